Source: an optimization exercise on an open RTL-to-GDS flow (aim: small area and a short achievable clock period). Production flows keep margins and buffers that such runs may drop. Where RTL was checked, it was by simulation tests only, not by an equivalence proof against the original. Runs are listed by start time; runs that overlapped did not see each other's results, and the first one shown may already differ from the original design. Not every run is shown, and edits may drop behaviour that the tests do not exercise. No functional check of the RTL was part of run 2. Power is estimated from default activity; no workload was simulated.

==> design.v <==
`default_nettype none
package execPkg;
  localparam int XLEN = 32;
  typedef enum logic [4:0] {
    addOp,
    subOp,
    sllOp,
    sltOp,
    sltuOp,
    xorOp,
    srlOp,
    sraOp,
    orOp,
    andOp,
    luiOp,
    auipcOp,
    jalOp,
    jalrOp,
    beqOp,
    bneOp,
    bltOp,
    bgeOp,
    bltuOp,
    bgeuOp,
    lbOp,
    lhOp,
    lwOp,
    lbuOp,
    lhuOp,
    sbOp,
    shOp,
    swOp
  } AluOp;
  typedef enum logic [1:0] {
    bypassNone = 2'd0,
    bypassExec = 2'd1,
    bypassMem  = 2'd2
  } BypassSel;
  typedef enum logic [1:0] {
    memByte = 2'd0,
    memHalf = 2'd1,
    memWord = 2'd2
  } MemWidth;
endpackage
`default_nettype wire
`timescale 1ns/1ps
`default_nettype none
module operandSelect (
  input  logic [execPkg::XLEN-1:0] rs1Data,
  input  logic [execPkg::XLEN-1:0] rs2Data,
  input  logic [execPkg::XLEN-1:0] exFwdData,
  input  logic [execPkg::XLEN-1:0] memFwdData,
  input  logic [execPkg::XLEN-1:0] pc,
  input  logic [execPkg::XLEN-1:0] imm,
  input  execPkg::BypassSel        op1Bypass,
  input  execPkg::BypassSel        op2Bypass,
  input  execPkg::AluOp            aluOp,
  output logic [execPkg::XLEN-1:0] rs1Val,
  output logic [execPkg::XLEN-1:0] rs2Val,
  output logic [execPkg::XLEN-1:0] aluA,
  output logic [execPkg::XLEN-1:0] aluB,
  output logic [execPkg::XLEN-1:0] tgtBase,
  output logic [execPkg::XLEN-1:0] tgtOffset
);
  function automatic logic [execPkg::XLEN-1:0] pickOperand(
    input execPkg::BypassSel        sel,
    input logic [execPkg::XLEN-1:0] regVal,
    input logic [execPkg::XLEN-1:0] exVal,
    input logic [execPkg::XLEN-1:0] memVal
  );
    case (sel)
      execPkg::bypassExec: pickOperand = exVal;
      execPkg::bypassMem:  pickOperand = memVal;
      default:    pickOperand = regVal;
    endcase
  endfunction
  assign rs1Val = pickOperand(op1Bypass, rs1Data, exFwdData, memFwdData);
  assign rs2Val = pickOperand(op2Bypass, rs2Data, exFwdData, memFwdData);
  always_comb begin
    case (aluOp)
      execPkg::addOp, execPkg::subOp, execPkg::sllOp, execPkg::sltOp, execPkg::sltuOp, execPkg::xorOp, execPkg::srlOp, execPkg::sraOp, execPkg::orOp, execPkg::andOp,
      execPkg::beqOp, execPkg::bneOp, execPkg::bltOp, execPkg::bgeOp, execPkg::bltuOp, execPkg::bgeuOp: begin
        aluA = rs1Val;
        aluB = rs2Val;
      end
      execPkg::jalOp, execPkg::jalrOp: begin
        aluA = pc;
        aluB = execPkg::XLEN'(4);
      end
      execPkg::auipcOp: begin
        aluA = pc;
        aluB = imm;
      end
      execPkg::luiOp: begin
        aluA = '0;
        aluB = imm;
      end
      default: begin
        aluA = rs1Val;
        aluB = imm;
      end
    endcase
  end
  assign tgtBase   = (aluOp == execPkg::jalrOp) ? rs1Val : pc;
  assign tgtOffset = imm;
endmodule
`default_nettype wire
`timescale 1ns/1ps
`default_nettype none
module alu (
  input  execPkg::AluOp            aluOp,
  input  logic [execPkg::XLEN-1:0] aluA,
  input  logic [execPkg::XLEN-1:0] aluB,
  output logic [execPkg::XLEN-1:0] result,
  output logic                     isBranch,
  output logic                     taken,
  output logic                     isLoad,
  output logic                     isStore,
  output logic                     loadUnsigned,
  output execPkg::MemWidth         memWidth
);
  logic [4:0]      shamt;
  logic [execPkg::XLEN-1:0] sum;
  logic            equal;
  logic            lessSigned;
  logic            lessUnsigned;
  assign shamt        = aluB[4:0];
  assign sum          = aluA + aluB;
  assign equal        = (aluA == aluB);
  assign lessSigned   = ($signed(aluA) < $signed(aluB));
  assign lessUnsigned = (aluA < aluB);
  always_comb begin
    case (aluOp)
      execPkg::subOp:   result = aluA - aluB;
      execPkg::sllOp:   result = aluA << shamt;
      execPkg::sltOp:   result = execPkg::XLEN'(lessSigned);
      execPkg::sltuOp:  result = execPkg::XLEN'(lessUnsigned);
      execPkg::xorOp:   result = aluA ^ aluB;
      execPkg::srlOp:   result = aluA >> shamt;
      execPkg::sraOp:   result = $signed(aluA) >>> shamt;
      execPkg::orOp:    result = aluA | aluB;
      execPkg::andOp:   result = aluA & aluB;
      default: result = sum;
    endcase
  end
  always_comb begin
    isBranch = 1'b1;
    case (aluOp)
      execPkg::beqOp:         taken = equal;
      execPkg::bneOp:         taken = !equal;
      execPkg::bltOp:         taken = lessSigned;
      execPkg::bgeOp:         taken = !lessSigned;
      execPkg::bltuOp:        taken = lessUnsigned;
      execPkg::bgeuOp:        taken = !lessUnsigned;
      execPkg::jalOp, execPkg::jalrOp: taken = 1'b1;
      default: begin
        isBranch = 1'b0;
        taken    = 1'b0;
      end
    endcase
  end
  always_comb begin
    isLoad       = 1'b0;
    isStore      = 1'b0;
    loadUnsigned = 1'b0;
    memWidth     = execPkg::memWord;
    case (aluOp)
      execPkg::lbOp, execPkg::lbuOp: begin
        isLoad       = 1'b1;
        loadUnsigned = (aluOp == execPkg::lbuOp);
        memWidth     = execPkg::memByte;
      end
      execPkg::lhOp, execPkg::lhuOp: begin
        isLoad       = 1'b1;
        loadUnsigned = (aluOp == execPkg::lhuOp);
        memWidth     = execPkg::memHalf;
      end
      execPkg::lwOp: begin
        isLoad = 1'b1;
      end
      execPkg::sbOp: begin
        isStore  = 1'b1;
        memWidth = execPkg::memByte;
      end
      execPkg::shOp: begin
        isStore  = 1'b1;
        memWidth = execPkg::memHalf;
      end
      execPkg::swOp: begin
        isStore = 1'b1;
      end
      default: begin
      end
    endcase
  end
endmodule
`default_nettype wire
`timescale 1ns/1ps
`default_nettype none
module branchUnit (
  input  logic [execPkg::XLEN-1:0] pc,
  input  logic [execPkg::XLEN-1:0] tgtBase,
  input  logic [execPkg::XLEN-1:0] tgtOffset,
  input  logic [execPkg::XLEN-1:0] predNextPc,
  input  logic                     isBranch,
  input  logic                     taken,
  input  execPkg::AluOp            aluOp,
  output logic [execPkg::XLEN-1:0] nextPc,
  output logic                     mispredict
);
  logic [execPkg::XLEN-1:0] targetSum;
  logic [execPkg::XLEN-1:0] target;
  logic [execPkg::XLEN-1:0] seqPc;
  assign targetSum = tgtBase + tgtOffset;
  assign seqPc     = pc + execPkg::XLEN'(4);
  always_comb begin
    target = targetSum;
    if (aluOp == execPkg::jalrOp) begin
      target[0] = 1'b0;
    end
  end
  assign nextPc     = taken ? target : seqPc;
  assign mispredict = (nextPc != predNextPc);
endmodule
`default_nettype wire
`timescale 1ns/1ps
`default_nettype none
module exMemReg (
  input  logic                     clk,
  input  logic                     arstN,
  input  logic                     flush,
  input  logic                     inValid,
  output logic                     inReady,
  input  logic [execPkg::XLEN-1:0] pc,
  input  logic [execPkg::XLEN-1:0] result,
  input  logic [execPkg::XLEN-1:0] storeData,
  input  execPkg::MemWidth         memWidth,
  input  logic                     isLoad,
  input  logic                     isStore,
  input  logic                     loadUnsigned,
  input  logic                     rdWrite,
  input  logic [4:0]               rd,
  input  logic                     isBranch,
  input  logic                     taken,
  input  logic [execPkg::XLEN-1:0] nextPc,
  input  logic                     mispredict,
  output logic                     outValid,
  input  logic                     outReady,
  output logic [execPkg::XLEN-1:0] outPc,
  output logic [execPkg::XLEN-1:0] outResult,
  output logic [execPkg::XLEN-1:0] outStoreData,
  output execPkg::MemWidth         outMemWidth,
  output logic                     outIsLoad,
  output logic                     outIsStore,
  output logic                     outLoadUnsigned,
  output logic                     outRdWrite,
  output logic [4:0]               outRd,
  output logic                     outIsBranch,
  output logic                     outTaken,
  output logic [execPkg::XLEN-1:0] outNextPc,
  output logic                     outMispredict
);
  logic load;
  assign inReady = !flush && (!outValid || outReady);
  assign load    = inValid && inReady;
  always_ff @(posedge clk or negedge arstN) begin
    if (!arstN) begin
      outValid      <= 1'b0;
      outIsLoad     <= 1'b0;
      outIsStore    <= 1'b0;
      outRdWrite    <= 1'b0;
      outIsBranch   <= 1'b0;
      outTaken      <= 1'b0;
      outMispredict <= 1'b0;
    end else if (flush) begin
      outValid <= 1'b0;
    end else if (inReady) begin
      outValid <= inValid;
      if (inValid) begin
        outIsLoad     <= isLoad;
        outIsStore    <= isStore;
        outRdWrite    <= rdWrite;
        outIsBranch   <= isBranch;
        outTaken      <= taken;
        outMispredict <= mispredict;
      end
    end
  end
  always_ff @(posedge clk) begin
    if (load) begin
      outPc           <= pc;
      outResult       <= result;
      outStoreData    <= storeData;
      outMemWidth     <= memWidth;
      outLoadUnsigned <= loadUnsigned;
      outRd           <= rd;
      outNextPc       <= nextPc;
    end
  end
endmodule
`default_nettype wire
`timescale 1ns/1ps
`default_nettype none
module executeStage (
  input  logic                     clk,
  input  logic                     arstN,
  input  logic                     flush,
  input  logic                     inValid,
  output logic                     inReady,
  input  logic [execPkg::XLEN-1:0] inPc,
  input  logic [execPkg::XLEN-1:0] inRs1Data,
  input  logic [execPkg::XLEN-1:0] inRs2Data,
  input  logic [execPkg::XLEN-1:0] inImm,
  input  execPkg::AluOp            inAluOp,
  input  execPkg::BypassSel        inOp1Bypass,
  input  execPkg::BypassSel        inOp2Bypass,
  input  logic [execPkg::XLEN-1:0] inPredNextPc,
  input  logic [4:0]               inRd,
  input  logic                     inRdWrite,
  input  logic [execPkg::XLEN-1:0] exFwdData,
  input  logic [execPkg::XLEN-1:0] memFwdData,
  output logic                     outValid,
  input  logic                     outReady,
  output logic [execPkg::XLEN-1:0] outPc,
  output logic [execPkg::XLEN-1:0] outResult,
  output logic [execPkg::XLEN-1:0] outStoreData,
  output execPkg::MemWidth         outMemWidth,
  output logic                     outIsLoad,
  output logic                     outIsStore,
  output logic                     outLoadUnsigned,
  output logic                     outRdWrite,
  output logic [4:0]               outRd,
  output logic                     outIsBranch,
  output logic                     outTaken,
  output logic [execPkg::XLEN-1:0] outNextPc,
  output logic                     outMispredict
);
  logic [execPkg::XLEN-1:0] rs1Val;
  logic [execPkg::XLEN-1:0] rs2Val;
  logic [execPkg::XLEN-1:0] aluA;
  logic [execPkg::XLEN-1:0] aluB;
  logic [execPkg::XLEN-1:0] tgtBase;
  logic [execPkg::XLEN-1:0] tgtOffset;
  logic [execPkg::XLEN-1:0] result;
  logic [execPkg::XLEN-1:0] nextPc;
  logic            isBranch;
  logic            taken;
  logic            isLoad;
  logic            isStore;
  logic            loadUnsigned;
  logic            mispredict;
  execPkg::MemWidth         memWidth;
  operandSelect uOperandSelect (
    .rs1Data(inRs1Data), .rs2Data(inRs2Data),
    .exFwdData(exFwdData), .memFwdData(memFwdData),
    .pc(inPc), .imm(inImm),
    .op1Bypass(inOp1Bypass), .op2Bypass(inOp2Bypass), .aluOp(inAluOp),
    .rs1Val(rs1Val), .rs2Val(rs2Val), .aluA(aluA), .aluB(aluB),
    .tgtBase(tgtBase), .tgtOffset(tgtOffset)
  );
  alu uAlu (
    .aluOp(inAluOp), .aluA(aluA), .aluB(aluB), .result(result),
    .isBranch(isBranch), .taken(taken), .isLoad(isLoad), .isStore(isStore),
    .loadUnsigned(loadUnsigned), .memWidth(memWidth)
  );
  branchUnit uBranchUnit (
    .pc(inPc), .tgtBase(tgtBase), .tgtOffset(tgtOffset), .predNextPc(inPredNextPc),
    .isBranch(isBranch), .taken(taken), .aluOp(inAluOp),
    .nextPc(nextPc), .mispredict(mispredict)
  );
  exMemReg uExMemReg (
    .clk(clk), .arstN(arstN), .flush(flush),
    .inValid(inValid), .inReady(inReady),
    .pc(inPc), .result(result), .storeData(rs2Val), .memWidth(memWidth),
    .isLoad(isLoad), .isStore(isStore), .loadUnsigned(loadUnsigned),
    .rdWrite(inRdWrite), .rd(inRd), .isBranch(isBranch), .taken(taken),
    .nextPc(nextPc), .mispredict(mispredict),
    .outValid(outValid), .outReady(outReady),
    .outPc(outPc), .outResult(outResult), .outStoreData(outStoreData),
    .outMemWidth(outMemWidth), .outIsLoad(outIsLoad), .outIsStore(outIsStore),
    .outLoadUnsigned(outLoadUnsigned), .outRdWrite(outRdWrite), .outRd(outRd),
    .outIsBranch(outIsBranch), .outTaken(outTaken), .outNextPc(outNextPc),
    .outMispredict(outMispredict)
  );
endmodule
`default_nettype wire
==> run.sh <==
#!/bin/bash
# synth_recipe.tcl (not shown) runs the flow's synth.tcl, then flattens the netlist and writes it again
# the make line also repeats each setting of config.mk as NAME=value (left out here)
make -C /OpenROAD-flow-scripts/flow DESIGN_CONFIG=/design/flow/config.mk WORK_HOME=/design/flow/orfs CLKGATE_MAP_FILE= SYNTH_SCRIPT=/design/flow/synth_recipe.tcl finish
==> config.mk <==
export PLATFORM = sky130hd
export DESIGN_NAME = executeStage
export DESIGN_NICKNAME = executeStage
export VERILOG_FILES = /design/flow/design.v
export SDC_FILE = /design/flow/constraint.sdc
export NUM_CORES = 4
export LEC_CHECK = 0
export CAP_MARGIN = 20
export CORE_MARGIN = 2
export CORE_UTILIZATION = 40
export SETUP_SLACK_MARGIN = 0.2
export SLEW_MARGIN = 20
==> constraint.sdc <==
create_clock -name core_clock -period 6.5 [get_ports {clk}]
set_input_delay 1.3000 -clock core_clock [delete_from_list [all_inputs] [get_ports {clk}]]
set_output_delay 1.3000 -clock core_clock [all_outputs]
set_load 0.01 [all_outputs]
==> out/metrics.csv, run 1 <==
metric,value,unit
ant_nets,0,
max_freq,163,MHz
worstMarginPinSlew,0.889,ns
cp_slowest_stage_delay,0.55,ns
max_slew_margin,40.3,%
overflow,0,
drcViolationCount,0,
finClkSkew,0.0213,ns
rsz0062_at_grt,false,
leakage,11.2,nW
ioPinCount,388,
synth.avg_cell_area,7.83,sq um
fin_tns_setup,0,ns
worst_slack,0.375,ns
synth.area.top_cells,"edfxtp_1 22%, ha_1 8.8%, mux2i_1 7.1%",
final_cells,3650,
ir_drop,0.215,mV
placed_cells,3617,
cp.arrival,6.51,ns
antenna_found_initial,0,
register_area,4260,sq um
wl_per_cell,27.5,um
crit_fanout,22,
hold_path.class,register to register,
core-area,46600,sq um
period_share,94.2,%
period_minus_slack,6.13,ns
fin_util,57.2,%
path_clk_slew,0.07,ns
drv_cap,0,
drt_iter0_markers,3152,
dp_hpwl,81300,um
cts_sinks,143,
dieArea,48900,sq um
hold_viol_final,0,
grt_pass1_wl,146000,um
dr.pass1.iters,8,
nets,3410,
via_per_inst,6.32,
synthCells,2407,
grtUsageTotal,39.7,%
drive_above_1_share,16.6,%
syn_nets,2787,
crit_chain,clkdlybuf4s50_1 > inv_1 > ha_1 > buf_6 > buf_12 > a221o_1 > o21ai_0 > o2bb2ai_1 > ha_1 > nor4_4 > nand4_2 > or4_1 > nand4_1 > o31ai_2 > a41oi_4 > nand2_4 > or4_4 > a2111oi_4 > nand4_1 > nor4_1 > nor2_1,
post-place-ws,-0.316,ns
vias,23100,
die_w,221,um
maxSlewViolCount,0,
numCtsBuffers,17,
cp_slowest_cell,or4_4,
cts_buffer_depth,2,
multi_input_area,13500,sq um
fillers,4297,
crit_type,input port to register,
yosysUniqueCellTypes,96,
rows,79,
outcome,finished clean,
async_flop_share,4.90,%
end_kind,register,
ys.flop_type,edfxtp_1,
clkLatencyLatePin,0.51,ns
tritoncts,built,
cts_max_level,4,
powerDensity,219,nW/um^2
grt_max_degree,74,
cp-start-kind,input port,
setup_viol,0,
place_congestion,1.07,
synth_top_area_share,21.7,%
ctsHoldBuffers,0,
drt_wl_total,100000,um
hold_ws,0.506,ns
synth_edf_count,136,
synth_top_area_cell,edfxtp_1,
grt_pass1_vias,22300,
syn_area,18900,sq um
ys_seq_area_share,22.6,%
critPathRequiredTime,6.88,ns
io_buffers,387,
cts-root-buf,clkbuf_16,
syn_to_final_growth,41.2,%
start_util,40.5,%
ys_ff_latch,143,
n_antenna_cell,0,
synth_warnings,4,
die_h,221,um
layout by cell type (no fill, tap or decap), types with 10 or more instances in the layout:
master,Yosys,final
a211oi_1,42,41
a21o_1,34,34
a21oi_1,170,168
a221o_1,71,71
a221oi_1,15,15
a22oi_1,17,17
a31oi_1,22,21
and3_1,25,25
buf_4,7,366
clkbuf_16,0,17
clkdlybuf4s50_1,0,386
edfxtp_1,136,136
ha_1,133,129
inv_1,153,152
mux2_2,14,14
mux2i_1,134,134
nand2_1,262,262
nand2b_1,32,32
nand3_1,36,35
nand4_1,22,22
nor2_1,182,181
nor2b_1,16,16
nor3_1,41,39
nor4_1,14,12
o2111ai_1,13,12
o211ai_1,17,17
o21a_1,12,10
o21ai_0,245,220
o21ai_1,3,25
o21bai_1,24,24
o221ai_1,18,18
o22ai_1,28,28
o2bb2ai_1,33,21
o2bb2ai_2,0,12
o31ai_1,15,13
or2_2,10,10
or3_1,12,12
xnor2_1,57,57
xor2_1,35,35
state kept, by name, summed over array words and instances (netlist names), 2 cells and up:
name / count
uExMemReg.outResult: 32
uExMemReg.outRd: 5
uExMemReg.outPc: 32
uExMemReg.outNextPc: 32
uExMemReg.outMemWidth: 2
uExMemReg.outStoreData: 32
stage by stage:
step                      power, W  instance area, sq um
after floorplan            0.00303                 18900
after global placement     0.00461                 25800
after detailed placement   0.00462                 25800
after CTS                  0.00569                 26400
after global routing       0.00607                 26600
final                      0.00582                 26600
critical path: cells and delay by family:
kind	cells	cell delay [ns]
AOI/OAI and AO/OA	6	1.31
and+or+nand+nor	9	2.27
adders and majority gates	2	0.72
buffers and inverters	4	0.90
layer usage:
metal / wire [um] / vias to the layer above / GRT usage [%]
li1: - / 10200 / -
met1: 40500 / 11000 / 51.4
met2: 45600 / 1493 / 64.0
met3: 8640 / 271 / 6.71
met4: 5740 / 0 / 19.4
met5: 0 / - / 0
path summary, 6_finish.rpt:
path                                      start                       to  cells past startpoint  slack, ns
max                              inOp1Bypass[0]  uExMemReg.outMispredict                     21       0.37
min                        uExMemReg.outRdWrite     uExMemReg.outRdWrite                      2       0.51
max reg2reg                  uExMemReg.outValid  uExMemReg.outMispredict                     14       3.60
min reg2reg                uExMemReg.outRdWrite     uExMemReg.outRdWrite                      2       0.51
max in group asynchronous                 arstN       uExMemReg.outTaken                      1       4.81
min in group asynchronous                 arstN     uExMemReg.outRdWrite                      1       1.23
cell families (layout without fill, tap and decap cells):
| kind of cell | Yosys count | count (layout) | synth area share (%) |
|---|---|---|---|
| multiplexers | 150 | 150 | 8.19 |
| flip-flops | 143 | 143 | 22.6 |
| XOR/XNOR | 96 | 96 | 4.75 |
| AND/OR/NAND/NOR | 696 | 696 | 17.4 |
| AO/OA/AOI/OAI | 865 | 865 | 31.2 |
| adder cells (fa/ha/maj) | 136 | 136 | 9.15 |
| buffers and inverters | 321 | 957 | 6.80 |
final cells by class:
type,count,share of cell area [%]
clock buffer,17,1.60
timing repair buffer,768,25.8
multi-input combinational,1943,50.9
sequential,143,16.0
inverter,157,2.24
tap,607,2.85
clock inverter,15,0.625
timing repair:
item | CTS | global route
setup buffers | 0 | 1
endpoints found under the setup margin | 0 | 9
gates resized for setup | 0 | 62
report_power, final:
group | total, W | internal [W] | switching (W)
logic | 0.00364 | 0.00152 | 0.00212
registers | 0.00113 | 0.00111 | 0.0000209
clock network | 0.00105 | 0.000545 | 0.000504
total | 0.00582 | 0.00318 | 0.00265
cell usage after synthesis, types with 32 or more instances:
master / n
ha_1: 133
a221o_1: 71
inv_1: 153
xor2_1: 35
a211oi_1: 42
nand2b_1: 32
a21oi_1: 170
clkbuf_1: 103
nand2_1: 262
mux2i_1: 134
o21ai_0: 245
edfxtp_1: 136
xnor2_1: 57
a21o_1: 34
nand3_1: 36
nor3_1: 41
o2bb2ai_1: 33
nor2_1: 182
==> inputs of run 2 (changes only) <==
==> design.v (replaced) <==
`default_nettype none
package execPkg;
  localparam int XLEN = 32;
  typedef enum logic [4:0] {
    addOp,
    subOp,
    sllOp,
    sltOp,
    sltuOp,
    xorOp,
    srlOp,
    sraOp,
    orOp,
    andOp,
    luiOp,
    auipcOp,
    jalOp,
    jalrOp,
    beqOp,
    bneOp,
    bltOp,
    bgeOp,
    bltuOp,
    bgeuOp,
    lbOp,
    lhOp,
    lwOp,
    lbuOp,
    lhuOp,
    sbOp,
    shOp,
    swOp
  } AluOp;
  typedef enum logic [1:0] {
    bypassNone = 2'd0,
    bypassExec = 2'd1,
    bypassMem  = 2'd2
  } BypassSel;
  typedef enum logic [1:0] {
    memByte = 2'd0,
    memHalf = 2'd1,
    memWord = 2'd2
  } MemWidth;
endpackage
`default_nettype wire
`timescale 1ns/1ps
`default_nettype none
module operandSelect (
  input  logic [31:0] regVal,
  input  logic [31:0] exVal,
  input  logic [31:0] memVal,
  input  logic [1:0]  sel,
  output logic [31:0] val
);
  assign val = sel[1] ? memVal : (sel[0] ? exVal : regVal);
endmodule
`default_nettype wire
`timescale 1ns/1ps
`default_nettype none
module addCarry (
  input  logic [31:0] a,
  input  logic [31:0] b,
  input  logic        cin,
  output logic [31:0] sum,
  output logic        cout
);
  assign {cout, sum} = {1'b0, a} + {1'b0, b} + {32'd0, cin};
endmodule
module shiftRight (
  input  logic [31:0] a,
  input  logic [4:0]  shamt,
  input  logic        fill,
  output logic [31:0] y
);
  assign y = 32'($signed({fill, a}) >>> shamt);
endmodule
`default_nettype wire
`timescale 1ns/1ps
`default_nettype none
module pcIncrement (
  input  logic [31:0] pc,
  output logic [31:0] seqPc
);
  assign seqPc = {pc[31:2] + 30'd1, pc[1:0]};
endmodule
`default_nettype wire
`timescale 1ns/1ps
`default_nettype none
`default_nettype wire
`timescale 1ns/1ps
`default_nettype none
module executeStage (
  input  logic                     clk,
  input  logic                     arstN,
  input  logic                     flush,
  input  logic                     inValid,
  output logic                     inReady,
  input  logic [execPkg::XLEN-1:0] inPc,
  input  logic [execPkg::XLEN-1:0] inRs1Data,
  input  logic [execPkg::XLEN-1:0] inRs2Data,
  input  logic [execPkg::XLEN-1:0] inImm,
  input  execPkg::AluOp            inAluOp,
  input  execPkg::BypassSel        inOp1Bypass,
  input  execPkg::BypassSel        inOp2Bypass,
  input  logic [execPkg::XLEN-1:0] inPredNextPc,
  input  logic [4:0]               inRd,
  input  logic                     inRdWrite,
  input  logic [execPkg::XLEN-1:0] exFwdData,
  input  logic [execPkg::XLEN-1:0] memFwdData,
  output logic                     outValid,
  input  logic                     outReady,
  output logic [execPkg::XLEN-1:0] outPc,
  output logic [execPkg::XLEN-1:0] outResult,
  output logic [execPkg::XLEN-1:0] outStoreData,
  output execPkg::MemWidth         outMemWidth,
  output logic                     outIsLoad,
  output logic                     outIsStore,
  output logic                     outLoadUnsigned,
  output logic                     outRdWrite,
  output logic [4:0]               outRd,
  output logic                     outIsBranch,
  output logic                     outTaken,
  output logic [execPkg::XLEN-1:0] outNextPc,
  output logic                     outMispredict
);
  logic [4:0]  op;
  logic [31:0] rs1, rs2;
  assign op = inAluOp;
  operandSelect uSel1 (.regVal(inRs1Data), .exVal(exFwdData), .memVal(memFwdData),
                       .sel(inOp1Bypass), .val(rs1));
  operandSelect uSel2 (.regVal(inRs2Data), .exVal(exFwdData), .memVal(memFwdData),
                       .sel(inOp2Bypass), .val(rs2));
  logic isJal, isJalr, isJump, isCondBr, isSll, isSra;
  logic selAdd, selTgt, selSeq, selLui, selSr, selSl, selSlt, selXor, selOr, selAnd;
  logic invB, useRs1;
  logic isLoad, isStore, loadUnsigned, isBranch;
  logic [1:0] memWidth;
  assign isJal    = (op == 5'd12);
  assign isJalr   = (op == 5'd13);
  assign isJump   = (op[4:1] == 4'b0110);
  assign isCondBr = (op[4:1] == 4'b0111) || (op[4:2] == 3'b100);
  assign isBranch = isJump || isCondBr;
  assign isSll    = (op == 5'd2);
  assign isSra    = op[0];
  assign selAdd = (op[4:1] == 4'b0000);
  assign selTgt = op[4] || (op == 5'd11);
  assign selSeq = (op[4:1] == 4'b0110);
  assign selLui = (op == 5'd10);
  assign selSl  = (op == 5'd2);
  assign selSr  = (op[4:1] == 4'b0011);
  assign selSlt = (op == 5'd3) || (op == 5'd4);
  assign selXor = (op == 5'd5);
  assign selOr  = (op == 5'd8);
  assign selAnd = (op == 5'd9);
  assign invB   = op[4] | op[2] | op[0];
  assign useRs1 = (op[4] & (op[3] | op[2])) | isJalr;
  assign isLoad       = (op >= 5'd20) && (op <= 5'd24);
  assign isStore      = (op >= 5'd25) && (op <= 5'd27);
  assign loadUnsigned = (op == 5'd23) || (op == 5'd24);
  always_comb begin
    case (op)
      5'd21, 5'd24, 5'd26: memWidth = 2'd1;
      5'd22, 5'd27:        memWidth = 2'd2;
      default:             memWidth = 2'd0;
    endcase
  end
  logic [31:0] sum, xorv, andv, orv;
  logic        cout, ltu, lts, eq, lt;
  addCarry uAdd (.a(rs1), .b(rs2 ^ {32{invB}}), .cin(invB), .sum(sum), .cout(cout));
  assign xorv = rs1 ^ rs2;
  assign andv = rs1 & rs2;
  assign orv  = rs1 | rs2;
  assign eq   = ~|xorv;
  assign ltu  = ~cout;
  assign lts  = (rs1[31] ^ rs2[31]) ? rs1[31] : ltu;
  assign lt   = op[0] ? lts : ltu;    
  logic [31:0] shIn, shOut, shRev, rs1Rev;
  always_comb for (int i = 0; i < 32; i++) rs1Rev[i] = rs1[31-i];
  assign shIn = isSll ? rs1Rev : rs1;
  shiftRight uShift (.a(shIn), .shamt(rs2[4:0]), .fill(isSra & rs1[31]), .y(shOut));
  always_comb for (int i = 0; i < 32; i++) shRev[i] = shOut[31-i];
  logic [31:0] tsum, tgt, seq;
  logic        tcout;
  addCarry uTgt (.a(useRs1 ? rs1 : inPc), .b(inImm), .cin(1'b0), .sum(tsum), .cout(tcout));
  assign tgt = {tsum[31:1], tsum[0] & ~isJalr};
  pcIncrement uInc (.pc(inPc), .seqPc(seq));
  logic cond, taken, mispredict;
  logic [31:0] nextPc;
  assign cond  = ~op[4] ? eq : (op[1] ? ltu : lts);
  assign taken = isJump | (isCondBr & (cond ^ op[0]));
  assign nextPc = taken ? tgt : seq;
  assign mispredict = taken ? (tgt != inPredNextPc) : (seq != inPredNextPc);
  logic [31:0] result;
  assign result = ({32{selAdd}} & sum)  | ({32{selTgt}} & tsum) | ({32{selSeq}} & seq) |
                  ({32{selLui}} & inImm) | ({32{selSr}} & shOut) | ({32{selSl}} & shRev) |
                  ({32{selXor}} & xorv) | ({32{selOr}} & orv)   | ({32{selAnd}} & andv) |
                  {31'd0, selSlt & lt};
  logic load;
  assign inReady = !flush && (!outValid || outReady);
  assign load    = inValid && inReady;
  always_ff @(posedge clk or negedge arstN) begin
    if (!arstN)       outValid <= 1'b0;
    else if (flush)   outValid <= 1'b0;
    else if (inReady) outValid <= inValid;
  end
  always_ff @(posedge clk) begin
    if (load) begin
      outPc           <= inPc;
      outResult       <= result;
      outStoreData    <= rs2;
      outMemWidth     <= execPkg::MemWidth'(memWidth);
      outIsLoad       <= isLoad;
      outIsStore      <= isStore;
      outLoadUnsigned <= loadUnsigned;
      outRdWrite      <= inRdWrite;
      outRd           <= inRd;
      outIsBranch     <= isBranch;
      outTaken        <= taken;
      outNextPc       <= nextPc;
      outMispredict   <= mispredict;
    end
  end
endmodule
`default_nettype wire
==> out/metrics.csv, run 2 <==
metric,value,unit
fin_tns_setup,0,ns
synth.most_common_cell,nand2_1,
period_minus_slack,5.95,ns
p_int,0.00273,W
dieArea,41100,sq um
synth_top_area_cell,edfxtp_1,
leakage,9.49,nW
overflow,0,
cts_max_level,4,
antenna_found_initial,2,
hold_path.class,register to register,
synth_warnings,1,
synth.avg_cell_area,8.14,sq um
ys.flop_type,edfxtp_1,
combPwrFrac,52.3,%
fin_util,58.3,%
wl_per_cell,25.6,um
drive_above_1_share,13.8,%
synth_top_area_share,27.0,%
end_kind,register,
syn_to_final_growth,43.3,%
syn_area,15800,sq um
ys_seq_area_share,27.2,%
layout_common_cells,"383 x clkdlybuf4s50_1, 253 x buf_4, 220 x nand2_1",
ctsHoldBuffers,0,
critPathRequiredTime,6.70,ns
synth_edf_count,142,
synth_comb_area_leader,compound AO/OA/AOI/OAI gates,
power_switching,0.00183,W
ys_ff_latch,143,
die_h,203,um
p_clk_share,23.3,%
tritoncts,built,
cts_sinks,143,
synth_mux_area_share,9.21,%
max_slew_margin,41.2,%
outcome,finished clean,
vias,17900,
grt_pass1_wl,111000,um
path_clk_slew,0.06,ns
rsz0062_at_grt,false,
worstMarginPinSlew,0.877,ns
drcViolationCount,0,
multi_input_area,10800,sq um
nets,2863,
drt_iter0_markers,2026,
layout_commonest_cell,clkdlybuf4s50_1,
period_share,91.5,%
yosysUniqueCellTypes,75,
dp_hpwl,64500,um
switching_share,40.1,%
cts-root-buf,clkbuf_16,
synth_compound_area_share,24.5,%
cp-start-kind,input port,
hold_viol_final,0,
maxSlewViolCount,0,
ant_nets,0,
drt_wl_total,77200,um
ir_drop,0.172,mV
ioPinCount,388,
register_area,4290,sq um
drv_cap,0,
grtUsageTotal,36.8,%
grt_max_degree,53,
clkLatencyLatePin,0.47,ns
grt_pass1_vias,17000,
power_frac_seq,24.4,%
dr.pass1.iters,5,
cp.arrival,6.15,ns
via_per_inst,5.94,
fillers,3478,
rows,72,
synth_xor_area_share,7.32,%
numCtsBuffers,17,
yosys.area_share.adder,10.3,%
core-area,38800,sq um
n_antenna_cell,0,
io_buffers,387,
synth.area.top_cells,"edfxtp_1 27%, ha_1 10%, mux2i_1 8.5%",
powerDensity,201,nW/um^2
yosys-top-cells-count,"220 x nand2_1, 179 x nor2_1, 168 x o21ai_0",
cts_buffer_depth,2,
syn_nets,2312,
setup_viol,0,
place_congestion,1.04,
synthCells,1939,
die_w,203,um
finClkSkew,0.0146,ns
max_freq,168,MHz
start_util,40.7,%
crit_fanout,20,
crit_type,input port to register,
synthSimpleGateAreaFrac,16.5,%
async_flop_share,0.699,%
run 2: cell types whose count changed after synthesis, moves of 32 or more:
cell,delta
a221o_1,-50
inv_1,-68
nand2_1,-42
o21ai_0,-77
o2bb2ai_1,-32
xor2_1,+38
run 2: critical path: stages:
cell and delay [ns]:
clkdlybuf4s50_1 0.50, nor3_2 0.19, buf_4 0.18, buf_12 0.12
buf_12 0.18, xor2_1 0.19, ha_1 0.28, a21o_1 0.20
o21bai_1 0.20, a22oi_2 0.19, nand4b_4 0.17, or3_1 0.43
o21a_2 0.26, nand2_1 0.14, inv_2 0.08, buf_4 0.18
a21oi_1 0.29, xor2_1 0.14, nor4_2 0.29, nand4_1 0.21
nor4_2 0.29, nand4_1 0.10
run 2: what timing repair did:
| item | in CTS | in global routing |
|---|---|---|
| setup endpoints to repair | 0 | 1 |
| setup buffers | 0 | 0 |
| resized for setup | 0 | 13 |
run 2: area by class of cell:
cell class | instances | area share [%]
multi-input cells | 1592 | 47.8
inverters | 88 | 1.46
repair buffers | 648 | 26.1
flip-flops and latches | 143 | 19.0
clock inverters | 13 | 0.769
well taps | 518 | 2.87
clock buffers | 19 | 2.00
run 2: layer usage:
metal | vias up | share of wire, % | wire length, um | track usage (%)
met3 | 128 | 9.4 | 7260 | 6.84
met1 | 8496 | 42 | 32700 | 49.8
li1 | 8265 | - | - | -
met4 | 2 | 4.5 | 3460 | 15.3
met2 | 1052 | 44 | 33800 | 57.7
met5 | - | 0.016 | 12 | 0
run 2: stage by stage:
stage | cell area, sq um | hold WS [ns] | instances | worst slack [ns] | power [W]
4_1_cts | 22600 | 0.696 | 3021 | 0.407 | 0.00450
3_5_place_dp | 21900 | 0.685 | 2989 | -0.0659 | 0.00343
6_report | 22600 | 0.696 | 3021 | 0.553 | 0.00456
5_1_grt | 22600 | 0.733 | 3021 | 0.204 | 0.00474
2_1_floorplan | 15800 | 0.684 | 1939 | 0.356 | 0.00229
3_3_place_gp | 21900 | 0.639 | 2989 | -0.0829 | 0.00342
run 2: kinds of logic after synthesis:
logic type	after synthesis
AOI/OAI and AO/OA	606
xor gates and xnor gates	132
adders and majority gates	129
buffers and inverters	204
DFF	143
muxes	144
and+or+nand+nor	581
run 2: power by group through the flow:
stage	clock (W)	combinational [W]	sequential, W
2_1_floorplan	0	0.00112	0.00117
3_3_place_gp	0	0.00228	0.00113
3_5_place_dp	0	0.00230	0.00113
4_1_cts	0.00107	0.00231	0.00111
5_1_grt	0.00110	0.00252	0.00112
6_report	0.00106	0.00238	0.00111
run 2: path summary, 6_finish.rpt:
check,start,end,slack [ns],cells past startpoint
worst max-delay path,inAluOp[0],outMispredict,0.55,22
worst min-delay path,outValid,outValid,0.70,3
worst max register to register,outValid,outIsLoad,4.20,4
worst min register to register,outValid,outValid,0.70,3
max in group asynchronous,arstN,outValid,5.42,1
min in group asynchronous,arstN,outValid,0.98,1
==> inputs of run 3 (changes only) <==
==> design.v (replaced) <==
`default_nettype none
package execPkg;
  localparam int XLEN = 32;
  typedef enum logic [4:0] {
    addOp,
    subOp,
    sllOp,
    sltOp,
    sltuOp,
    xorOp,
    srlOp,
    sraOp,
    orOp,
    andOp,
    luiOp,
    auipcOp,
    jalOp,
    jalrOp,
    beqOp,
    bneOp,
    bltOp,
    bgeOp,
    bltuOp,
    bgeuOp,
    lbOp,
    lhOp,
    lwOp,
    lbuOp,
    lhuOp,
    sbOp,
    shOp,
    swOp
  } AluOp;
  typedef enum logic [1:0] {
    bypassNone = 2'd0,
    bypassExec = 2'd1,
    bypassMem  = 2'd2
  } BypassSel;
  typedef enum logic [1:0] {
    memByte = 2'd0,
    memHalf = 2'd1,
    memWord = 2'd2
  } MemWidth;
endpackage
`default_nettype wire
`timescale 1ns/1ps
`default_nettype none
module operandSelect (
  input  logic [31:0] regVal,
  input  logic [31:0] exVal,
  input  logic [31:0] memVal,
  input  logic [1:0]  sel,
  output logic [31:0] val
);
  assign val = ({32{~sel[1] & ~sel[0]}} & regVal) | ({32{sel[0]}} & exVal) |
               ({32{sel[1]}} & memVal);
endmodule
`default_nettype wire
`timescale 1ns/1ps
`default_nettype none
module prefixAdd #(parameter int N = 32) (
  input  logic [N-1:0] a,
  input  logic [N-1:0] b,
  input  logic         cin,
  output logic [N-1:0] sum
);
  localparam int LG = 5;    
  logic [N-1:0] g0, p0, g, p;
  logic [N:0]   c;
  assign g0 = a & b;
  assign p0 = a ^ b;
  always_comb begin
    g = g0;
    p = p0;
    g[0] = g0[0] | (p0[0] & cin);
    for (int l = 0; l < LG; l++)
      for (int i = 0; i < N; i++)
        if ((i >> l) & 1) begin
          g[i] = g[i] | (p[i] & g[((i >> l) << l) - 1]);
          p[i] = p[i] & p[((i >> l) << l) - 1];
        end
    c[0] = cin;
    for (int i = 0; i < N; i++) c[i+1] = g[i];
  end
  assign sum = p0 ^ c[N-1:0];
endmodule
module aluAddSub (
  input  logic [31:0] a,
  input  logic [31:0] b,
  input  logic        sub,
  output logic [31:0] sum
);
  prefixAdd #(.N(32)) uAdd (.a(a), .b(b ^ {32{sub}}), .cin(sub), .sum(sum));
endmodule
module compareLogic (
  input  logic [31:0] a,
  input  logic [31:0] b,
  output logic        eq,
  output logic        ltu,
  output logic        lts,
  output logic [31:0] xorv,
  output logic [31:0] orv,
  output logic [31:0] andv
);
  logic [31:0] g, p;
  logic        geu;
  assign g = a & ~b;
  assign p = ~(a ^ b);
  logic [31:0] gt, pt;
  always_comb begin
    gt = g;
    pt = p;
    for (int l = 0; l < 5; l++)
      for (int i = 0; i < 32; i++)
        if ((i % (2 << l)) == (2 << l) - 1) begin
          gt[i] = gt[i] | (pt[i] & gt[i - (1 << l)]);
          pt[i] = pt[i] & pt[i - (1 << l)];
        end
  end
  assign geu  = gt[31] | pt[31];    
  assign ltu  = ~geu;
  assign lts  = (a[31] ^ b[31]) ? a[31] : ltu;
  assign xorv = a ^ b;
  assign orv  = a | b;
  assign andv = a & b;
  assign eq   = ~|xorv;
endmodule
module shifter (
  input  logic [31:0] a,
  input  logic [4:0]  shamt,
  input  logic        left,
  input  logic        arith,
  output logic [31:0] y
);
  logic [31:0] aRev, x;
  always_comb for (int i = 0; i < 32; i++) aRev[i] = a[31-i];
  assign x = left ? aRev : a;
  assign y = 32'($signed({arith & a[31], x}) >>> shamt);
endmodule
`default_nettype wire
`timescale 1ns/1ps
`default_nettype none
module targetUnit (
  input  logic [31:0] pc,
  input  logic [31:0] rs1,
  input  logic [31:0] imm,
  input  logic [31:0] pred,
  input  logic        useRs1,
  input  logic        usePc,
  input  logic        isJalr,
  output logic [31:0] sum,
  output logic [31:0] target,
  output logic        differs
);
  logic [31:0] base;
  assign base = ({32{useRs1}} & rs1) | ({32{usePc}} & pc);
  prefixAdd #(.N(32)) uAdd (.a(base), .b(imm), .cin(1'b0), .sum(sum));
  assign target  = {sum[31:1], sum[0] & ~isJalr};
  assign differs = (target != pred);
endmodule
module seqUnit (
  input  logic [31:0] pc,
  input  logic [31:0] pred,
  output logic [31:0] seq,
  output logic        differs
);
  assign seq     = {pc[31:2] + 30'd1, pc[1:0]};
  assign differs = (seq != pred);
endmodule
`default_nettype wire
`timescale 1ns/1ps
`default_nettype none
module opDecode (
  input  logic [4:0] op,
  output logic       selAdd, selTgt, selSeq, selSr, selSl, selSlt, selXor, selOr, selAnd,
  output logic       isSub, useRs1, usePc, isJalr, isJump, isCondBr, shLeft, shArith,
  output logic       isLoad, isStore, loadUnsigned, isBranch,
  output logic [1:0] memWidth
);
  logic isLui;
  assign isLui    = (op == 5'd10);
  assign isJalr   = (op == 5'd13);
  assign isJump   = (op[4:1] == 4'b0110);
  assign isCondBr = (op[4:1] == 4'b0111) || (op[4:2] == 3'b100);
  assign isBranch = isJump || isCondBr;
  assign shLeft   = ~op[2];
  assign shArith  = op[0];
  assign selAdd = (op[4:1] == 4'b0000);
  assign selTgt = op[4] || (op[4:1] == 4'b0101);
  assign selSeq = (op[4:1] == 4'b0110);
  assign selSl  = (op == 5'd2);
  assign selSr  = (op[4:1] == 4'b0011);
  assign selSlt = (op == 5'd3) || (op == 5'd4);
  assign selXor = (op == 5'd5);
  assign selOr  = (op == 5'd8);
  assign selAnd = (op == 5'd9);
  assign isSub  = op[0];
  assign useRs1 = (op[4] & (op[3] | op[2])) | isJalr;
  assign usePc  = ~useRs1 & ~isLui;
  assign isLoad       = (op >= 5'd20) && (op <= 5'd24);
  assign isStore      = (op >= 5'd25) && (op <= 5'd27);
  assign loadUnsigned = (op == 5'd23) || (op == 5'd24);
  always_comb begin
    case (op)
      5'd21, 5'd24, 5'd26: memWidth = 2'd1;
      5'd22, 5'd27:        memWidth = 2'd2;
      default:             memWidth = 2'd0;
    endcase
  end
endmodule
`default_nettype wire
`timescale 1ns/1ps
`default_nettype none
module executeStage (
  input  logic                     clk,
  input  logic                     arstN,
  input  logic                     flush,
  input  logic                     inValid,
  output logic                     inReady,
  input  logic [execPkg::XLEN-1:0] inPc,
  input  logic [execPkg::XLEN-1:0] inRs1Data,
  input  logic [execPkg::XLEN-1:0] inRs2Data,
  input  logic [execPkg::XLEN-1:0] inImm,
  input  execPkg::AluOp            inAluOp,
  input  execPkg::BypassSel        inOp1Bypass,
  input  execPkg::BypassSel        inOp2Bypass,
  input  logic [execPkg::XLEN-1:0] inPredNextPc,
  input  logic [4:0]               inRd,
  input  logic                     inRdWrite,
  input  logic [execPkg::XLEN-1:0] exFwdData,
  input  logic [execPkg::XLEN-1:0] memFwdData,
  output logic                     outValid,
  input  logic                     outReady,
  output logic [execPkg::XLEN-1:0] outPc,
  output logic [execPkg::XLEN-1:0] outResult,
  output logic [execPkg::XLEN-1:0] outStoreData,
  output execPkg::MemWidth         outMemWidth,
  output logic                     outIsLoad,
  output logic                     outIsStore,
  output logic                     outLoadUnsigned,
  output logic                     outRdWrite,
  output logic [4:0]               outRd,
  output logic                     outIsBranch,
  output logic                     outTaken,
  output logic [execPkg::XLEN-1:0] outNextPc,
  output logic                     outMispredict
);
  logic [31:0] rs1, rs2;
  operandSelect uSel1 (.regVal(inRs1Data), .exVal(exFwdData), .memVal(memFwdData),
                       .sel(inOp1Bypass), .val(rs1));
  operandSelect uSel2 (.regVal(inRs2Data), .exVal(exFwdData), .memVal(memFwdData),
                       .sel(inOp2Bypass), .val(rs2));
  logic selAdd, selTgt, selSeq, selSr, selSl, selSlt, selXor, selOr, selAnd;
  logic isSub, useRs1, usePc, isJalr, isJump, isCondBr, shLeft, shArith;
  logic isLoad, isStore, loadUnsigned, isBranch;
  logic [1:0] memWidth;
  opDecode uDec (
    .op(inAluOp),
    .selAdd(selAdd), .selTgt(selTgt), .selSeq(selSeq), .selSr(selSr), .selSl(selSl),
    .selSlt(selSlt), .selXor(selXor), .selOr(selOr), .selAnd(selAnd),
    .isSub(isSub), .useRs1(useRs1), .usePc(usePc), .isJalr(isJalr), .isJump(isJump),
    .isCondBr(isCondBr), .shLeft(shLeft), .shArith(shArith),
    .isLoad(isLoad), .isStore(isStore), .loadUnsigned(loadUnsigned), .isBranch(isBranch),
    .memWidth(memWidth)
  );
  logic [31:0] sum, xorv, orv, andv, shOut, shRev;
  logic        eq, ltu, lts, lt;
  aluAddSub uAdd (.a(rs1), .b(rs2), .sub(isSub), .sum(sum));
  compareLogic uCmp (.a(rs1), .b(rs2), .eq(eq), .ltu(ltu), .lts(lts),
                     .xorv(xorv), .orv(orv), .andv(andv));
  shifter uShift (.a(rs1), .shamt(rs2[4:0]), .left(shLeft), .arith(shArith), .y(shOut));
  always_comb for (int i = 0; i < 32; i++) shRev[i] = shOut[31-i];
  assign lt = inAluOp[0] ? lts : ltu;    
  logic [31:0] tsum, tgt, seq;
  logic        tgtDiffers, seqDiffers;
  targetUnit uTgt (.pc(inPc), .rs1(rs1), .imm(inImm), .pred(inPredNextPc),
                   .useRs1(useRs1), .usePc(usePc), .isJalr(isJalr),
                   .sum(tsum), .target(tgt), .differs(tgtDiffers));
  seqUnit uSeq (.pc(inPc), .pred(inPredNextPc), .seq(seq), .differs(seqDiffers));
  logic cond, taken, mispredict;
  logic [31:0] nextPc;
  assign cond       = ~inAluOp[4] ? eq : (inAluOp[1] ? ltu : lts);
  assign taken      = isJump | (isCondBr & (cond ^ inAluOp[0]));
  assign nextPc     = taken ? tgt : seq;
  assign mispredict = taken ? tgtDiffers : seqDiffers;
  logic [31:0] result;
  assign result = ({32{selAdd}} & sum)   | ({32{selTgt}} & tsum) | ({32{selSeq}} & seq) |
                  ({32{selSr}}  & shOut) | ({32{selSl}}  & shRev) |
                  ({32{selXor}} & xorv)  | ({32{selOr}}  & orv)  | ({32{selAnd}} & andv) |
                  {31'd0, selSlt & lt};
  logic load;
  assign inReady = !flush && (!outValid || outReady);
  assign load    = inValid && inReady;
  always_ff @(posedge clk or negedge arstN) begin
    if (!arstN)       outValid <= 1'b0;
    else if (flush)   outValid <= 1'b0;
    else if (inReady) outValid <= inValid;
  end
  always_ff @(posedge clk) begin
    if (load) begin
      outPc           <= inPc;
      outResult       <= result;
      outStoreData    <= rs2;
      outMemWidth     <= execPkg::MemWidth'(memWidth);
      outIsLoad       <= isLoad;
      outIsStore      <= isStore;
      outLoadUnsigned <= loadUnsigned;
      outRdWrite      <= inRdWrite;
      outRd           <= inRd;
      outIsBranch     <= isBranch;
      outTaken        <= taken;
      outNextPc       <= nextPc;
      outMispredict   <= mispredict;
    end
  end
endmodule
`default_nettype wire
==> flow/run.sh (new file) <==
#!/bin/bash
# Standard ORFS layout (standard.sh), with the port buffers made from
# the smallest buffer cell instead of the resizer's default pick.
set -euo pipefail
bash standard.sh "BUFFER_PORTS_ARGS=-buffer_cell sky130_fd_sc_hd__buf_1" finish > standard_flow.log 2>&1
==> standard.sh (new file) <==
#!/bin/bash
# synth_recipe.tcl (not shown) runs the flow's synth.tcl, then flattens the netlist and writes it again
# the make line also repeats each setting of config.mk as NAME=value (left out here)
make -C /OpenROAD-flow-scripts/flow DESIGN_CONFIG=/design/flow/config.mk WORK_HOME=/design/flow/orfs CLKGATE_MAP_FILE= SYNTH_SCRIPT=/design/flow/synth_recipe.tcl "${@:-finish}"
--- a/config.mk
+++ b/config.mk
@@ -7,6 +7,6 @@
 export LEC_CHECK = 0
 export CAP_MARGIN = 20
 export CORE_MARGIN = 2
-export CORE_UTILIZATION = 40
-export SETUP_SLACK_MARGIN = 0.2
+export CORE_UTILIZATION = 60
+export SETUP_SLACK_MARGIN = 1.0
 export SLEW_MARGIN = 20
removed: run.sh
==> out/metrics.csv, run 3 <==
metric,value,unit
outcome,finished clean,
syn_to_final_growth,21.5,%
wl_met3,9040,um
place_congestion,1.12,
grt_pass1_wl,92400,um
ys_ff_latch,143,
yosys-top-cells-count,"156 x ha_1, 142 x edfxtp_1, 135 x nand2_1",
clkLatencyLatePin,0.43,ns
ys_seq_area_share,27.7,%
syn_nets,2076,
period_share,85.0,%
yosysUniqueCellTypes,74,
layout_common_cells,"380 x buf_1, 149 x ha_1, 142 x edfxtp_1",
rows,58,
period_minus_slack,5.52,ns
synthSimpleGateAreaFrac,11.8,%
hold_viol_final,0,
die_w,165,um
layout_commonest_cell,buf_1,
power_frac_seq,27.2,%
grtUsageTotal,46.1,%
end_kind,register,
cts_sinks,143,
worstMarginPinSlew,1.13,ns
nets,2476,
power_switching,0.00173,W
synth_compound_area_share,25.1,%
async_flop_share,0.699,%
cts_max_level,4,
yosys.area_share.adder,13.9,%
wl_met2,28300,um
leakage,7.62,nW
cts-root-buf,clkbuf_16,
ctsHoldBuffers,0,
dr.pass1.iters,14,
wl_per_cell,26.7,um
p_int,0.00239,W
synth_edf_count,142,
synth.most_common_cell,ha_1,
drt_wl_total,64500,um
via_per_inst,6.96,
synth_warnings,5,
synth_xor_area_share,7.53,%
hold_path.class,input port to async pin,
setup_viol,0,
grt_pass1_vias,15700,
rsz0062_at_grt,true,
numCtsBuffers,17,
synth_top_area_cell,edfxtp_1,
finClkSkew,0.0111,ns
fin_area,18800,sq um
synth_top_area_share,27.6,%
combPwrFrac,48.2,%
ys.flop_type,edfxtp_1,
p_clk_share,24.6,%
fin_util,74.4,%
ir_drop,0.191,mV
synth.area.top_cells,"edfxtp_1 28%, ha_1 13%, a22o_1 5.5%",
maxSlewViolCount,0,
crit_type,input port to register,
placed_area,17700,sq um
overflow,0,
fin_tns_setup,0,ns
synth_comb_area_leader,compound AO/OA/AOI/OAI gates,
ant_nets,0,
dieArea,27100,sq um
max_freq,181,MHz
ioPinCount,388,
syn_area,15500,sq um
r2r_slack,4.20,ns
switching_share,41.9,%
synthCells,1666,
vias,16800,
grt_max_degree,82,
max_slew_margin,24.6,%
highest_layer,met4,
crit_fanout,27,
io_buffers,387,
cp-start-kind,input port,
dp_hpwl,49800,um
synth.avg_cell_area,9.29,sq um
drt_iter0_markers,2642,
synth_mux_area_share,8.93,%
met1_length,23300,um
core-area,25300,sq um
drv_cap,0,
antenna_found_initial,0,
start_util,61.3,%
tritoncts,built,
critPathRequiredTime,6.67,ns
powerDensity,219,nW/um^2
path_clk_slew,0.07,ns
die_h,165,um
cp.arrival,5.69,ns
drcViolationCount,0,
cts_buffer_depth,2,
drive_above_1_share,13.5,%
==> run 3: cell type report <==
cell class / instances / area [sq um]
Antenna cell: 2 / 5.00
Clock buffer: 18 / 429
Clock inverter: 14 / 145
Fill cell: 1832 / 6450
Inverter: 99 / 377
Multi-Input combinational cell: 1324 / 10900
Sequential cell: 143 / 4290
Tap cell: 330 / 413
Timing Repair Buffer: 481 / 2250
==> run 3: worst max-delay path, stage by stage <==
cell and delay (ns):
buf_2 0.16, buf_6 0.19, a22o_1 0.22, a21o_1 0.27
ha_1 0.44, nor2b_1 0.06, o21ai_0 0.28, a21boi_0 0.15
o311a_1 0.42, or4_4 0.52, a31o_4 0.33, buf_6 0.20
nor4_2 0.26, a311oi_1 0.08, a211o_1 0.33, nor4_2 0.32
nand4_1 0.13
==> run 3: cells by family after synthesis <==
family / Yosys count
XOR/XNOR: 133
AND/OR/NAND/NOR: 380
buffers and inverters: 200
AO/OA/AOI/OAI: 547
flip-flops: 143
adder cells (fa/ha/maj): 166
multiplexers: 97
==> run 3: worst paths after layout <==
| kind | cells after the start | endpoint | start |
|---|---|---|---|
| setup / recovery | 17 | outMispredict | inOp1Bypass[0] |
| hold / removal | 1 | outValid | arstN |
| setup reg to reg | 4 | outStoreData[7] | outValid |
| hold reg to reg | 3 | outValid | outValid |
| max in group asynchronous | 1 | outValid | arstN |
| min in group core_clock | 3 | outValid | outValid |
==> run 3: repair_timing <==
action,4_1_cts,5_1_grt
resized for setup,49,45
gates cloned,1,0
pin swaps,4,7
setup endpoints to repair,11,6
setup buffers,1,3
==> run 3: routing by layer <==
layer / global-route usage [%] / up-vias
li1: - / 7133
met1: 59.5 / 7830
met2: 71.5 / 1525
met3: 12.1 / 300
met4: 23.4 / 0
met5: 0 / -
==> run 3: power by group through the flow <==
| stage | sequential, W | clock, W | combinational (W) |
|---|---|---|---|
| 2_1_floorplan | 0.00117 | 0 | 0.00114 |
| 5_1_grt | 0.00112 | 0.00103 | 0.00208 |
| 3_5_place_dp | 0.00114 | 0 | 0.00179 |
| 4_1_cts | 0.00112 | 0.00100 | 0.00185 |
| 3_3_place_gp | 0.00113 | 0 | 0.00176 |
| 6_report | 0.00112 | 0.00101 | 0.00198 |
==> run 3: through the flow <==
stage | setup slack [ns] | hold WS [ns] | instances | power, W
2_1_floorplan | 0.959 | 0.684 | 1666 | 0.00230
3_3_place_gp | -0.145 | 0.639 | 2372 | 0.00289
3_5_place_dp | -0.165 | 0.680 | 2372 | 0.00293
4_1_cts | 1.01 | 0.610 | 2406 | 0.00397
5_1_grt | 0.893 | 0.614 | 2409 | 0.00423
6_report | 0.977 | 0.612 | 2411 | 0.00411
==> inputs of run 4 (changes only) <==
--- a/design.v
+++ b/design.v
@@ -156,7 +156,13 @@
   assign base = ({32{useRs1}} & rs1) | ({32{usePc}} & pc);
   prefixAdd #(.N(32)) uAdd (.a(base), .b(imm), .cin(1'b0), .sum(sum));
   assign target  = {sum[31:1], sum[0] & ~isJalr};
-  assign differs = (target != pred);
+  logic [31:0] p, g, miss;
+  assign p = base ^ imm;
+  assign g = base & imm;
+  assign miss[0] = (p[0] & ~isJalr) ^ pred[0];
+  assign miss[1] = p[1] ^ pred[1] ^ g[0];
+  assign miss[31:2] = p[31:2] ^ pred[31:2] ^ (g[30:1] | (p[30:1] & ~pred[30:1]));
+  assign differs = |miss;
 endmodule
 module seqUnit (
   input  logic [31:0] pc,
@@ -164,7 +170,17 @@
   output logic [31:0] seq,
   output logic        differs
 );
-  assign seq     = {pc[31:2] + 30'd1, pc[1:0]};
+  logic [29:0] x, allOnes, carry;
+  assign x = pc[31:2];
+  always_comb begin
+    allOnes = x;
+    for (int l = 0; l < 5; l++)
+      for (int i = 0; i < 30; i++)
+        if ((i >> l) & 1)
+          allOnes[i] = allOnes[i] & allOnes[((i >> l) << l) - 1];
+  end
+  assign carry   = {allOnes[28:0], 1'b1};
+  assign seq     = {x ^ carry, pc[1:0]};
   assign differs = (seq != pred);
 endmodule
 `default_nettype wire
@@ -177,8 +193,6 @@
   output logic       isLoad, isStore, loadUnsigned, isBranch,
   output logic [1:0] memWidth
 );
-  logic isLui;
-  assign isLui    = (op == 5'd10);
   assign isJalr   = (op == 5'd13);
   assign isJump   = (op[4:1] == 4'b0110);
   assign isCondBr = (op[4:1] == 4'b0111) || (op[4:2] == 3'b100);
@@ -195,8 +209,8 @@
   assign selOr  = (op == 5'd8);
   assign selAnd = (op == 5'd9);
   assign isSub  = op[0];
-  assign useRs1 = (op[4] & (op[3] | op[2])) | isJalr;
-  assign usePc  = ~useRs1 & ~isLui;
+  assign useRs1 = op[4] ? (op[3] | op[2]) : (op[2] & ~op[1] & op[0]);
+  assign usePc  = ~useRs1 & ~(~op[4] & op[3] & ~op[2] & ~op[0]);
   assign isLoad       = (op >= 5'd20) && (op <= 5'd24);
   assign isStore      = (op >= 5'd25) && (op <= 5'd27);
   assign loadUnsigned = (op == 5'd23) || (op == 5'd24);
==> flow/run.sh (replaced) <==
#!/bin/bash
# Layout: the standard ORFS flow (standard.sh) with three changes:
#  - synthesis maps with ABC for a delay target (flow/abc_fast.script) in place of ORFS's
#    abc_speed script; the synthesis is otherwise ORFS's, so the registers are the same;
#  - no full-adder extraction before ABC (ADDER_MAP_FILE empty), so ABC maps the adders freely;
#  - the port buffers are the smallest buffer cell instead of the resizer's default pick.
# Each tool's output is in orfs/logs/ (ORFS's per-step logs); make's output is in
# standard_flow.log.
set -euo pipefail
W=$(pwd)
cat > "$W/my_synth.tcl" <<EOT
proc abc {args} {
  set i [lsearch -exact \$args -script]
  if {\$i >= 0} { lset args [expr {\$i + 1}] $W/flow/abc_fast.script }
  yosys abc {*}\$args
}
source $W/synth_recipe.tcl
EOT
bash standard.sh "SYNTH_SCRIPT=$W/my_synth.tcl" "ADDER_MAP_FILE=" \
  "BUFFER_PORTS_ARGS=-buffer_cell sky130_fd_sc_hd__buf_1" finish > standard_flow.log 2>&1
==> flow/abc_fast.script (new file) <==
strash
dch
map -D 1500
topo
buffer -c
upsize -c -D 1500
dnsize -c -D 1500
--- a/config.mk
+++ b/config.mk
@@ -8,5 +8,5 @@
 export CAP_MARGIN = 20
 export CORE_MARGIN = 2
 export CORE_UTILIZATION = 60
-export SETUP_SLACK_MARGIN = 1.0
+export SETUP_SLACK_MARGIN = 2.5
 export SLEW_MARGIN = 20
==> out/metrics.csv, run 4 <==
metric,value,unit
async_flop_share,0.699,%
synth_compound_area_share,25.8,%
die_h,173,um
synth.avg_cell_area,6.44,sq um
yosysUniqueCellTypes,75,
synth_comb_area_leader,simple AND/OR/NAND/NOR gates,
io_buffers,387,
cts_max_level,4,
ioPinCount,388,
ys_seq_area_share,25.1,%
synth_xor_area_share,3.63,%
synth_warnings,6,
synthCells,2649,
grt-worst-endpoint,outMispredict$_DFFE_PP_/D,
endpoint_type,register input,
numCtsBuffers,17,
syn_area,17100,sq um
die_w,173,um
synthSimpleGateAreaFrac,36.5,%
grt_max_degree,142,
cts-root-buf,clkbuf_16,
synth_top_area_share,25.0,%
ctsHoldBuffers,0,
overflow,1,
yosys.area_share.adder,0.0586,%
firstError,[ERROR GRT-0232] Routing congestion too high. Check the congestion heatmap in the GUI.,
yosys-top-cells-count,"786 x nand2_1, 271 x nor2_1, 206 x inv_1, 206 x o21ai_0, 196 x nand3_1",
dp_hpwl,63900,um
start_util,61.1,%
synth_mux_area_share,0.411,%
stop_stage,global routing,
synth.area.top_cells,"edfxtp_1 25%, nand2_1 17%, o21ai_0 6.0%",
grtUsageTotal,71.7,%
rows,61,
ys_ff_latch,143,
cts_sinks,143,
synth_top_area_cell,edfxtp_1,
cts_buffer_depth,2,
outcome,did not finish,
place_congestion,1.19,
synth.most_common_cell,nand2_1,
synth_edf_count,142,
ys.flop_type,edfxtp_1,
syn_nets,2893,
[run 4: changes by cell type after synthesis, sizes merged, moves of 41 or more]
cell / before / now
nor2: 86 / 280
a21o: 63 / 11
a22o: 97 / 5
xnor2: 88 / 5
a22oi: 19 / 64
nand4: 15 / 77
mux2i: 48 / 7
inv: 98 / 214
nand3: 32 / 197
nand2: 135 / 799
ha: 156 / 0
o22ai: 9 / 54
o21ai: 84 / 257
[run 4: power by group through the flow]
| stage | combinational, W | sequential [W] | clock [W] |
|---|---|---|---|
| 4_1_cts | 0.00192 | 0.00111 | 0.00110 |
| 3_5_place_dp | 0.00174 | 0.00113 | 0 |
| 3_3_place_gp | 0.00171 | 0.00113 | 0 |
| 2_1_floorplan | 0.00114 | 0.00116 | 0 |
[run 4: stage by stage]
step	total power [W]	std cells	hold WS [ns]	setup WS, ns	cell area [sq um]
floorplan	0.00230	2649	0.593	1.26	17100
global placement	0.00285	3349	0.561	0.717	18700
detailed placement	0.00288	3349	0.593	0.646	18700
CTS	0.00413	3458	0.597	2.48	20900
[run 4: timing repair]
| action | in CTS |
|---|---|
| setup buffers | 66 |
| gates cloned | 11 |
| gates resized for setup | 187 |
| pin swaps | 25 |
| setup endpoints to repair | 66 |
[run 4: worst max path at each step]
stage	start	endpoint	slack, ns	depth (start not counted)
3_5_place_dp	inOp1Bypass[1]	outNextPc[19]	0.65	16
3_3_place_gp	inOp1Bypass[1]	outNextPc[4]	0.72	16
4_1_cts	inAluOp[2]	outMispredict	2.48	17
2_1_floorplan	outReady	outIsBranch	1.26	4
[run 4: per-layer routing]
| layer | overflow | GRT usage, % |
|---|---|---|
| met5 | 0 | 20.0 |
| met4 | 0 | 64.1 |
| met3 | 0 | 55.7 |
| met2 | 1 | 89.5 |
| met1 | 0 | 74.4 |
[run 4: logic make-up after synthesis]
kind of cell,after synthesis
AOI/OAI and AO/OA,660
xor gates and xnor gates,66
adders and majority gates,1
buffers and inverters,325
DFF,143
muxes,7
and+or+nand+nor,1447
==> inputs of run 5 (changes only) <==
--- a/config.mk
+++ b/config.mk
@@ -7,6 +7,7 @@
 export LEC_CHECK = 0
 export CAP_MARGIN = 20
 export CORE_MARGIN = 2
-export CORE_UTILIZATION = 60
+export CORE_UTILIZATION = 45
+export CTS_BUF_LIST = sky130_fd_sc_hd__clkbuf_8
 export SETUP_SLACK_MARGIN = 2.5
 export SLEW_MARGIN = 20
==> out/metrics.csv, run 5 <==
metric,value,unit
dieArea,39500,sq um
syn_area,17100,sq um
end_kind,register,
period_share,62.0,%
ioPinCount,388,
async_flop_share,0.699,%
fin_tns_setup,0,ns
cts-root-buf,clkbuf_8,
worstReg2RegStart,outValid,
period_minus_slack,4.03,ns
core-area,37500,sq um
r2r_slack,4.56,ns
power_switching,0.00199,W
dp_hpwl,69100,um
setup_viol,0,
drive_above_1_share,16.8,%
crit_fanout,13,
worst_slack,2.47,ns
syn_nets,2893,
cts_buffer_depth,2,
cp_slowest_stage_delay,0.24,ns
grt_max_degree,143,
numCtsBuffers,17,
fin_util,57.8,%
ir_drop,0.160,mV
place_congestion,1.14,
synth.avg_cell_area,6.44,sq um
rows,71,
start_util,45.5,%
overflow,0,
post-place-ws,1.01,ns
rsz0062_at_grt,true,
final_cells,3622,
drcViolationCount,0,
cp_num_buf_inv,5,
nets,3343,
powerDensity,191,nW/um^2
placed_cells,3483,
cts_sinks,143,
path_clk_slew,0.10,ns
switching_share,48.1,%
die_h,199,um
wl_per_cell,25.3,um
endpoint,outMispredict,
power,0.00415,W
crit_chain,clkbuf_8 > nor2_8 > buf_4 > nand2_1 > nand2_2 > nand2_1 > nand2_2 > nand4_1 > buf_4 > nor3_4 > nand4_2 > and3_1 > a41oi_2 > nand2_2 > a31oi_4 > a2bb2oi_4 > buf_4 > clkbuf_16 > o21a_1,
cts_max_level,4,
leakage,9.09,nW
max_freq,248,MHz
dr.pass1.iters,6,
grt_pass1_wl,127000,um
grtUsageTotal,44.1,%
ctsHoldBuffers,0,
hold_viol_final,0,
startpoint,inOp2Bypass[0],
power_frac_seq,26.9,%
grt_pass1_vias,19900,
syn_to_final_growth,27.0,%
die_w,199,um
synthCells,2649,
p_int,0.00215,W
drv_cap,0,
drt_iter0_markers,3135,
worstMarginPinSlew,0.900,ns
reg2regPathDepth,4,
tritoncts,built,
yosys-top-cells-count,"786 x nand2_1, 271 x nor2_1, 206 x inv_1, 206 x o21ai_0, 196 x nand3_1",
synth_warnings,6,
p_clk_share,20.1,%
synth.area.top_cells,"edfxtp_1 25%, nand2_1 17%, o21ai_0 6.0%",
synth_top_area_share,25.0,%
critPathRequiredTime,6.80,ns
cp-start-kind,input port,
max_slew_margin,40.0,%
ys.flop_type,edfxtp_1,
layout_commonest_cell,nand2_1,
cp.arrival,4.33,ns
n_antenna_cell,0,
cp.depth,19,
cp_slowest_cell,nor2_8,
ant_nets,0,
hold_path.class,input port to async pin,
synth.most_common_cell,nand2_1,
antenna_found_initial,0,
synth_top_area_cell,edfxtp_1,
ys_ff_latch,143,
crit_type,input port to register,
via_per_inst,6.31,
vias,22900,
cpLargestDelayFamily,simple AND/OR/NAND/NOR gates,
clkLatencyLatePin,0.55,ns
maxSlewViolCount,0,
finClkSkew,0.0143,ns
yosysUniqueCellTypes,75,
ys_seq_area_share,25.1,%
drt_wl_total,91500,um
outcome,finished clean,
layout_common_cells,"732 x nand2_1, 378 x buf_1, 252 x nor2_1",
io_buffers,387,
reg2reg_to,outStoreData[25],
synth_edf_count,142,
combPwrFrac,53.0,%
run 5: worst min path at each step:
stage,to,slack (ns),cells past startpoint,startpoint
final,outValid,0.50,1,arstN
after global routing,outValid,0.50,1,arstN
after CTS,outValid,0.47,1,arstN
after detailed placement,outValid,0.58,2,outValid
after global placement,outValid,0.58,2,outValid
after floorplan,outValid,0.59,2,outValid
run 5: metal layers:
metal | global-route usage (%) | part of all wire, % | vias to the layer above
met4 | 24.2 | 6.9 | 0
met1 | 60.1 | 39 | 10500
met3 | 10.5 | 13 | 293
met5 | 0 | 0 | -
met2 | 64.1 | 41 | 1900
li1 | - | - | 10200
run 5: stage by stage:
step / area [sq um] / hold WS [ns]
4_1_cts: 20600 / 0.474
3_3_place_gp: 18900 / 0.579
3_5_place_dp: 18900 / 0.582
2_1_floorplan: 17100 / 0.593
5_1_grt: 21700 / 0.497
6_report: 21700 / 0.498
run 5: worst reg2reg max path: stages, from the launching register on:
cell     delay [ns]
dfrtp_1        0.43
nand2_4        0.09
inv_2          0.05
nor3_4         0.20
buf_12         0.62
run 5: logic make-up after synthesis:
| family | count (synthesis) | synth area share, % |
|---|---|---|
| compound gates | 660 | 25.8 |
| xor+xnor | 66 | 3.63 |
| fa+ha+maj | 1 | 0.0586 |
| buf+inv | 325 | 8.48 |
| flops | 143 | 25.1 |
| mux | 7 | 0.411 |
| simple gates | 1447 | 36.5 |
run 5: layout make-up:
| type | count | area, sq um |
|---|---|---|
| repair buffers | 532 | 2950 |
| multi-input cells | 2186 | 12500 |
| well taps | 511 | 639 |
| flip-flops and latches | 143 | 4290 |
| fillers | 3768 | 15800 |
| clock buffers | 17 | 234 |
| inverters | 218 | 837 |
| repair inverters | 1 | 7.51 |
| clock inverters | 14 | 181 |
run 5: timing repair:
item | CTS | global route
setup buffers | 58 | 37
gates resized for setup | 173 | 189
pin swaps | 30 | 37
setup endpoints to repair | 66 | 66
gates cloned | 10 | 3
run 5: power by group through the flow:
stage                     Sequential (W)  Clock [W]  Combinational [W]
after floorplan                  0.00116          0            0.00114
after global placement           0.00113          0            0.00178
after detailed placement         0.00113          0            0.00179
after CTS                        0.00111   0.000834            0.00196
after global routing             0.00112   0.000858            0.00231
final                            0.00112   0.000835            0.00220
==> inputs of run 6 (changes only) <==
--- a/design.v
+++ b/design.v
@@ -84,14 +84,6 @@
   end
   assign sum = p0 ^ c[N-1:0];
 endmodule
-module aluAddSub (
-  input  logic [31:0] a,
-  input  logic [31:0] b,
-  input  logic        sub,
-  output logic [31:0] sum
-);
-  prefixAdd #(.N(32)) uAdd (.a(a), .b(b ^ {32{sub}}), .cin(sub), .sum(sum));
-endmodule
 module compareLogic (
   input  logic [31:0] a,
   input  logic [31:0] b,
@@ -143,22 +135,28 @@
 module targetUnit (
   input  logic [31:0] pc,
   input  logic [31:0] rs1,
+  input  logic [31:0] rs2,
   input  logic [31:0] imm,
   input  logic [31:0] pred,
   input  logic        useRs1,
   input  logic        usePc,
+  input  logic        useRs2,
+  input  logic        sub,
   input  logic        isJalr,
   output logic [31:0] sum,
   output logic [31:0] target,
   output logic        differs
 );
-  logic [31:0] base;
-  assign base = ({32{useRs1}} & rs1) | ({32{usePc}} & pc);
-  prefixAdd #(.N(32)) uAdd (.a(base), .b(imm), .cin(1'b0), .sum(sum));
+  logic [31:0] base, offset;
+  logic        cin;
+  assign base   = ({32{useRs1}} & rs1) | ({32{usePc}} & pc);
+  assign offset = useRs2 ? (rs2 ^ {32{sub}}) : imm;
+  assign cin    = useRs2 & sub;
+  prefixAdd #(.N(32)) uAdd (.a(base), .b(offset), .cin(cin), .sum(sum));
   assign target  = {sum[31:1], sum[0] & ~isJalr};
   logic [31:0] p, g, miss;
-  assign p = base ^ imm;
-  assign g = base & imm;
+  assign p = base ^ offset;
+  assign g = base & offset;
   assign miss[0] = (p[0] & ~isJalr) ^ pred[0];
   assign miss[1] = p[1] ^ pred[1] ^ g[0];
   assign miss[31:2] = p[31:2] ^ pred[31:2] ^ (g[30:1] | (p[30:1] & ~pred[30:1]));
@@ -188,7 +186,7 @@
 `default_nettype none
 module opDecode (
   input  logic [4:0] op,
-  output logic       selAdd, selTgt, selSeq, selSr, selSl, selSlt, selXor, selOr, selAnd,
+  output logic       useRs2, selTgt, selSeq, selSr, selSl, selSlt, selXor, selOr, selAnd,
   output logic       isSub, useRs1, usePc, isJalr, isJump, isCondBr, shLeft, shArith,
   output logic       isLoad, isStore, loadUnsigned, isBranch,
   output logic [1:0] memWidth
@@ -199,8 +197,8 @@
   assign isBranch = isJump || isCondBr;
   assign shLeft   = ~op[2];
   assign shArith  = op[0];
-  assign selAdd = (op[4:1] == 4'b0000);
-  assign selTgt = op[4] || (op[4:1] == 4'b0101);
+  assign useRs2 = (op[4:1] == 4'b0000);
+  assign selTgt = op[4] || (op[4:1] == 4'b0101) || useRs2;
   assign selSeq = (op[4:1] == 4'b0110);
   assign selSl  = (op == 5'd2);
   assign selSr  = (op[4:1] == 4'b0011);
@@ -209,7 +207,7 @@
   assign selOr  = (op == 5'd8);
   assign selAnd = (op == 5'd9);
   assign isSub  = op[0];
-  assign useRs1 = op[4] ? (op[3] | op[2]) : (op[2] & ~op[1] & op[0]);
+  assign useRs1 = op[4] ? (op[3] | op[2]) : (~op[3] | (op[2] & ~op[1] & op[0]));
   assign usePc  = ~useRs1 & ~(~op[4] & op[3] & ~op[2] & ~op[0]);
   assign isLoad       = (op >= 5'd20) && (op <= 5'd24);
   assign isStore      = (op >= 5'd25) && (op <= 5'd27);
@@ -264,22 +262,21 @@
                        .sel(inOp1Bypass), .val(rs1));
   operandSelect uSel2 (.regVal(inRs2Data), .exVal(exFwdData), .memVal(memFwdData),
                        .sel(inOp2Bypass), .val(rs2));
-  logic selAdd, selTgt, selSeq, selSr, selSl, selSlt, selXor, selOr, selAnd;
+  logic useRs2, selTgt, selSeq, selSr, selSl, selSlt, selXor, selOr, selAnd;
   logic isSub, useRs1, usePc, isJalr, isJump, isCondBr, shLeft, shArith;
   logic isLoad, isStore, loadUnsigned, isBranch;
   logic [1:0] memWidth;
   opDecode uDec (
     .op(inAluOp),
-    .selAdd(selAdd), .selTgt(selTgt), .selSeq(selSeq), .selSr(selSr), .selSl(selSl),
+    .useRs2(useRs2), .selTgt(selTgt), .selSeq(selSeq), .selSr(selSr), .selSl(selSl),
     .selSlt(selSlt), .selXor(selXor), .selOr(selOr), .selAnd(selAnd),
     .isSub(isSub), .useRs1(useRs1), .usePc(usePc), .isJalr(isJalr), .isJump(isJump),
     .isCondBr(isCondBr), .shLeft(shLeft), .shArith(shArith),
     .isLoad(isLoad), .isStore(isStore), .loadUnsigned(loadUnsigned), .isBranch(isBranch),
     .memWidth(memWidth)
   );
-  logic [31:0] sum, xorv, orv, andv, shOut, shRev;
+  logic [31:0] xorv, orv, andv, shOut, shRev;
   logic        eq, ltu, lts, lt;
-  aluAddSub uAdd (.a(rs1), .b(rs2), .sub(isSub), .sum(sum));
   compareLogic uCmp (.a(rs1), .b(rs2), .eq(eq), .ltu(ltu), .lts(lts),
                      .xorv(xorv), .orv(orv), .andv(andv));
   shifter uShift (.a(rs1), .shamt(rs2[4:0]), .left(shLeft), .arith(shArith), .y(shOut));
@@ -287,8 +284,9 @@
   assign lt = inAluOp[0] ? lts : ltu;    
   logic [31:0] tsum, tgt, seq;
   logic        tgtDiffers, seqDiffers;
-  targetUnit uTgt (.pc(inPc), .rs1(rs1), .imm(inImm), .pred(inPredNextPc),
-                   .useRs1(useRs1), .usePc(usePc), .isJalr(isJalr),
+  targetUnit uTgt (.pc(inPc), .rs1(rs1), .rs2(rs2), .imm(inImm), .pred(inPredNextPc),
+                   .useRs1(useRs1), .usePc(usePc), .useRs2(useRs2), .sub(isSub),
+                   .isJalr(isJalr),
                    .sum(tsum), .target(tgt), .differs(tgtDiffers));
   seqUnit uSeq (.pc(inPc), .pred(inPredNextPc), .seq(seq), .differs(seqDiffers));
   logic cond, taken, mispredict;
@@ -298,7 +296,7 @@
   assign nextPc     = taken ? tgt : seq;
   assign mispredict = taken ? tgtDiffers : seqDiffers;
   logic [31:0] result;
-  assign result = ({32{selAdd}} & sum)   | ({32{selTgt}} & tsum) | ({32{selSeq}} & seq) |
+  assign result = ({32{selTgt}} & tsum)  | ({32{selSeq}} & seq) |
                   ({32{selSr}}  & shOut) | ({32{selSl}}  & shRev) |
                   ({32{selXor}} & xorv)  | ({32{selOr}}  & orv)  | ({32{selAnd}} & andv) |
                   {31'd0, selSlt & lt};
==> flow/run.sh (replaced) <==
#!/bin/bash
# Layout: the standard ORFS flow (standard.sh), run in two parts, with these changes:
#  - synthesis maps with ABC for a delay target (flow/abc_fast.script) in place of ORFS's
#    abc_speed script; the synthesis is otherwise ORFS's, so the registers are the same;
#  - no full-adder extraction before ABC (ADDER_MAP_FILE empty), so ABC maps the adders freely;
#  - the port buffers are the smallest buffer cell instead of the resizer's default pick;
#  - the timing repairs up to clock tree synthesis aim for EARLY ns of setup slack, and the
#    repair after global routing only for LATE ns, so it does not spend area chasing the
#    slack that the routed wires take back.
# Each tool's output is in orfs/logs/ (ORFS's per-step logs); make's output is in
# standard_flow_cts.log and standard_flow_finish.log.
set -euo pipefail
W=$(pwd)
EARLY=2.5
LATE=2.25
cat > "$W/my_synth.tcl" <<EOT
proc abc {args} {
  set i [lsearch -exact \$args -script]
  if {\$i >= 0} { lset args [expr {\$i + 1}] $W/flow/abc_fast.script }
  yosys abc {*}\$args
}
source $W/synth_recipe.tcl
EOT
COMMON=("SYNTH_SCRIPT=$W/my_synth.tcl" "ADDER_MAP_FILE="
        "BUFFER_PORTS_ARGS=-buffer_cell sky130_fd_sc_hd__buf_1")
bash standard.sh "${COMMON[@]}" "SETUP_SLACK_MARGIN=$EARLY" cts > standard_flow_cts.log 2>&1
bash standard.sh "${COMMON[@]}" "SETUP_SLACK_MARGIN=$LATE" finish > standard_flow_finish.log 2>&1
--- a/config.mk
+++ b/config.mk
@@ -8,6 +8,5 @@
 export CAP_MARGIN = 20
 export CORE_MARGIN = 2
 export CORE_UTILIZATION = 45
-export CTS_BUF_LIST = sky130_fd_sc_hd__clkbuf_8
 export SETUP_SLACK_MARGIN = 2.5
 export SLEW_MARGIN = 20
==> out/metrics.csv, run 6 <==
metric,value,unit
outcome,finished clean,
crit_type,input port to register,
synth_warnings,6,
cp-start-kind,input port,
synth.most_common_cell,nand2_1,
setup_viol,0,
fin_tns_setup,0,ns
grtUsageTotal,46.5,%
dp_hpwl,66700,um
hold_viol_final,0,
reg2regPathDepth,4,
fin_area,20300,sq um
ys.flop_type,edfxtp_1,
cp.arrival,4.41,ns
dieArea,36400,sq um
start_util,45.5,%
wl_per_cell,27.2,um
clkLatencyLatePin,0.48,ns
via_per_inst,6.59,
worstMarginPinSlew,1.10,ns
grt_pass1_wl,122000,um
finClkSkew,0.0245,ns
vias,21000,
cts_buffer_depth,2,
placed_area,17400,sq um
synth_mux_area_share,0.383,%
nets,2966,
core-area,34500,sq um
die_w,191,um
antenna_found_initial,3,
r2r_slack,4.63,ns
yosys-top-cells-count,"656 x nand2_1, 187 x o21ai_0, 174 x nor2_1",
io_buffers,387,
ioPinCount,388,
drcViolationCount,0,
leakage,7.97,nW
syn_area,15700,sq um
overflow,0,
period_share,65.2,%
worstReg2RegStart,outValid,
n_antenna_cell,0,
yosys.area_share.adder,0,%
cts_sinks,143,
synth.area.top_cells,"edfxtp_1 27%, nand2_1 16%, o21ai_0 6.0%",
synth_compound_area_share,29.8,%
crit_chain,clkbuf_8 > nor2_8 > nand2_1 > nand2_1 > inv_1 > buf_4 > nor2_1 > a31oi_1 > o21ai_0 > o21ai_0 > a221oi_2 > nand3_1,
placed_cells,3047,
reg2reg_to,outStoreData[21],
ir_drop,0.205,mV
ys_seq_area_share,27.3,%
critPathRequiredTime,6.68,ns
rsz0062_at_grt,true,
powerDensity,204,nW/um^2
drt_iter0_markers,3060,
drt_wl_total,86700,um
drv_cap,0,
ant_nets,0,
synth_top_area_share,27.2,%
synthCells,2273,
numCtsBuffers,17,
end_kind,register,
tritoncts,built,
layout_common_cells,"596 x nand2_1, 376 x buf_1, 166 x o21ai_0",
hold_ws,0.597,ns
synth_comb_area_leader,simple AND/OR/NAND/NOR gates,
syn_nets,2517,
cts-root-buf,clkbuf_16,
final_cells,3190,
die_h,191,um
synthSimpleGateAreaFrac,30.9,%
path_clk_slew,0.06,ns
place_congestion,1.11,
drive_above_1_share,18.4,%
layout_commonest_cell,nand2_1,
cp_slowest_stage_delay,0.60,ns
cp_slowest_cell,a221oi_2,
period_minus_slack,4.24,ns
grt_pass1_vias,18900,
synth.avg_cell_area,6.90,sq um
cts_max_level,4,
syn_to_final_growth,29.1,%
rows,68,
max_freq,236,MHz
maxSlewViolCount,0,
grt_max_degree,143,
yosysUniqueCellTypes,84,
max_slew_margin,26.3,%
async_flop_share,0.699,%
ys_ff_latch,143,
synth_edf_count,142,
crit_fanout,21,
dr.pass1.iters,7,
synth_xor_area_share,3.85,%
synth_top_area_cell,edfxtp_1,
hold_path.class,input port to async pin,
## run 6: logic make-up after synthesis
group	count (synthesis)
DFF	143
xor gates and xnor gates	65
AOI/OAI and AO/OA	692
muxes	6
and+or+nand+nor	1108
buffers and inverters	259
## run 6: worst max-delay path, delay by kind of cell
| family | cells | cell delay (ns) |
|---|---|---|
| compound gates | 4 | 1.25 |
| simple gates | 5 | 1.05 |
| buf+inv | 3 | 0.79 |
## run 6: layer usage
metal  global-route usage, %  up-vias  part of all wire, %
li1                        -     9047                    -
met1                    62.6     9769                   38
met2                    66.6     1848                   40
met3                    13.2      356                   14
met4                    25.9        4                  6.9
met5                       0        -                0.031
## run 6: through the flow
stage	util [%]	total power [W]	setup slack [ns]
after global routing	58.8	0.00424	2.20
final	58.8	0.00412	2.26
after floorplan	-	0.00218	1.26
after global placement	50.6	0.00277	0.953
after detailed placement	50.6	0.00278	0.900
after CTS	58.2	0.00399	2.45
## run 6: worst max path at each step
| stage | start | endpoint | depth (start not counted) |
|---|---|---|---|
| floorplan | outReady | outIsBranch | 4 |
| global placement | inAluOp[4] | outResult[19] | 17 |
| detailed placement | inAluOp[4] | outNextPc[18] | 15 |
| CTS | inAluOp[1] | outResult[30] | 19 |
| global route | inOp2Bypass[0] | outResult[30] | 16 |
| finish | inOp2Bypass[1] | outResult[19] | 12 |
## run 6: report_power, final
group          total [W]  internal [W]  switching [W]
sequential       0.00111       0.00110      0.0000187
clock            0.00100      0.000531       0.000469
combinational    0.00201      0.000622        0.00138
## run 6: final cells by class
cell class,count,area (sq um)
clock buffers,17,425
clock inverters,15,138
fillers,3343,14200
inverters,147,579
multi-input cells,1877,11300
flip-flops and latches,143,4290
well taps,455,569
repair buffers,536,2980
## run 6: repair_timing
action                                  CTS  global route
hold buffers                              0             0
cloned                                   10             0
setup buffers                            92             9
resized for setup                       262            36
pin swaps                                67            19
endpoints found under the setup margin   66            44
==> inputs of run 7 (changes only) <==
--- a/flow/run.sh
+++ b/flow/run.sh
@@ -11,7 +11,7 @@
 # standard_flow_cts.log and standard_flow_finish.log.
 set -euo pipefail
 W=$(pwd)
-EARLY=2.5
+EARLY=2.35
 LATE=2.25
 cat > "$W/my_synth.tcl" <<EOT
 proc abc {args} {
==> out/metrics.csv, run 7 <==
metric,value,unit
crit_chain,buf_2 > inv_2 > nand3_1 > a22oi_2 > buf_4 > buf_4 > nand2_1 > a21oi_1 > o21ai_1 > o21ai_1 > a21oi_2 > buf_4 > o31ai_1 > o21ai_1 > nand3_1 > o2111ai_1,
start_util,45.5,%
cp_slowest_stage_delay,0.28,ns
wl_per_cell,27.1,um
synth.area.top_cells,"edfxtp_1 27%, nand2_1 16%, o21ai_0 6.0%",
dp_hpwl,66700,um
cp.arrival,4.43,ns
finClkSkew,0.0172,ns
period_minus_slack,4.25,ns
yosysUniqueCellTypes,84,
hold_viol_final,0,
place_congestion,1.11,
cts-root-buf,clkbuf_16,
fillers,3388,
busiest_layer,met2,
cp-start-kind,input port,
cp_slowest_cell,o31ai_1,
cts_max_level,4,
overflow,0,
grt_pass1_vias,18100,
worstReg2RegStart,outValid,
ir_drop,0.206,mV
synth_warnings,6,
placed_area,17400,sq um
die_h,191,um
maxSlewViolCount,0,
dieArea,36400,sq um
syn_area,15700,sq um
use_met3,11.6,%
leakage,7.81,nW
nets,2947,
powerDensity,205,nW/um^2
cts_sinks,143,
rsz0062_at_grt,true,
critPathRequiredTime,6.68,ns
cts_buffer_depth,2,
syn_to_final_growth,26.7,%
numCtsBuffers,17,
hold_ws,0.593,ns
io_buffers,387,
layout_common_cells,"602 x nand2_1, 376 x buf_1, 170 x o21ai_0",
grt_pass1_wl,119000,um
ys.flop_type,edfxtp_1,
drive_above_1_share,17.0,%
rows,68,
grtUsageTotal,45.3,%
clkLatencyLatePin,0.47,ns
vias,20800,
outcome,finished clean,
ys_seq_area_share,27.3,%
startpoint,inAluOp[1],
placed_cells,3047,
core-area,34500,sq um
dr.pass1.iters,8,
async_flop_share,0.699,%
crit_fanout,8,
period_share,65.4,%
setup_viol,0,
synth_top_area_cell,edfxtp_1,
layout_commonest_cell,nand2_1,
path_clk_slew,0.07,ns
antenna_found_initial,4,
max_freq,235,MHz
yosys-top-cells-count,"656 x nand2_1, 187 x o21ai_0, 174 x nor2_1",
worstMarginPinSlew,1.10,ns
synth.avg_cell_area,6.90,sq um
via_per_inst,6.55,
synthCells,2273,
grt_max_degree,143,
ys_ff_latch,143,
die_w,191,um
crit_type,input port to register,
drt_iter0_markers,3201,
final_cells,3172,
drv_cap,0,
max_slew_margin,26.5,%
synth.most_common_cell,nand2_1,
synth_edf_count,142,
ant_nets,0,
hold_path.class,input port to async pin,
use_met1,62.1,%
ctsHoldBuffers,0,
fin_area,19900,sq um
synth_top_area_share,27.2,%
fin_tns_setup,0,ns
drcViolationCount,0,
syn_nets,2517,
tritoncts,built,
drt_wl_total,85900,um
grt_use_met2,65.7,%
ioPinCount,388,
end_kind,register,
[run 7: routing by layer]
metal / share of wire [%] / wire, um
met5: 0.047 / 40
met4: 6.1 / 5220
met1: 39 / 33100
met3: 14 / 12300
met2: 41 / 35300
[run 7: cell type report]
type                       instances  area [sq um]  area share, %
inverter                         147           587           2.95
tap                              455           569           2.86
multi-input combinational       1877         11100           56.0
antenna                            1          2.50         0.0126
clock inverter                    15           138          0.692
timing repair buffer             517          2750           13.8
clock buffer                      17           425           2.14
sequential                       143          4290           21.6
[run 7: metrics by stage]
step                      power, W  setup slack (ns)  util, %
after floorplan            0.00218              1.26        -
after global placement     0.00277             0.953     50.6
after detailed placement   0.00278             0.900     50.6
after CTS                  0.00389              2.28     55.3
after global routing       0.00419              2.13     57.7
final                      0.00407              2.25     57.7
[run 7: final timing paths]
check,cells after the start,to,slack [ns]
worst max-delay path,16,outResult[30],2.25
worst min-delay path,1,outValid,0.59
worst max register to register,4,outStoreData[21],4.62
worst min register to register,2,outValid,0.62
max in group asynchronous,1,outValid,5.81
min in group core_clock,2,outValid,0.62
[run 7: power by group]
part	switching, W	internal (W)
Clock	0.000468	0.000531
Sequential	0.0000190	0.00110
Combinational	0.00136	0.000593
Total	0.00185	0.00222
[run 7: logic make-up after synthesis]
kind of cell / share of synthesized area [%]
simple gates: 30.9
buf+inv: 7.80
mux: 0.383
flops: 27.3
compound gates: 29.8
xor+xnor: 3.85
[run 7: what timing repair did]
item | 4_1_cts | 5_1_grt
gates cloned | 7 | 2
endpoints found under the setup margin | 66 | 61
setup buffers | 45 | 38
pin swaps | 21 | 28
resized for setup | 143 | 124
[run 7: worst max-delay path: cells and delay by family]
kind	cells	cell delay [ns]
AO/OA/AOI/OAI	8	1.61
buffers and inverters	5	0.92
AND/OR/NAND/NOR	3	0.58
==> inputs of run 8 (changes only) <==
--- a/flow/run.sh
+++ b/flow/run.sh
@@ -11,7 +11,7 @@
 # standard_flow_cts.log and standard_flow_finish.log.
 set -euo pipefail
 W=$(pwd)
-EARLY=2.35
+EARLY=2.5
 LATE=2.25
 cat > "$W/my_synth.tcl" <<EOT
 proc abc {args} {
==> flow/abc_fast.script (replaced) <==
strash
dch
map -D 1500
strash
dch
map -D 1500
topo
buffer -c
upsize -c -D 1500
dnsize -c -D 1500
==> out/metrics.csv, run 8 <==
metric,value,unit
outcome,finished clean,
die_h,194,um
ioPinCount,388,
vias,21800,
finClkSkew,0.0141,ns
powerDensity,210,nW/um^2
cts_max_level,4,
yosys-top-cells-count,"673 x nand2_1, 178 x o21ai_0, 168 x nor2_1",
cp_num_buf_inv,3,
drt_iter0_markers,3486,
ys.flop_type,edfxtp_1,
die_w,194,um
synth_edf_count,142,
synth_top_area_share,26.2,%
nets,3007,
post-place-ws,1.11,ns
dr.pass1.iters,9,
yosysUniqueCellTypes,86,
overflow,0,
hold_path.class,input port to async pin,
grt_max_degree,143,
cts_buffer_depth,2,
ir_drop,0.223,mV
worst_slack,2.27,ns
numCtsBuffers,17,
dp_hpwl,71900,um
wl_per_cell,29.6,um
path_clk_slew,0.06,ns
ys_ff_latch,143,
tritoncts,built,
synth.avg_cell_area,6.91,sq um
leakage,8.07,nW
layout_common_cells,"659 x nand2_1, 376 x buf_1, 167 x o21ai_0",
rsz0062_at_grt,true,
placed_area,18000,sq um
cp.arrival,4.42,ns
cts_sinks,143,
synth_top_area_cell,edfxtp_1,
power,0.00417,W
synth.most_common_cell,nand2_1,
cp-start-kind,input port,
max_freq,236,MHz
synthCells,2357,
drcViolationCount,0,
syn_nets,2601,
drt_wl_total,95900,um
grt_pass1_wl,137000,um
synth_warnings,6,
period_share,65.1,%
layout_commonest_cell,nand2_1,
cts-root-buf,clkbuf_16,
cp_slowest_stage_delay,0.41,ns
setup_viol,0,
maxSlewViolCount,0,
period_minus_slack,4.23,ns
crit_chain,clkbuf_2 > buf_12 > a22oi_1 > nand2_2 > inv_1 > o21ai_0 > nand2_1 > nand2_1 > o221ai_1 > a21oi_1 > o21ai_0 > o21ai_2 > a221oi_4 > o211ai_1,
fin_tns_setup,0,ns
worstMarginPinSlew,0.957,ns
async_flop_share,0.699,%
start_util,45.8,%
drv_cap,0,
place_congestion,1.09,
crit_fanout,55,
crit_type,input port to register,
cpLargestDelayFamily,compound AO/OA/AOI/OAI gates,
rows,69,
critPathRequiredTime,6.69,ns
synth.area.top_cells,"edfxtp_1 26%, nand2_1 16%, o21ai_0 5.5%",
ys_seq_area_share,26.3,%
core-area,35600,sq um
grtUsageTotal,49.7,%
cp_slowest_cell,a221oi_4,
syn_to_final_growth,21.8,%
fin_area,19800,sq um
antenna_found_initial,2,
syn_area,16300,sq um
io_buffers,387,
end_kind,register,
dieArea,37700,sq um
hold_viol_final,0,
drive_above_1_share,12.1,%
ctsHoldBuffers,0,
grt_pass1_vias,20800,
ant_nets,0,
clkLatencyLatePin,0.47,ns
max_slew_margin,36.2,%
via_per_inst,6.73,
## run 8: cell count changes in the layout (fill, tap and decap cells not counted), sizes merged, moves of 20 or more
cell / before / now
buf: 510 / 489
nand4: 62 / 82
o21ai: 236 / 208
nand2: 670 / 697
o2bb2ai: 5 / 30
nand3: 108 / 152
a22oi: 73 / 95
inv: 144 / 164
## run 8: cells by family after synthesis
logic type	Yosys count	share of synthesized area, %
and+or+nand+nor	1188	32.9
AOI/OAI and AO/OA	692	29.0
buffers and inverters	279	8.17
DFF	143	26.3
xor gates and xnor gates	45	2.97
muxes	10	0.615
## run 8: final timing paths
kind	startpoint	endpoint	slack (ns)	cells after the start
worst min-delay path	arstN	outValid	0.59	1
worst min register to register	outValid	outValid	0.60	2
worst max-delay path	inOp1Bypass[0]	outResult[30]	2.27	14
max in group asynchronous	arstN	outValid	5.81	1
worst max register to register	outValid	outResult[2]	4.55	4
min in group core_clock	outValid	outValid	0.60	2
## run 8: layout make-up
type | instances | area, sq um
tap | 461 | 577
inverter | 161 | 616
fill | 3565 | 15700
multi-input combinational | 1942 | 11100
sequential | 143 | 4290
clock buffer | 21 | 460
antenna | 1 | 2.50
clock inverter | 11 | 153
timing repair buffer | 498 | 2590
## run 8: repair_timing
item                                    4_1_cts  5_1_grt
cloned                                        9        0
setup buffers                                49        8
endpoints found under the setup margin       66       42
hold endpoints to repair                      0        0
resized for setup                           115       24
pin swaps                                    27        6
## run 8: layer usage
metal,up-vias,wire [um],global-route usage (%)
met5,-,13,0
met4,2,9380,40.1
met3,513,13000,15.5
met2,1862,40500,74.6
met1,10100,33000,58.5
li1,9353,-,-
## run 8: power by group
| part | leakage, nW | internal, W | switching [W] |
|---|---|---|---|
| clock | 0.291 | 0.000629 | 0.000478 |
| sequential | 1.34 | 0.00110 | 0.0000241 |
| combinational | 6.44 | 0.000572 | 0.00137 |
| total | 8.07 | 0.00230 | 0.00187 |
## run 8: worst register-to-register path: cells and delay by family, from the launching register on
| family | cells | cell delay (ns) |
|---|---|---|
| buffers and inverters | 2 | 0.64 |
| DFF | 1 | 0.41 |
| and+or+nand+nor | 2 | 0.31 |
## run 8: metrics by stage
step / hold WS, ns / cells / utilization [%]
after floorplan: 0.593 / 2357 / -
after global placement: 0.567 / 3139 / 50.7
after detailed placement: 0.582 / 3139 / 50.7
after CTS: 0.589 / 3229 / 55.4
after global routing: 0.591 / 3237 / 55.7
final: 0.593 / 3238 / 55.8
==> inputs of run 9 (changes only) <==
--- a/flow/run.sh
+++ b/flow/run.sh
@@ -11,7 +11,7 @@
 # standard_flow_cts.log and standard_flow_finish.log.
 set -euo pipefail
 W=$(pwd)
-EARLY=2.5
+EARLY=2.35
 LATE=2.25
 cat > "$W/my_synth.tcl" <<EOT
 proc abc {args} {
==> out/metrics.csv, run 9 <==
metric,value,unit
synthCells,2357,
combPwrFrac,46.5,%
p_clk_share,26.6,%
worstMarginPinSlew,0.969,ns
yosys.area_share.adder,0,%
cts-root-buf,clkbuf_16,
synth_edf_count,142,
yosysUniqueCellTypes,86,
r2r_slack,4.57,ns
cp-start-kind,input port,
core-area,35600,sq um
p_int,0.00229,W
overflow,0,
grt_pass1_vias,20400,
finClkSkew,0.0139,ns
synth_top_area_share,26.2,%
cp_slowest_stage_delay,0.53,ns
switching_share,44.9,%
synth_xor_area_share,2.97,%
ir_drop,0.224,mV
async_flop_share,0.699,%
synth_compound_area_share,29.0,%
die_h,194,um
leakage,8.03,nW
rsz0062_at_grt,true,
setup_viol,0,
critPathRequiredTime,6.69,ns
vias,21900,
drv_cap,0,
reg2regPathDepth,4,
synthSimpleGateAreaFrac,32.9,%
numCtsBuffers,17,
syn_area,16300,sq um
grt_max_degree,143,
fin_tns_setup,0,ns
synth.avg_cell_area,6.91,sq um
fillers,3554,
start_util,45.8,%
synth.most_common_cell,nand2_1,
grtUsageTotal,48.5,%
ioPinCount,388,
max_slew_margin,35.3,%
power_frac_seq,26.9,%
synth_comb_area_leader,simple AND/OR/NAND/NOR gates,
layout_common_cells,"658 x nand2_1, 374 x buf_1, 167 x o21ai_0",
via_per_inst,6.76,
rows,69,
powerDensity,210,nW/um^2
period_share,65.6,%
crit_fanout,55,
crit_type,input port to register,
power_switching,0.00186,W
antenna_found_initial,2,
ant_nets,0,
drt_wl_total,95500,um
outcome,finished clean,
path_clk_slew,0.06,ns
worstReg2RegStart,outValid,
ys.flop_type,edfxtp_1,
drt_iter0_markers,3648,
drcViolationCount,0,
hold_path.class,input port to async pin,
cts_buffer_depth,2,
nets,2999,
reg2reg_to,outPc[3],
syn_nets,2601,
syn_to_final_growth,21.3,%
cp.arrival,4.46,ns
wl_per_cell,29.6,um
io_buffers,387,
synth.area.top_cells,"edfxtp_1 26%, nand2_1 16%, o21ai_0 5.5%",
grt_pass1_wl,134000,um
cts_max_level,4,
synth_mux_area_share,0.615,%
dr.pass1.iters,7,
hold_ws,0.589,ns
maxSlewViolCount,0,
ys_ff_latch,143,
end_kind,register,
yosys-top-cells-count,"673 x nand2_1, 178 x o21ai_0, 168 x nor2_1",
cp_slowest_cell,a221oi_2,
dieArea,37700,sq um
clkLatencyLatePin,0.47,ns
max_freq,234,MHz
die_w,194,um
place_congestion,1.09,
hold_viol_final,0,
layout_commonest_cell,nand2_1,
dp_hpwl,71900,um
cts_sinks,143,
drive_above_1_share,12.0,%
tritoncts,built,
ys_seq_area_share,26.3,%
period_minus_slack,4.27,ns
synth_warnings,6,
crit_chain,clkbuf_2 > buf_12 > a22oi_1 > nand2_2 > inv_1 > o21ai_0 > nand2_1 > nand2_1 > o221ai_1 > a21oi_1 > o21ai_0 > o21ai_1 > a221oi_2 > o211ai_1,
synth_top_area_cell,edfxtp_1,
[run 9: per-layer routing]
layer  track usage, %  vias to the layer above  wire (um)
li1                 -                     9325          -
met1             58.2                    10100      33000
met2             73.3                     1910      40000
met3             13.1                      519      12800
met4             38.8                        0       9680
met5                0                        -          0
[run 9: worst max-delay path by stage]
stage / startpoint / end / slack [ns] / cells past startpoint
after detailed placement: inAluOp[3] / outResult[28] / 1.11 / 16
after global placement: inAluOp[3] / outResult[28] / 1.14 / 16
final: inOp1Bypass[0] / outResult[30] / 2.23 / 14
after floorplan: outReady / outIsBranch / 1.26 / 4
after CTS: inOp2Bypass[1] / outResult[28] / 2.29 / 18
after global routing: inOp1Bypass[1] / outNextPc[18] / 2.21 / 20
[run 9: final cells by class]
cell class | count | area (sq um) | area share, %
Multi-Input combinational cell | 1940 | 11100 | 56.3
Tap cell | 461 | 577 | 2.92
Clock inverter | 11 | 153 | 0.773
Timing Repair Buffer | 492 | 2520 | 12.8
Sequential cell | 143 | 4290 | 21.7
Antenna cell | 3 | 7.51 | 0.0380
Clock buffer | 21 | 460 | 2.33
Inverter | 161 | 616 | 3.12
[run 9: kinds of logic after synthesis]
logic type	count (synthesis)
AO/OA/AOI/OAI	692
XOR/XNOR	45
buffers and inverters	279
flip-flops	143
multiplexers	10
AND/OR/NAND/NOR	1188
[run 9: power by group through the flow]
| stage | Combinational (W) | Sequential, W | Clock, W |
|---|---|---|---|
| detailed placement | 0.00169 | 0.00114 | 0 |
| CTS | 0.00177 | 0.00112 | 0.00110 |
| global route | 0.00201 | 0.00112 | 0.00113 |
| global placement | 0.00169 | 0.00114 | 0 |
| finish | 0.00193 | 0.00112 | 0.00110 |
| floorplan | 0.00103 | 0.00116 | 0 |
[run 9: critical path, delay by kind of cell]
kind,cells,cell delay [ns]
AO/OA/AOI/OAI,8,2.02
buffers and inverters,3,0.73
AND/OR/NAND/NOR,3,0.39
[run 9: repair_timing]
action / 4_1_cts / 5_1_grt
pin swaps: 13 / 18
resized for setup: 55 / 86
setup buffers: 28 / 24
hold buffers: 0 / 0
gates cloned: 4 / 2
setup endpoints to repair: 66 / 66
[run 9: metrics by stage]
stage	area, sq um	utilization, %	total power (W)	instances	setup WS [ns]
global route	19700	55.5	0.00426	3229	2.21
finish	19800	55.5	0.00415	3232	2.23
CTS	19200	54.0	0.00398	3203	2.29
global placement	18000	50.7	0.00283	3139	1.14
floorplan	16300	-	0.00219	2357	1.26
detailed placement	18000	50.7	0.00283	3139	1.11

afterwards: timing with drivers on the ports:
Ports are ideal in the flow. The routed layouts listed here were re-timed in OpenROAD. Step 1: set_driving_cell puts a clkbuf_16 on clk and a buf_2 on each other input, an assumption about the parent block. Step 2 moves the port delays by t, midway between the first and last clock arrival at a register: inputs arrive t later, outputs are due t later. That takes back most of the time a late clock gives input paths. Slacks: ideal ports / drivers / drivers and shift; pairs: ideal ports / drivers.
run | t, ns | slack for setup (ns) | worst hold slack (ns)
run 1 | 0.560 | 0.375 / 0.408 / -0.153 | 0.506 / 0.506 / 0.506
run 2 | 0.516 | 0.553 / 0.579 / 0.063 | 0.696 / 0.696 / 0.696
run 3 | 0.482 | 0.977 / 1.009 / 0.527 | 0.612 / 0.586 / 0.697
run 5 | 0.593 | 2.471 / 2.489 / 1.896 | 0.498 / 0.480 / 0.603
run 6 | 0.518 | 2.264 / 2.290 / 1.772 | 0.597 / 0.565 / 0.613
run 7 | 0.520 | 2.247 / 2.281 / 1.761 | 0.593 / 0.560 / 0.616
run 8 | 0.521 | 2.266 / 2.305 / 1.784 | 0.593 / 0.558 / 0.599
run 9 | 0.527 | 2.234 / 2.275 / 1.748 | 0.589 / 0.551 / 0.591
With both steps, setup timing fails in run 1, where it was met with ideal ports. The setup slack of run 5, which loses most, moves by +0.018 ns with the drivers and by -0.575 ns with both steps.
